Source: an optimization exercise on an open RTL-to-GDS flow (aim: small area, a short achievable clock period and few clock cycles per item). Production flows keep margins and buffers that such runs may drop. Only simulation tests tie the RTL to the original design; equivalence was not proved. Order is by start time. A run may have started before the one above it ended, and the first run may already hold edits. Some runs may be left out. An edit can pass the tests and still lose a function that they never use.

**flow/config.mk**
```make
export PLATFORM = sky130hd
export DESIGN_NAME = buddy_block_allocator
export DESIGN_NICKNAME = buddy_block_allocator
export VERILOG_FILES = /design/flow/design.v
export SDC_FILE = /design/flow/constraint.sdc
export NUM_CORES = 4
export LEC_CHECK = 0
export CAP_MARGIN = 20
export CELL_PAD_IN_SITES_DETAIL_PLACEMENT = 1
export CELL_PAD_IN_SITES_GLOBAL_PLACEMENT = 2
export CORE_MARGIN = 2
export CORE_UTILIZATION = 25
export SLEW_MARGIN = 20
```
**flow/constraint.sdc**
```tcl
create_clock -name core_clock -period 10.0 [get_ports {i_clk}]
set_input_delay 2.0000 -clock core_clock [delete_from_list [all_inputs] [get_ports {i_clk}]]
set_output_delay 2.0000 -clock core_clock [all_outputs]
set_load 0.01 [all_outputs]
```
**flow/design.v**
```verilog
`timescale 1ns / 1ps
package bba_pkg;
    localparam int POOL_ORDER_DEF   = 16;
    localparam int HEADER_BYTES_DEF = 32;
    localparam int GRAIN_ORDER_DEF  = 8;
    localparam int ENTRY_W  = 7;
    localparam int HEAD_POS = 6;
    localparam int FREE_POS = 5;
    localparam logic OP_ALLOC   = 1'b0;
    localparam logic OP_RELEASE = 1'b1;
    localparam logic [1:0] ST_DONE   = 2'd0;
    localparam logic [1:0] ST_REJECT = 2'd1;
    localparam logic [1:0] ST_NOMEM  = 2'd2;
    typedef struct packed {
        logic        op;
        logic [16:0] request_bytes;
        logic [15:0] release_address;
    } t_bba_in;
    typedef struct packed {
        logic [1:0]  status;
        logic [15:0] data_address;
    } t_bba_out;
    typedef enum logic [3:0] {
        S_CLEAR, S_IDLE, S_ORDER, S_SCAN_RD, S_SCAN_CK, S_SPLIT,
        S_REL_RD, S_REL_CK, S_BUD_RD, S_BUD_CK, S_MARK, S_DONE
    } t_bba_state;
endpackage
`timescale 1ns / 1ps
module bba_ram #(
    parameter int WIDTH = 8,
    parameter int DEPTH = 16
) (
    input  logic                     i_clk,
    input  logic                     i_we,
    input  logic [$clog2(DEPTH)-1:0] i_waddr,
    input  logic [WIDTH-1:0]         i_wdata,
    input  logic [$clog2(DEPTH)-1:0] i_raddr,
    output logic [WIDTH-1:0]         o_rdata
);
    logic [WIDTH-1:0] r_mem [DEPTH];
    logic [WIDTH-1:0] r_rdata;
    always_ff @(posedge i_clk) begin
        if (i_we) begin
            r_mem[i_waddr] <= i_wdata;
        end
        r_rdata <= r_mem[i_raddr];
    end
    assign o_rdata = r_rdata;
endmodule
`timescale 1ns / 1ps
import bba_pkg::*;
module bba_ctrl #(
    parameter int POOL_ORDER   = bba_pkg::POOL_ORDER_DEF,
    parameter int HEADER_BYTES = bba_pkg::HEADER_BYTES_DEF,
    parameter int GRAIN_ORDER  = bba_pkg::GRAIN_ORDER_DEF,
    localparam int IW = POOL_ORDER - GRAIN_ORDER
) (
    input  logic               i_clk,
    input  logic               i_rst_n,
    input  logic               i_in_valid,
    output logic               o_in_ready,
    input  bba_pkg::t_bba_in   i_in_data,
    output logic               o_res_valid,
    input  logic               i_res_free,
    output bba_pkg::t_bba_out  o_res_data,
    output logic               o_we,
    output logic [IW-1:0]      o_waddr,
    output logic [bba_pkg::ENTRY_W-1:0] o_wdata,
    output logic [IW-1:0]      o_raddr,
    input  logic [bba_pkg::ENTRY_W-1:0] i_rdata
);
    bba_pkg::t_bba_state r_state, n_state;
    bba_pkg::t_bba_in    r_in, n_in;
    bba_pkg::t_bba_out   r_res, n_res;
    logic [IW:0]   r_idx, n_idx;
    logic [IW-1:0] r_hit, n_hit;
    logic [4:0]    r_k, n_k;
    logic [4:0]    r_need, n_need;
    logic          r_found, n_found;
    logic [IW:0]   one_w, step, e_step;
    logic [4:0]    e_ord;
    logic          e_head, e_free;
    logic [17:0]   need;
    logic [4:0]    calc_ord;
    logic          calc_ok;
    logic [24:0]   off;
    logic [IW-1:0] bidx;
    logic [31:0]   data_addr;
    assign one_w  = {{IW{1'b0}}, 1'b1};
    assign e_ord  = i_rdata[4:0];
    assign e_head = i_rdata[HEAD_POS];
    assign e_free = i_rdata[FREE_POS];
    assign e_step = one_w << (e_ord - 5'(GRAIN_ORDER));
    assign step   = one_w << (r_k - 5'(GRAIN_ORDER));
    assign need   = 18'(r_in.request_bytes) + 18'(HEADER_BYTES);
    assign off    = 25'(r_in.release_address) - 25'(HEADER_BYTES);
    assign bidx   = r_idx[IW-1:0] ^ step[IW-1:0];
    assign data_addr = (32'(r_hit) << GRAIN_ORDER) + 32'(HEADER_BYTES);
    always_comb begin
        calc_ord = 5'(POOL_ORDER);
        calc_ok  = 1'b0;
        for (int o = 24; o >= 0; o--) begin
            if (o >= GRAIN_ORDER && o <= POOL_ORDER && (33'd1 << o) >= 33'(need)) begin
                calc_ord = 5'(o);
                calc_ok  = 1'b1;
            end
        end
    end
    always_ff @(posedge i_clk) begin
        if (!i_rst_n) begin
            r_state <= S_CLEAR;
            r_idx   <= '0;
            r_found <= 1'b0;
        end else begin
            r_state <= n_state;
            r_idx   <= n_idx;
            r_found <= n_found;
        end
        r_in   <= n_in;
        r_res  <= n_res;
        r_hit  <= n_hit;
        r_k    <= n_k;
        r_need <= n_need;
    end
    always_comb begin
        n_state = r_state;
        n_in    = r_in;
        n_res   = r_res;
        n_idx   = r_idx;
        n_hit   = r_hit;
        n_k     = r_k;
        n_need  = r_need;
        n_found = r_found;
        o_in_ready  = 1'b0;
        o_res_valid = 1'b0;
        o_we    = 1'b0;
        o_waddr = r_idx[IW-1:0];
        o_wdata = '0;
        o_raddr = r_idx[IW-1:0];
        unique case (r_state)
            S_CLEAR: begin
                o_we = 1'b1;
                o_wdata = (r_idx == '0) ? ENTRY_W'({2'b11, 5'(POOL_ORDER)}) : '0;
                n_idx = r_idx + 1'b1;
                if (n_idx[IW]) begin
                    n_idx   = '0;
                    n_state = S_IDLE;
                end
            end
            S_IDLE: begin
                o_in_ready = 1'b1;
                if (i_in_valid) begin
                    n_in  = i_in_data;
                    n_res = {ST_DONE, 16'd0};
                    n_state = (i_in_data.op == OP_ALLOC) ? S_ORDER : S_REL_RD;
                end
            end
            S_ORDER: begin
                if (r_in.request_bytes == '0 ||
                    25'(r_in.request_bytes) > (25'd1 << POOL_ORDER)) begin
                    n_res.status = ST_REJECT;
                    n_state = S_DONE;
                end else if (!calc_ok) begin
                    n_res.status = ST_NOMEM;
                    n_state = S_DONE;
                end else begin
                    n_need  = calc_ord;
                    n_idx   = '0;
                    n_found = 1'b0;
                    n_state = S_SCAN_RD;
                end
            end
            S_SCAN_RD: begin
                if (r_idx[IW]) begin
                    if (r_found) begin
                        n_state = S_SPLIT;
                    end else begin
                        n_res.status = ST_NOMEM;
                        n_state = S_DONE;
                    end
                end else begin
                    n_state = S_SCAN_CK;
                end
            end
            S_SCAN_CK: begin
                n_idx   = r_idx + e_step;
                n_state = S_SCAN_RD;
                if (e_head && e_free && e_ord >= r_need && (!r_found || e_ord < r_k)) begin
                    n_hit   = r_idx[IW-1:0];
                    n_k     = e_ord;
                    n_found = 1'b1;
                    if (e_ord == r_need) begin
                        n_state = S_SPLIT;
                    end
                end
            end
            S_SPLIT: begin
                o_we = 1'b1;
                if (r_k > r_need) begin
                    n_k = r_k - 1'b1;
                    o_waddr = r_hit + IW'((one_w << (n_k - 5'(GRAIN_ORDER))));
                    o_wdata = {2'b11, n_k};
                end else begin
                    o_waddr = r_hit;
                    o_wdata = {2'b10, r_need};
                    n_res.data_address = data_addr[15:0];
                    n_state = S_DONE;
                end
            end
            S_REL_RD: begin
                n_idx = {1'b0, off[GRAIN_ORDER +: IW]};
                o_raddr = off[GRAIN_ORDER +: IW];
                if (25'(r_in.release_address) < 25'(HEADER_BYTES) ||
                    off[GRAIN_ORDER-1:0] != '0 || (off >> POOL_ORDER) != '0) begin
                    n_state = S_DONE;
                end else begin
                    n_state = S_REL_CK;
                end
            end
            S_REL_CK: begin
                if (!e_head || e_free) begin
                    n_state = S_DONE;
                end else begin
                    n_k = e_ord;
                    n_state = S_BUD_RD;
                end
            end
            S_BUD_RD: begin
                o_raddr = bidx;
                n_state = (r_k >= 5'(POOL_ORDER)) ? S_MARK : S_BUD_CK;
            end
            S_BUD_CK: begin
                if (e_head && e_free && e_ord == r_k) begin
                    o_we = 1'b1;
                    if (bidx < r_idx[IW-1:0]) begin
                        o_waddr = r_idx[IW-1:0];
                        n_idx = {1'b0, bidx};
                    end else begin
                        o_waddr = bidx;
                    end
                    n_k = r_k + 1'b1;
                    n_state = S_BUD_RD;
                end else begin
                    n_state = S_MARK;
                end
            end
            S_MARK: begin
                o_we = 1'b1;
                o_wdata = {2'b11, r_k};
                n_state = S_DONE;
            end
            S_DONE: begin
                if (i_res_free) begin
                    o_res_valid = 1'b1;
                    n_state = S_IDLE;
                end
            end
            default: n_state = S_IDLE;
        endcase
    end
    assign o_res_data = r_res;
endmodule
`timescale 1ns / 1ps
import bba_pkg::*;
module buddy_block_allocator #(
    parameter int POOL_ORDER   = bba_pkg::POOL_ORDER_DEF,
    parameter int HEADER_BYTES = bba_pkg::HEADER_BYTES_DEF,
    parameter int GRAIN_ORDER  = bba_pkg::GRAIN_ORDER_DEF
) (
    input  logic     i_clk,
    input  logic     i_rst_n,
    input  logic     i_in_valid,
    output logic     o_in_ready,
    input  logic [33:0] i_in_data,
    output logic     o_out_valid,
    input  logic     i_out_ready,
    output logic [17:0] o_out_data
);
    localparam int IW = POOL_ORDER - GRAIN_ORDER;
    logic               we;
    logic [IW-1:0]      waddr, raddr;
    logic [ENTRY_W-1:0] wdata, rdata;
    logic               res_valid, res_free;
    bba_pkg::t_bba_out  res_data;
    logic     r_out_valid;
    bba_pkg::t_bba_out r_out_data;
    assign res_free = !r_out_valid || i_out_ready;
    bba_ram #(
        .WIDTH (ENTRY_W),
        .DEPTH (1 << IW)
    ) u_table (
        .i_clk   (i_clk),
        .i_we    (we),
        .i_waddr (waddr),
        .i_wdata (wdata),
        .i_raddr (raddr),
        .o_rdata (rdata)
    );
    bba_ctrl #(
        .POOL_ORDER   (POOL_ORDER),
        .HEADER_BYTES (HEADER_BYTES),
        .GRAIN_ORDER  (GRAIN_ORDER)
    ) u_ctrl (
        .i_clk       (i_clk),
        .i_rst_n     (i_rst_n),
        .i_in_valid  (i_in_valid),
        .o_in_ready  (o_in_ready),
        .i_in_data   (i_in_data),
        .o_res_valid (res_valid),
        .i_res_free  (res_free),
        .o_res_data  (res_data),
        .o_we        (we),
        .o_waddr     (waddr),
        .o_wdata     (wdata),
        .o_raddr     (raddr),
        .i_rdata     (rdata)
    );
    always_ff @(posedge i_clk) begin
        if (!i_rst_n) begin
            r_out_valid <= 1'b0;
        end else if (res_valid) begin
            r_out_valid <= 1'b1;
        end else if (i_out_ready) begin
            r_out_valid <= 1'b0;
        end
        if (res_valid) begin
            r_out_data <= res_data;
        end
    end
    assign o_out_valid = r_out_valid;
    assign o_out_data  = r_out_data;
endmodule
```
**flow/run.sh**
```bash
#!/bin/bash
# synth_recipe.tcl (not shown) runs the flow's synth.tcl, then flattens the netlist and writes it again
# the make line also repeats each setting of config.mk as NAME=value (left out here)
make -C /OpenROAD-flow-scripts/flow DESIGN_CONFIG=/design/flow/config.mk WORK_HOME=/design/flow/orfs CLKGATE_MAP_FILE= SYNTH_SCRIPT=/design/flow/synth_recipe.tcl finish
```
==> results of run 1 <==
cell families after synthesis:
logic type                 Yosys count  share of synthesized area
DFF                               1887                      0.717
other                                1                  0.0000476
muxes                              215                     0.0282
buffers and inverters              459                     0.0259
xor gates and xnor gates            32                    0.00356
adders and majority gates           43                    0.00702
AOI/OAI and AO/OA                  865                     0.0754
and+or+nand+nor                   2594                      0.143
flip-flops by register name, indices dropped and copies added, names as in the netlist, 4 cells and up:
signal	flops
u_ctrl.r_idx	9
u_ctrl.r_res	11
u_ctrl.r_in	33
u_ctrl.r_state	4
u_ctrl.r_need	5
u_ctrl.r_k	5
r_out_data	11
u_table.r_mem	1792
u_ctrl.r_hit	8
u_table.r_rdata	7
worst max-delay path, stage by stage, from the launching register on:
cell      delay (ns)
edfxtp_1        0.57
inv_1           0.21
ha_1            0.35
or4_1           0.57
a21oi_1         0.20
o21ai_1         0.16
or2_2           0.35
fa_1            0.43
nor2b_1         0.14
o21ai_0         0.12
a21boi_0        0.30
nor2_1          0.09
mux2_2          0.29
a221oi_1        0.65
nand2b_1        0.49
or4_1           0.83
buf_4           0.35
nor2_1          0.52
placed cells by master (no fill, tap or decap), types with 50 or more instances in the layout:
cell type           n
edfxtp_1         1865
nand2_1          1382
nand3_1           517
nor2_1            348
a21oi_1           222
clkbuf_16         206
mux2i_1           199
buf_4             154
a31oi_1            95
o21ai_0            84
and3_1             72
a32oi_1            67
nand4_1            62
o22ai_1            53
nor3_1             51
clkdlybuf4s50_1    50
cell type report:
type | count | area (um2)
Multi-Input combinational cell | 3756 | 20700
Clock inverter | 134 | 1460
Antenna cell | 3 | 7.51
Clock buffer | 248 | 5310
Inverter | 46 | 175
Timing Repair Buffer | 227 | 2090
Sequential cell | 1887 | 56400
Tap cell | 4160 | 5200
Fill cell | 33700 | 223000
how the worst max path moves through the flow:
| stage | from | endpoint | slack [ns] | depth (start not counted) |
|---|---|---|---|---|
| after global placement | u_ctrl.r_k[1]$_DFFE_PP_ | u_table.r_mem[102][1]$_DFFE_PP_ | 2.81 | 16 |
| final | u_ctrl.r_k[1]$_DFFE_PP_ | u_table.r_mem[207][6]$_DFFE_PP_ | 3.03 | 17 |
| after floorplan | u_ctrl.r_k[1]$_DFFE_PP_ | u_table.r_mem[0][4]$_DFFE_PP_ | -0.1 | 10 |
| after global routing | u_ctrl.r_k[1]$_DFFE_PP_ | u_table.r_mem[236][6]$_DFFE_PP_ | 2.90 | 19 |
| after detailed placement | u_ctrl.r_k[1]$_DFFE_PP_ | u_table.r_mem[207][1]$_DFFE_PP_ | 3.21 | 17 |
| after CTS | u_ctrl.r_k[1]$_DFFE_PP_ | u_table.r_mem[207][6]$_DFFE_PP_ | 3.20 | 17 |
through the flow:
step / instances / util / instance area [um2]
2_1_floorplan: 6102 / - / 78800
3_3_place_gp: 10100 / 0.269 / 84500
3_5_place_dp: 10100 / 0.269 / 84600
4_1_cts: 10500 / 0.291 / 91300
5_1_grt: 10500 / 0.291 / 91400
6_report: 10500 / 0.291 / 91400
metal layers:
layer	up-vias	track usage
met4	4	0.0628
met1	28100	0.258
li1	22900	-
met2	1795	0.303
met5	-	0
met3	395	0.0253
==> impl_metrics.tcl, run 1 <==
set metrics [dict create \
    vias 53200 \
    grt-ovfl-total 0 \
    path_clk_slew_ns 0.06 \
    place.gp.congestion 0.843 \
    r2r_end "u_table.r_mem[207][6]$_DFFE_PP_" \
    run_status "complete, no violations" \
    crit_arrival_ns 7.46 \
    dpl.hpwl_um 191000 \
    wl_met1_um 135000 \
    numCtsBuffers 204 \
    first_pass_iters 5 \
    seq_area_frac_synth 0.717 \
    clockRootBuffer "clkbuf_16" \
    grt_usage 0.187 \
    synth_commonest_cells "edfxtp_1, nand2_1, nand3_1" \
    clock_latency_ns 0.89 \
    num_io_pins 58 \
    post-route-min-period_ns 6.97 \
    wl_per_cell_um 29.2 \
    port_buffers 50 \
    maxCapViolCount 0 \
    ys_types 93 \
    synth_edf_count 1865 \
    rows 206 \
    cts_setup_buffers 0 \
    ctsLongestPathBuffers 3 \
    syn_area_um2 78800 \
    tns_ns 0 \
    setup_viol 0 \
    synth-seq-cells 1887 \
    clock.fmax_mhz 144 \
    met2_wirelength_um 142000 \
    synth_top_cell_by_area "edfxtp_1" \
    required_ns 10.49 \
    antenna_found_initial 12 \
    synth_flop_cell "edfxtp_1" \
    cts.repair.resized 0 \
    crit_path_start_kind "flip-flop" \
    clkSinkCount 1887 \
    syn_to_final_growth_pct 16.0 \
    hp-class "flip-flop to flip-flop" \
    setup_ws_ns 3.03 \
    synth_cells 6096 \
    drt_iter0_markers 5331 \
    postRouteAntennaNets 0 \
    clock-skew-final_ns 0.0544 \
    yosys_warnings 3 \
    hold_buffers 0 \
    grt_first_pass_wirelength_um 429000 \
    grt_start_max_net_pins 138 \
    fp.dieH_um 565 \
    yosys.area.top_type_share 0.711 \
    top_layer "met5" \
    rr_worst_depth 17 \
    synthArstFlopShare 0 \
    end_kind "flip-flop" \
    worst_pin_slew_ns 1.22 \
    yosys.cell_count.top_type "edfxtp_1" \
    drive_above_1_share 0.0915 \
    maxSlewViolCount 0 \
    coreArea_um2 314000 \
    wl_um 305000 \
    finalHoldViolations 0 \
    viasPerCell 5.09 \
    max-slew-margin-rel 0.189 \
    wl_met3_um 17500 \
    crit_type "flip-flop to flip-flop" \
    holdCritStartpoint "u_ctrl.r_res[15]$_SDFFCE_PN0P_" \
    grt_setup_unrepaired "false" \
    dp_slack_ns 3.21 \
    syn_area_per_cell_um2 12.9 \
    finalNetCount 6203 \
    start_util 0.251 \
    r2r-start "u_ctrl.r_k[1]$_DFFE_PP_" \
    fin_crit_sh 0.697 \
    ctsHtreeMaxLevel 4 \
    whs_endpoint "r_out_data[15]$_DFFE_PP_" \
    grt_pass1_vias 53900 \
    ys_top_cells_by_area "edfxtp_1, nand2_1, nand3_1" \
    die_width_um 565 \
    hold_ws_ns 0.420 \
    die-area_um2 320000 \
    reg2reg_setup_slack_ns 3.03 \
    drc_errors 0 \
    path_max_fanout 12 \
    cts_tree "done" \
    hold_depth 0 \
]
Testbench counts, summed over its fixed seeds: cycles 138,130, items 4,000.
Power of run 1 is not shown: the default activity estimate is doubtful for this run.
==> run 2: changes to the inputs <==
==> flow/design.v (replaced) <==
`timescale 1ns / 1ps
package bba_pkg;
    localparam logic [1:0] ST_DONE   = 2'd0;
    localparam logic [1:0] ST_REJECT = 2'd1;
    localparam logic [1:0] ST_NOMEM  = 2'd2;
endpackage
`timescale 1ns / 1ps
`timescale 1ns / 1ps
module bba_pe #(
    parameter int W = 8
) (
    input  logic [(1<<W)-1:0] i_v,
    output logic              o_any,
    output logic [W-1:0]      o_idx
);
    localparam int N = 1 << W;
    logic [2*N-1:1]   an;
    logic [2*N*W-1:0] ix;
    genvar h;
    generate
        for (h = N; h < 2 * N; h++) begin : g_leaf
            assign an[h]          = i_v[h-N];
            assign ix[h*W +: W]   = W'(h - N);
        end
        for (h = N - 1; h >= 1; h--) begin : g_node
            assign an[h]        = an[2*h] | an[2*h+1];
            assign ix[h*W +: W] = an[2*h] ? ix[(2*h)*W +: W] : ix[(2*h+1)*W +: W];
        end
    endgenerate
    assign o_any = an[1];
    assign o_idx = ix[W +: W];
endmodule
`timescale 1ns / 1ps
module buddy_block_allocator (
    input  logic        i_clk,
    input  logic        i_rst_n,
    input  logic        i_in_valid,
    output logic        o_in_ready,
    input  logic [33:0] i_in_data,
    output logic        o_out_valid,
    input  logic        i_out_ready,
    output logic [17:0] o_out_data
);
    logic [255:1] r_s;
    logic [255:0] r_a;
    logic       r_v;     
    logic       r_clr;   
    logic       r_op;    
    logic       r_rej;   
    logic [8:0] r_ge;    
    logic       r_rok;   
    logic [7:0] r_g;     
    logic        r_hv, r_tv;
    logic [10:0] r_hd, r_td;
    logic [16:0] in_n;
    logic [8:0]  in_ge;
    logic        accept, go;
    assign in_n = i_in_data[32:16];
    always_comb begin
        for (int m = 8; m <= 16; m++) begin
            in_ge[m-8] = (in_n <= 17'((1 << m) - 32));
        end
    end
    assign go         = r_v & !r_tv;
    assign o_in_ready = !r_clr & (!r_v | !r_tv);
    assign accept     = i_in_valid & o_in_ready;
    logic [511:1] fv;      
    logic [8:0]   any_l;   
    logic [71:0]  gl;      
    genvar h, m;
    generate
        for (h = 1; h < 512; h++) begin : g_fv
            localparam int W  = $clog2(h + 1) - 1;         
            localparam int FG = (h - (1 << W)) << (8 - W);  
            if (h == 1) begin : g_root
                assign fv[h] = !r_s[1] && !r_a[0];
            end else if (h < 256) begin : g_inner
                assign fv[h] = r_s[h/2] && !r_s[h] && !r_a[FG];
            end else begin : g_grain
                assign fv[h] = r_s[h/2] && !r_a[FG];
            end
        end
        for (m = 8; m < 16; m++) begin : g_lvl
            logic [15-m:0] idx;
            bba_pe #(.W(16 - m)) u_pe (
                .i_v   (fv[(2 << (16 - m)) - 1 : (1 << (16 - m))]),
                .o_any (any_l[m-8]),
                .o_idx (idx)
            );
            assign gl[(m-8)*8 +: 8] = 8'(idx) << (m - 8);
        end
    endgenerate
    assign any_l[8]  = fv[1];
    assign gl[64 +: 8] = 8'd0;
    logic [8:0] cand, below, lsel;
    logic       found;
    logic [7:0] g_al;
    always_comb begin
        cand  = any_l & r_ge;
        found = |cand;
        below[0] = 1'b0;
        for (int i = 1; i < 9; i++) below[i] = below[i-1] | cand[i-1];
        lsel = cand & ~below;
        g_al = '0;
        for (int i = 0; i < 9; i++) g_al = g_al | (lsel[i] ? gl[i*8 +: 8] : 8'd0);
    end
    logic [16:8] s_anc;   
    logic [15:8] bf;      
    generate
        for (m = 9; m <= 16; m++) begin : g_anc
            localparam int W = 16 - m;
            if (W == 0) begin : g_root
                assign s_anc[m] = r_s[1];
            end else begin : g_node
                logic [(1<<W)-1:0] sl;
                assign sl = r_s[(2 << W) - 1 : (1 << W)];
                assign s_anc[m] = sl[r_g[7 -: W]];
            end
        end
        for (m = 8; m < 16; m++) begin : g_bud
            localparam int W = 16 - m;
            logic [W-1:0] bi;
            assign bi = r_g[7 -: W] ^ W'(1);
            if (m == 8) begin : g_grain
                assign bf[m] = !r_a[bi];
            end else begin : g_node
                logic [(1<<W)-1:0] sl, aa;
                assign sl = r_s[(2 << W) - 1 : (1 << W)];
                for (genvar i = 0; i < (1 << W); i++) begin : g_aa
                    assign aa[i] = r_a[i << (m - 8)];
                end
                assign bf[m] = !sl[bi] && !aa[bi];
            end
        end
    endgenerate
    logic [16:9] en_rel;
    always_comb begin
        logic run;
        run = 1'b1;
        for (int i = 9; i <= 16; i++) begin
            run = run & (!s_anc[i] | bf[i-1]);
            en_rel[i] = s_anc[i] & run;
        end
    end
    logic       alloc_go, rel_go, val_s, en_a;
    logic [16:9] en_s;
    logic [7:0] gu;
    assign alloc_go = go && !r_op && !r_rej && found;
    assign rel_go   = go && r_op && r_rok && r_a[r_g];
    assign val_s    = !r_op && !r_clr;
    assign en_a     = r_clr || alloc_go || rel_go;
    assign gu       = (r_op || r_clr) ? r_g : g_al;
    always_comb begin
        for (int i = 9; i <= 16; i++) begin
            en_s[i] = r_clr || (alloc_go && r_ge[i-9] && !below[i-8]) || (rel_go && en_rel[i]);
        end
    end
    generate
        for (h = 1; h < 256; h++) begin : g_su
            localparam int W = $clog2(h + 1) - 1;
            always_ff @(posedge i_clk) begin
                if (en_s[16-W] && (gu >> (8 - W)) == 8'(h - (1 << W))) begin
                    r_s[h] <= val_s;
                end
            end
        end
        for (h = 0; h < 256; h++) begin : g_au
            always_ff @(posedge i_clk) begin
                if (en_a && gu == 8'(h)) begin
                    r_a[h] <= val_s;
                end
            end
        end
    endgenerate
    always_ff @(posedge i_clk) begin
        if (!i_rst_n) begin
            r_v   <= 1'b0;
            r_clr <= 1'b1;
            r_g   <= '0;
        end else begin
            if (accept) begin
                r_v <= 1'b1;
            end else if (go) begin
                r_v <= 1'b0;
            end
            if (r_clr) begin
                r_g <= r_g + 1'b1;
                if (r_g == 8'hff) begin
                    r_clr <= 1'b0;
                end
            end else if (accept) begin
                r_g <= i_in_data[15:8];
            end
        end
        if (accept) begin
            r_op  <= i_in_data[33];
            r_rej <= (in_n == '0) || (in_n > 17'd65536);
            r_ge  <= in_ge;
            r_rok <= (i_in_data[7:0] == 8'h20);
        end
    end
    logic [10:0] res;
    logic        ok;
    logic [1:0]  st;
    assign ok  = !r_op && !r_rej && found;
    assign st  = r_op ? bba_pkg::ST_DONE : r_rej ? bba_pkg::ST_REJECT :
                 found ? bba_pkg::ST_DONE : bba_pkg::ST_NOMEM;
    assign res = {st, ok ? g_al : 8'd0, ok};
    always_ff @(posedge i_clk) begin
        if (!i_rst_n) begin
            r_hv <= 1'b0;
            r_tv <= 1'b0;
        end else if (r_tv) begin
            if (i_out_ready) begin
                r_tv <= 1'b0;
            end
        end else if (!r_hv || i_out_ready) begin
            r_hv <= go;
        end else if (go) begin
            r_tv <= 1'b1;
        end
    end
    always_ff @(posedge i_clk) begin
        if (r_tv) begin
            if (i_out_ready) begin
                r_hd <= r_td;
            end
        end else if (!r_hv || i_out_ready) begin
            r_hd <= res;
        end else if (go) begin
            r_td <= res;
        end
    end
    assign o_out_valid = r_hv;
    assign o_out_data  = {r_hd[10:1], 2'b00, r_hd[0], 5'd0};
endmodule
==> run 2 against run 1 <==
  * Count of clock-buffer cells in the layout fell by 148
  * Sequential share of layout area shrank 26 points
  * Critical path depth shrank 6
  * Critical endpoint is now r_a[148]$_DFFE_PP_
  * Highest routed layer unchanged
==> impl_metrics.tcl, run 2 <==
set metrics [dict create \
    syn_to_final_growth_pct 12.3 \
    wl_per_cell_um 34.4 \
    crit_type "flip-flop to flip-flop" \
    num_io_pins 58 \
    vias 37500 \
    clockRootBuffer "clkbuf_16" \
    dpl.hpwl_um 148000 \
    cts.repair.resized 0 \
    grt-ovfl-total 0 \
    cts_setup_buffers 0 \
    maxSlewViolCount 0 \
    setup_viol 0 \
    drive_above_1_share 0.170 \
    hold_buffers 0 \
    yosys.area.top_type_share 0.399 \
    clkSinkCount 557 \
    ctsLongestPathBuffers 3 \
    grt_first_pass_wirelength_um 293000 \
    run_status "complete, no violations" \
    synth_top_cell_by_area "edfxtp_1" \
    tns_ns 0 \
    largest-register "r_a" \
    hp-class "flip-flop to flip-flop" \
    finalNetCount 3827 \
    wl_um 207000 \
    layout_commonest_cell "edfxtp_1" \
    most-common-layout-cells "edfxtp_1, nor2_1, nor4_1" \
    first_pass_iters 8 \
    end_kind "flip-flop" \
    syn_area_per_cell_um2 10.5 \
    synth_edf_count 545 \
    grt_pass1_vias 36700 \
    yosys.cell_count.top_type "edfxtp_1" \
    path_clk_slew_ns 0.06 \
    drt_iter0_markers 4451 \
    finalHoldViolations 0 \
    place.gp.congestion 0.999 \
    fp.dieH_um 409 \
    crit_path_start_kind "flip-flop" \
    largest_register_ffs 256 \
    post-route-min-period_ns 7.22 \
    coreArea_um2 163000 \
    seq_area_frac_synth 0.405 \
    ctsHtreeMaxLevel 3 \
    fin_crit_sh 0.722 \
    die_width_um 409 \
    rr_worst_depth 11 \
    maxCapViolCount 0 \
    grt_start_max_net_pins 224 \
    synth_commonest_cells "edfxtp_1, nor2_1, nor4_1" \
    max-slew-margin-rel 0.112 \
    rows 148 \
    cts_tree "done" \
    worst_pin_slew_ns 1.33 \
    grt_usage 0.242 \
    clock.fmax_mhz 138 \
    path_max_fanout 42 \
    antenna_found_initial 9 \
    grt_setup_unrepaired "false" \
    hold_depth 2 \
    port_buffers 50 \
    clock_latency_ns 0.72 \
    synth_cells 3901 \
    clock-skew-final_ns 0.0499 \
    synth-seq-cells 557 \
    yosys_warnings 1 \
    synth_flop_cell "edfxtp_1" \
    postRouteAntennaNets 0 \
    ys_top_cells_by_area "edfxtp_1, mux4_2, nor4_1" \
    viasPerCell 6.22 \
    start_util 0.252 \
    crit_arrival_ns 7.58 \
    syn_area_um2 41000 \
    ys_types 122 \
    die-area_um2 167000 \
    largestRegisters "r_a (256), r_s (255)" \
    required_ns 10.36 \
    numCtsBuffers 73 \
    synthArstFlopShare 0 \
    drc_errors 0 \
]
## run 2: critical path: stages, from the launching register on
cell and delay (ns):
edfxtp_1 0.80, nand2_1 0.23, a2111oi_4 0.65, nand4_1 0.41, nor2_1 0.80, a41oi_2 0.62, o211ai_1 0.28, o221ai_2 0.18
o22ai_4 0.46, buf_4 0.75, nand3_2 1.06, nor3_1 0.53
## run 2: final timing paths
path,start,slack [ns],to
min,r_v$_SDFFE_PN0P_,0.50,r_v$_SDFFE_PN0P_
min reg2reg,r_v$_SDFFE_PN0P_,0.50,r_v$_SDFFE_PN0P_
max,r_a[16]$_DFFE_PP_,2.78,r_a[148]$_DFFE_PP_
max reg2reg,r_a[16]$_DFFE_PP_,2.78,r_a[148]$_DFFE_PP_
## run 2: cell type report
class	instances	area (um2)
diodes	3	7.51
clock buffers	100	2090
clock inverters	34	363
fillers	18100	117000
inverters	136	518
multi-input cells	2879	22500
flip-flops and latches	557	16600
well taps	2175	2720
repair buffers	141	1230
## run 2: kinds of logic after synthesis
group | after synthesis | share of synthesized area
adder cells (fa/ha/maj) | 1 | 0.000305
other | 1 | 0.0000914
AO/OA/AOI/OAI | 1015 | 0.189
AND/OR/NAND/NOR | 1527 | 0.201
flip-flops | 557 | 0.405
multiplexers | 327 | 0.154
buffers and inverters | 471 | 0.0506
XOR/XNOR | 2 | 0.000427
## run 2: metrics by stage
stage          std cells  area [um2]  utilization  worst slack [ns]  hold slack, ns
2_1_floorplan       3907       41000            -            0.0354           0.463
3_3_place_gp        5888       43600        0.268              3.13           0.477
3_5_place_dp        5888       43600        0.268              3.00           0.495
4_1_cts             6022       46000        0.283              2.96           0.503
5_1_grt             6023       46000        0.283              2.53           0.539
6_report            6025       46100        0.283              2.78           0.502
## run 2: per-layer routing
metal | global-route usage | wire length (um) | part of all wire | up-vias
met5 | 0 | 36 | 0.00017 | -
met4 | 0.0955 | 8580 | 0.041 | 6
met3 | 0.0344 | 14100 | 0.068 | 297
met2 | 0.371 | 92200 | 0.44 | 1655
met1 | 0.341 | 92300 | 0.45 | 19900
li1 | - | - | - | 15600
Testbench counts for the RTL of run 2, summed over its fixed seeds: cycles 4,016, items 4,000.
Power of run 2 is not shown: the default activity estimate is doubtful for this run.
==> run 3: changes to the inputs <==
--- a/flow/design.v
+++ b/flow/design.v
@@ -106,29 +106,17 @@
     end
-    logic [16:8] s_anc;   
-    logic [15:8] bf;      
-    generate
-        for (m = 9; m <= 16; m++) begin : g_anc
+    logic [1:0]  a_pair;   
+    logic        a_self;
+    logic [15:8] bf;       
+    assign a_pair[0] = r_a[{r_g[7:1], 1'b0}];
+    assign a_pair[1] = r_a[{r_g[7:1], 1'b1}];
+    assign a_self    = r_g[0] ? a_pair[1] : a_pair[0];
+    assign bf[8]     = !(r_g[0] ? a_pair[0] : a_pair[1]);
+    generate
+        for (m = 9; m < 16; m++) begin : g_bud
             localparam int W = 16 - m;
-            if (W == 0) begin : g_root
-                assign s_anc[m] = r_s[1];
-            end else begin : g_node
-                logic [(1<<W)-1:0] sl;
-                assign sl = r_s[(2 << W) - 1 : (1 << W)];
-                assign s_anc[m] = sl[r_g[7 -: W]];
-            end
-        end
-        for (m = 8; m < 16; m++) begin : g_bud
-            localparam int W = 16 - m;
-            logic [W-1:0] bi;
-            assign bi = r_g[7 -: W] ^ W'(1);
-            if (m == 8) begin : g_grain
-                assign bf[m] = !r_a[bi];
-            end else begin : g_node
-                logic [(1<<W)-1:0] sl, aa;
-                assign sl = r_s[(2 << W) - 1 : (1 << W)];
-                for (genvar i = 0; i < (1 << W); i++) begin : g_aa
-                    assign aa[i] = r_a[i << (m - 8)];
-                end
-                assign bf[m] = !sl[bi] && !aa[bi];
-            end
+            logic [(1<<W)-1:0] nfa;
+            for (genvar i = 0; i < (1 << W); i++) begin : g_nfa
+                assign nfa[i] = !r_s[(1 << W) + i] && !r_a[i << (m - 8)];
+            end
+            assign bf[m] = nfa[r_g[7 -: W] ^ W'(1)];
         end
@@ -140,4 +128,4 @@
         for (int i = 9; i <= 16; i++) begin
-            run = run & (!s_anc[i] | bf[i-1]);
-            en_rel[i] = s_anc[i] & run;
+            run = run & bf[i-1];
+            en_rel[i] = run;
         end
@@ -148,3 +136,3 @@
     assign alloc_go = go && !r_op && !r_rej && found;
-    assign rel_go   = go && r_op && r_rok && r_a[r_g];
+    assign rel_go   = go && r_op && r_rok && a_self;
     assign val_s    = !r_op && !r_clr;
@@ -157,2 +145,6 @@
     end
+    logic [15:0] dhi;
+    always_comb begin
+        for (int i = 0; i < 16; i++) dhi[i] = (gu[7:4] == 4'(i));
+    end
     generate
@@ -160,4 +152,13 @@
             localparam int W = $clog2(h + 1) - 1;
+            localparam int J = h - (1 << W);
+            logic sel;
+            if (W > 4) begin : g_lo
+                assign sel = dhi[J >> (W - 4)] && en_s[16-W] && (gu[3 -: W-4] == (W-4)'(J));
+            end else if (W > 0) begin : g_hi
+                assign sel = en_s[16-W] && (gu[7 -: W] == W'(J));
+            end else begin : g_root
+                assign sel = en_s[16];
+            end
             always_ff @(posedge i_clk) begin
-                if (en_s[16-W] && (gu >> (8 - W)) == 8'(h - (1 << W))) begin
+                if (sel) begin
                     r_s[h] <= val_s;
@@ -168,3 +169,3 @@
             always_ff @(posedge i_clk) begin
-                if (en_a && gu == 8'(h)) begin
+                if (en_a && dhi[h >> 4] && gu[3:0] == 4'(h)) begin
                     r_a[h] <= val_s;
--- a/flow/config.mk
+++ b/flow/config.mk
@@ -11,3 +11,4 @@
 export CORE_MARGIN = 2
-export CORE_UTILIZATION = 25
+export CORE_UTILIZATION = 50
+export SETUP_SLACK_MARGIN = 4
 export SLEW_MARGIN = 20
==> run 3 against run 2 <==
  * Fmax increased by 19%
  * Area after synthesis fell by 12%
  * First-iteration DRC count rose by 22%
  * Largest cell class unchanged
  * Sequential share of layout area grew 5.6 points
  * Synthesized cell count shrank 8.9%
==> impl_metrics.tcl, run 3 <==
set metrics [dict create \
    run_status "complete, no violations" \
    clockRootBuffer "clkbuf_16" \
    hp-class "flip-flop to flip-flop" \
    place.gp.congestion 1.08 \
    finalHoldViolations 0 \
    grt_pass1_vias 33600 \
    grt_setup_unrepaired "true" \
    ctsHtreeMaxLevel 3 \
    r2r-start "r_g[2]$_SDFFE_PN0P_" \
    maxSlewViolCount 0 \
    synthArstFlopShare 0 \
    rr_worst_depth 12 \
    grt_start_max_net_pins 226 \
    largest_register_ffs 256 \
    crit_type "flip-flop to flip-flop" \
    syn_area_um2 36100 \
    fp.dieH_um 273 \
    ctsLongestPathBuffers 3 \
    synth_top_cell_by_area "edfxtp_1" \
    largestRegisters "r_a (256), r_s (255)" \
    grt_first_pass_wirelength_um 243000 \
    clkSinkCount 557 \
    die_width_um 273 \
    synth_edf_count 545 \
    synth_commonest_cells "edfxtp_1, nor2_1, nor3_1" \
    layout_commonest_cell "edfxtp_1" \
    crit_path_start_kind "flip-flop" \
    synth_flop_cell "edfxtp_1" \
    first_pass_iters 8 \
    crit_arrival_ns 6.36 \
    synth-xor-area-share 0.000242 \
    rows 98 \
    wl_per_cell_um 37.9 \
    synth_comb_area_leader "compound AO/OA/AOI/OAI gates" \
    max-slew-margin-rel 0.171 \
    syn_to_final_growth_pct 10.3 \
    worst_pin_slew_ns 1.24 \
    maxCapViolCount 0 \
    end_kind "flip-flop" \
    grt-ovfl-total 0 \
    tns_ns 0 \
    path_clk_slew_ns 0.06 \
    antenna_found_initial 14 \
    required_ns 10.30 \
    coreArea_um2 71500 \
    start_util 0.506 \
    whs_endpoint "r_v$_SDFFE_PN0P_" \
    muxShareOfSynthArea 0.0831 \
    clock_latency_ns 0.65 \
    fin_crit_sh 0.606 \
    synth-seq-cells 557 \
    dpl.hpwl_um 119000 \
    synth-simple-area-share 0.203 \
    holdCritStartpoint "r_v$_SDFFE_PN0P_" \
    drc_errors 0 \
    port_buffers 50 \
    seq_area_frac_synth 0.459 \
    path_max_fanout 32 \
    synth_cells 3553 \
    numCtsBuffers 69 \
    most-common-layout-cells "edfxtp_1, nor2_1, nor3_1" \
    r2r_end "r_a[129]$_DFFE_PP_" \
    synthAdderAreaFrac 0.000346 \
    syn_area_per_cell_um2 10.2 \
    num_io_pins 58 \
    reg2reg_setup_slack_ns 3.94 \
    hold_depth 2 \
    ys_top_cells_by_area "edfxtp_1, mux4_2, nor2_1" \
    die-area_um2 74500 \
    yosys.area.top_type_share 0.453 \
    largest-register "r_a" \
    cts_tree "done" \
    setup_viol 0 \
    wl_um 171000 \
    yosys.cell_count.top_type "edfxtp_1" \
    synth_compound_area_frac 0.209 \
    drt_iter0_markers 5424 \
    drive_above_1_share 0.126 \
    post-route-min-period_ns 6.06 \
    yosys_warnings 1 \
    grt_usage 0.453 \
    clock-skew-final_ns 0.0337 \
    viasPerCell 7.71 \
    clock.fmax_mhz 165 \
    vias 34800 \
    finalNetCount 3549 \
    postRouteAntennaNets 0 \
    ys_types 111 \
]
-- run 3: changes by cell type after synthesis, moves of 24 or more --
cell	change
nor2_1	+67
inv_1	-25
nor3_2	-24
nor3_1	+55
nor4_1	-112
mux4_2	-134
-- run 3: logic make-up after synthesis --
logic type | Yosys count
AO/OA/AOI/OAI | 1000
buffers and inverters | 372
flip-flops | 557
multiplexers | 165
adder cells (fa/ha/maj) | 1
other | 1
XOR/XNOR | 1
AND/OR/NAND/NOR | 1456
-- run 3: stage by stage --
stage | setup slack, ns | instances | util | hold slack [ns] | area, um2
global route | 3.93 | 4514 | 0.558 | 0.550 | 39900
detailed placement | 3.52 | 4370 | 0.522 | 0.504 | 37300
floorplan | 5.34 | 3559 | - | 0.463 | 36200
CTS | 4.02 | 4503 | 0.556 | 0.513 | 39700
global placement | 3.62 | 4367 | 0.522 | 0.478 | 37300
finish | 3.94 | 4515 | 0.558 | 0.514 | 39900
-- run 3: cell type report --
type | instances | area (um2)
clock buffers | 81 | 1790
repair buffers | 136 | 1160
clock inverters | 44 | 512
fillers | 7712 | 31600
multi-input cells | 2633 | 18200
diodes | 1 | 2.50
flip-flops and latches | 557 | 16600
well taps | 950 | 1190
inverters | 113 | 432
-- run 3: routing by layer --
metal | GRT usage | routed length, um | vias to the layer above
met5 | 0 | 85 | -
met4 | 0.242 | 11000 | 12
met3 | 0.152 | 24000 | 555
met2 | 0.646 | 71100 | 2707
met1 | 0.608 | 65000 | 17500
li1 | - | - | 14000
-- run 3: worst max-delay path by stage --
stage	slack (ns)	from	end	cells past startpoint
4_1_cts	4.02	r_a[0]$_DFFE_PP_	r_s[162]$_DFFE_PP_	12
3_3_place_gp	3.62	r_a[192]$_DFFE_PP_	r_a[113]$_DFFE_PP_	11
2_1_floorplan	5.34	r_op$_DFFE_PP_	r_a[108]$_DFFE_PP_	8
5_1_grt	3.93	r_a[176]$_DFFE_PP_	r_a[115]$_DFFE_PP_	11
6_report	3.94	r_g[2]$_SDFFE_PN0P_	r_a[129]$_DFFE_PP_	12
3_5_place_dp	3.52	r_a[0]$_DFFE_PP_	r_a[225]$_DFFE_PP_	11
-- run 3: critical path, cell delays in order, from the launching register on --
cell and delay [ns]:
dfxtp_4 0.59, buf_4 0.47, nand3_1 0.88, o22ai_1 0.45, a211oi_1 0.09, a21oi_1 0.41, a22o_1 0.38, and2_1 0.21
a21o_1 0.12, a211o_1 0.53, nand2_2 0.51, buf_4 0.45, nor4_1 0.48
-- run 3: what timing repair did --
action,in CTS,in global routing
hold buffers,0,0
setup endpoints to repair,414,378
gates resized for setup,12,8
cloned,3,0
setup buffers,5,11
pin swaps,4,2
Testbench counts for the RTL of run 3, summed over its fixed seeds: cycles 4,016, items 4,000.
Power of run 3 is not shown: the default activity estimate is doubtful for this run.
==> run 4: changes to the inputs <==
--- a/flow/config.mk
+++ b/flow/config.mk
@@ -7,2 +7,3 @@
 export LEC_CHECK = 0
+export ABC_AREA = 1
 export CAP_MARGIN = 20
==> run 4 against run 3 <==
  * Non-clock buffer count down 30
  * Design area decreased by 5.3%
  * Area after synthesis fell by 4.7%
  * Via count grew 0.13%
  * Die area fell by 4.7%
  * Cell count grew 19%
  * Worst setup slack improved by 0.16 ns
  * Routed wire length decreased by 7.4%
  * Count of clock-buffer cells in the layout grew 4
  * Critical path depth up 2
  * Critical path type unchanged
  * Sequential share of layout area is 2.3 points higher
==> impl_metrics.tcl, run 4 <==
set metrics [dict create \
    grt-ovfl-total 0 \
    postRouteAntennaNets 0 \
    ctsLongestPathBuffers 3 \
    post-route-min-period_ns 5.90 \
    syn_area_per_cell_um2 7.77 \
    synth_cells 4435 \
    clock_latency_ns 0.64 \
    grt_first_pass_wirelength_um 228000 \
    die-area_um2 71000 \
    wl_met1_um 60200 \
    drive_above_1_share 0.0648 \
    reg2reg_setup_slack_ns 4.10 \
    clock-skew-final_ns 0.0373 \
    worst_pin_slew_ns 1.29 \
    coreArea_um2 68300 \
    fillers 8428 \
    clock.fmax_mhz 169 \
    end_kind "flip-flop" \
    setup_viol 0 \
    synth_commonest_cells "nand2_1, nor2_1, edfxtp_1" \
    wl_um 159000 \
    finalHoldViolations 0 \
    largestRegisters "r_a (256), r_s (255)" \
    antenna_found_initial 5 \
    cts_tree "done" \
    rr_worst_depth 14 \
    tns_ns 0 \
    place.gp.congestion 1.08 \
    dpl.hpwl_um 109000 \
    worstSetupEndpoint "r_a[199]$_DFFE_PP_" \
    cpPeakStageDelay_ns 0.70 \
    path_clk_slew_ns 0.06 \
    seq_area_frac_synth 0.482 \
    synthArstFlopShare 0 \
    layout_commonest_cell "nand2_1" \
    ctsHtreeMaxLevel 3 \
    num_io_pins 58 \
    ys_types 62 \
    yosys.cell_count.top_type "nand2_1" \
    r2r-start "r_g[2]$_SDFFE_PN0P_" \
    synth_edf_count 545 \
    maxSlewViolCount 0 \
    fin_crit_sh 0.590 \
    synth_flop_cell "edfxtp_1" \
    yosys.area.top_type_share 0.475 \
    crit_arrival_ns 6.15 \
    crit_path_frequent_cell "nand3_1" \
    syn_to_final_growth_pct 9.66 \
    crit_type "flip-flop to flip-flop" \
    yosys_warnings 1 \
    hp-class "flip-flop to flip-flop" \
    synth-seq-cells 557 \
    fp.dieH_um 266 \
    largest_register_ffs 256 \
    largest-register "r_a" \
    worst_path_max_delay_cell "dfxtp_4" \
    grt_start_max_net_pins 223 \
    ys_top_cells_by_area "edfxtp_1, nand2_1, nor2_1" \
    start_util 0.504 \
    path_max_fanout 52 \
    syn_area_um2 34400 \
    crit_start "r_g[2]$_SDFFE_PN0P_" \
    grt_pass1_vias 33900 \
    clockRootBuffer "clkbuf_16" \
    cp_cell_sequence "buf_6 -> buf_4 -> o21ai_0 -> o21ai_0 -> nand2_1 -> nand3_1 -> a21oi_1 -> nand3_1 -> nand3_1 -> a21boi_2 -> nor2_1 -> nand2_4 -> nand4_4 -> nor2_1" \
    grt_usage 0.444 \
    port_buffers 50 \
    most-common-layout-cells "nand2_1, nor2_1, edfxtp_1" \
    die_width_um 266 \
    wl_per_cell_um 29.6 \
    crit_path_start_kind "flip-flop" \
    drc_errors 0 \
    hold_buffers 0 \
    drt_iter0_markers 5116 \
    clkSinkCount 557 \
    rows 96 \
    max-slew-margin-rel 0.137 \
    numCtsBuffers 68 \
    required_ns 10.25 \
    r2r_end "r_a[199]$_DFFE_PP_" \
    top_layer "met5" \
    run_status "complete, no violations" \
    synth_top_cell_by_area "edfxtp_1" \
    first_pass_iters 8 \
    grt_setup_unrepaired "false" \
    viasPerCell 6.50 \
    wl_met3_um 18400 \
    vias 34800 \
    maxCapViolCount 0 \
    cts_setup_buffers 0 \
    finalNetCount 4465 \
    met2_wirelength_um 68700 \
]
[run 4: changes by cell type after synthesis, moves of 211 or more]
| cell | change |
|---|---|
| nor3_1 | -246 |
| nand3_1 | +264 |
| nand2_1 | +820 |
| inv_1 | +211 |
| o21ai_0 | +285 |
| nor2_1 | +527 |
[run 4: layout make-up]
| class | count | area [um2] | area share |
|---|---|---|---|
| Multi-Input combinational cell | 3362 | 15700 | 0.417 |
| Antenna cell | 1 | 2.50 | 0.0000663 |
| Inverter | 331 | 1250 | 0.0330 |
| Clock buffer | 85 | 1790 | 0.0473 |
| Clock inverter | 34 | 325 | 0.00861 |
| Sequential cell | 557 | 16600 | 0.440 |
| Tap cell | 882 | 1100 | 0.0292 |
| Timing Repair Buffer | 106 | 948 | 0.0251 |
[run 4: layer usage]
metal / GRT usage / vias to the layer above
met5: 0 / -
li1: - / 15100
met4: 0.278 / 6
met2: 0.670 / 2222
met1: 0.585 / 17000
met3: 0.0900 / 500
[run 4: what timing repair did]
item                                    4_1_cts  5_1_grt
cloned                                        0        0
gates resized for setup                       1        6
endpoints found under the setup margin        1      204
[run 4: how the worst min path moves through the flow]
stage | depth (start not counted) | from | slack (ns) | to
2_1_floorplan | 2 | r_td[9]$_DFFE_PP_ | 0.49 | r_hd[9]$_DFFE_PP_
3_3_place_gp | 2 | r_td[3]$_DFFE_PP_ | 0.50 | r_hd[3]$_DFFE_PP_
3_5_place_dp | 2 | r_td[0]$_DFFE_PP_ | 0.51 | r_hd[0]$_DFFE_PP_
4_1_cts | 2 | r_td[0]$_DFFE_PP_ | 0.53 | r_hd[0]$_DFFE_PP_
5_1_grt | 2 | r_td[0]$_DFFE_PP_ | 0.56 | r_hd[0]$_DFFE_PP_
6_report | 2 | r_td[6]$_DFFE_PP_ | 0.53 | r_hd[6]$_DFFE_PP_
[run 4: critical path, delay by kind of cell (launching register included)]
family,cells,cell delay (ns)
buffers and inverters,2,1.11
AOI/OAI and AO/OA,4,1.11
and+or+nand+nor,8,2.49
DFF,1,0.70
[run 4: cell families (layout without fill, tap and decap cells)]
group | after synthesis | in the layout | synth area share
compound gates | 819 | 819 | 0.137
flops | 557 | 557 | 0.482
xor+xnor | 1 | 1 | 0.000254
fa+ha+maj | 1 | 1 | 0.000363
mux | 1 | 1 | 0.000291
other cells | 1 | 8 | 0.000109
buf+inv | 522 | 556 | 0.0635
simple gates | 2533 | 2533 | 0.316
[run 4: through the flow]
step / utilization / hold slack [ns] / setup slack [ns] / instances / instance area [um2]
2_1_floorplan: - / 0.491 / 5.51 / 4441 / 34500
5_1_grt: 0.553 / 0.558 / 4.07 / 5357 / 37800
3_3_place_gp: 0.521 / 0.499 / 4.15 / 5238 / 35600
6_report: 0.553 / 0.529 / 4.10 / 5358 / 37800
4_1_cts: 0.552 / 0.530 / 4.02 / 5357 / 37700
3_5_place_dp: 0.521 / 0.510 / 3.98 / 5238 / 35600
Power of run 4 is not shown: the default activity estimate is doubtful for this run.
==> run 5: changes to the inputs <==
--- a/flow/config.mk
+++ b/flow/config.mk
@@ -12,4 +12,4 @@
 export CORE_MARGIN = 2
-export CORE_UTILIZATION = 50
-export SETUP_SLACK_MARGIN = 4
+export CORE_UTILIZATION = 55
+export SETUP_SLACK_MARGIN = 5
 export SLEW_MARGIN = 20
==> run 5 against run 4 <==
  * The flow now stops in global placement without I/O
  * Synthesized cell count is the same
  * Area after synthesis stayed put
==> impl_metrics.tcl, run 5 <==
set metrics [dict create \
    run_status "aborted with a tool error" \
    stop_stage "global placement without I/O" \
    error "[ERROR GPL-0301] Utilization 107.892 % exceeds 100%." \
    synth-seq-cells 557 \
    yosys.cell_count.top_type "nand2_1" \
    synth_edf_count 545 \
    synth_comb_area_leader "simple AND/OR/NAND/NOR gates" \
    synthArstFlopShare 0 \
    synth_compound_area_frac 0.137 \
    yosys_warnings 1 \
    synth-simple-area-share 0.316 \
    synth_flop_cell "edfxtp_1" \
    syn_area_per_cell_um2 7.77 \
    ys_types 62 \
    start_util 0.557 \
    syn_area_um2 34400 \
    muxShareOfSynthArea 0.000291 \
    synthAdderAreaFrac 0.000363 \
    seq_area_frac_synth 0.482 \
    synth_top_cell_by_area "edfxtp_1" \
    rows 91 \
    fp.dieH_um 254 \
    ys_top_cells_by_area "edfxtp_1, nand2_1, nor2_1" \
    yosys.area.top_type_share 0.475 \
    synth_cells 4435 \
    synth-xor-area-share 0.000254 \
    die_width_um 254 \
    synth_commonest_cells "nand2_1, nor2_1, edfxtp_1" \
]
run 5: cell counts after synthesis:
No cell type changed its count.
run 5: cell families after synthesis:
kind of cell    Yosys count
xor+xnor                  1
buf+inv                 522
flops                   557
mux                       1
other cells               1
simple gates           2533
compound gates          819
fa+ha+maj                 1
==> run 6: changes to the inputs <==
--- a/flow/config.mk
+++ b/flow/config.mk
@@ -12,3 +12,3 @@
 export CORE_MARGIN = 2
-export CORE_UTILIZATION = 55
+export CORE_UTILIZATION = 50
 export SETUP_SLACK_MARGIN = 5
==> run 6 against run 5 <==
  * The run now finishes clean
  * Synthesized cell count unchanged
  * Area after synthesis is the same
==> impl_metrics.tcl, run 6 <==
set metrics [dict create \
    tns_ns 0 \
    most-common-layout-cells "nand2_1, nor2_1, edfxtp_1" \
    setup_viol 0 \
    ys_top_cells_by_area "edfxtp_1, nand2_1, nor2_1" \
    synth_commonest_cells "nand2_1, nor2_1, edfxtp_1" \
    clock.fmax_mhz 196 \
    setup_ws_ns 4.90 \
    finalHoldViolations 0 \
    place.gp.congestion 1.08 \
    maxCapViolCount 0 \
    num_io_pins 58 \
    required_ns 10.31 \
    largestRegisters "r_a (256), r_s (255)" \
    grt_usage 0.447 \
    syn_area_um2 34400 \
    wl_met3_um 19000 \
    die_width_um 266 \
    worst_pin_slew_ns 1.14 \
    clock-skew-final_ns 0.0353 \
    grt_pass1_vias 34100 \
    grt_setup_unrepaired "true" \
    met2_wirelength_um 70000 \
    antenna_found_initial 3 \
    grt-ovfl-total 0 \
    clockRootBuffer "clkbuf_16" \
    wl_per_cell_um 29.9 \
    max-slew-margin-rel 0.235 \
    numCtsBuffers 68 \
    yosys_warnings 1 \
    wl_met1_um 61200 \
    drive_above_1_share 0.0863 \
    postRouteAntennaNets 0 \
    syn_area_per_cell_um2 7.77 \
    finalNonFillerCells 5425 \
    synth_edf_count 545 \
    largest_register_ffs 256 \
    grt_first_pass_wirelength_um 230000 \
    run_status "complete, no violations" \
    first_pass_iters 5 \
    synth_cells 4435 \
    syn_to_final_growth_pct 12.9 \
    ctsHtreeMaxLevel 3 \
    synth_flop_cell "edfxtp_1" \
    start_util 0.504 \
    port_buffers 50 \
    cts_tree "done" \
    post-route-min-period_ns 5.10 \
    dpl.cell_count 5238 \
    layout_commonest_cell "nand2_1" \
    crit_type "flip-flop to flip-flop" \
    top_layer "met5" \
    path_clk_slew_ns 0.06 \
    synthArstFlopShare 0 \
    drt_iter0_markers 5119 \
    rows 96 \
    grt_start_max_net_pins 223 \
    coreArea_um2 68300 \
    seq_area_frac_synth 0.482 \
    end_kind "flip-flop" \
    drc_errors 0 \
    synth_top_cell_by_area "edfxtp_1" \
    vias 35300 \
    viasPerCell 6.51 \
    ctsLongestPathBuffers 3 \
    path_max_fanout 52 \
    yosys.area.top_type_share 0.475 \
    dpl.hpwl_um 109000 \
    clock_latency_ns 0.64 \
    largest-register "r_a" \
    fin_crit_sh 0.510 \
    ys_types 62 \
    hp-class "flip-flop to flip-flop" \
    yosys.cell_count.top_type "nand2_1" \
    fillers 8380 \
    final_util 0.569 \
    dp_slack_ns 3.98 \
    crit_arrival_ns 5.41 \
    fp.dieH_um 266 \
    maxSlewViolCount 0 \
    die-area_um2 71000 \
    synth-seq-cells 557 \
    finalNetCount 4532 \
    wl_um 162000 \
    crit_path_start_kind "flip-flop" \
    clkSinkCount 557 \
]
[run 6: cell counts after synthesis]
Identical to the previous run, type by type.
[run 6: path summary, 6_finish.rpt]
| kind | depth (start not counted) | slack (ns) | startpoint | endpoint |
|---|---|---|---|---|
| setup / recovery | 17 | 4.90 | r_g[2]$_SDFFE_PN0P_ | r_s[95]$_DFFE_PP_ |
| hold / removal | 2 | 0.53 | r_td[6]$_DFFE_PP_ | r_hd[6]$_DFFE_PP_ |
| setup reg to reg | 17 | 4.90 | r_g[2]$_SDFFE_PN0P_ | r_s[95]$_DFFE_PP_ |
| hold reg to reg | 2 | 0.53 | r_td[6]$_DFFE_PP_ | r_hd[6]$_DFFE_PP_ |
[run 6: routing by layer]
layer	global-route usage	vias to the layer above
li1	-	15300
met1	0.591	17300
met2	0.674	2228
met3	0.0921	530
met4	0.280	4
met5	0	-
[run 6: worst max-delay path, cell delays in order (launching register included)]
cell     delay [ns]
dfxtp_4        0.63
buf_8          0.42
buf_8          0.38
a21oi_1        0.07
o21ai_0        0.09
o21ai_0        0.11
nand2_1        0.07
nand3_1        0.24
a21oi_2        0.38
nand3_1        0.37
nand3_1        0.21
nand2_1        0.07
nor2_1         0.23
nand2_1        0.10
nand3_1        0.40
buf_4          0.40
nand4_1        0.26
nor2_1         0.22
[run 6: timing repair]
| action | in CTS | in global routing |
|---|---|---|
| setup buffers | 17 | 48 |
| gates cloned | 0 | 2 |
| hold endpoints to repair | 0 | 0 |
| setup endpoints to repair | 498 | 462 |
| hold buffers | 0 | 0 |
| pin swaps | 4 | 11 |
| resized for setup | 57 | 37 |
[run 6: cells by family (layout without fill, tap and decap cells)]
kind of cell	after synthesis	count (layout)	synth area share
compound gates	819	819	0.137
xor+xnor	1	1	0.000254
fa+ha+maj	1	1	0.000363
buf+inv	522	621	0.0635
flops	557	557	0.482
mux	1	1	0.000291
other cells	1	8	0.000109
simple gates	2533	2535	0.316
[run 6: area by class of cell]
| type | instances | area [um2] | share of cell area |
|---|---|---|---|
| diodes | 1 | 2.50 | 0.0000644 |
| clock buffers | 85 | 1790 | 0.0460 |
| clock inverters | 34 | 325 | 0.00837 |
| inverters | 331 | 1260 | 0.0325 |
| multi-input cells | 3364 | 16100 | 0.414 |
| flip-flops and latches | 557 | 16600 | 0.427 |
| well taps | 882 | 1100 | 0.0284 |
| repair buffers | 171 | 1680 | 0.0431 |
[run 6: through the flow]
step                      instance area, um2  hold WS (ns)
final                                  38900         0.529
after global routing                   38900         0.558
after CTS                              38200         0.530
after detailed placement               35600         0.510
after global placement                 35600         0.499
after floorplan                        34500         0.491
Power of run 6 is not shown: the default activity estimate is doubtful for this run.
==> run 7: changes to the inputs <==
--- a/flow/design.v
+++ b/flow/design.v
@@ -134,3 +134,2 @@
     logic [16:9] en_s;
-    logic [7:0] gu;
     assign alloc_go = go && !r_op && !r_rej && found;
@@ -139,3 +138,2 @@
     assign en_a     = r_clr || alloc_go || rel_go;
-    assign gu       = (r_op || r_clr) ? r_g : g_al;
     always_comb begin
@@ -145,5 +143,16 @@
     end
-    logic [15:0] dhi;
-    always_comb begin
-        for (int i = 0; i < 16; i++) dhi[i] = (gu[7:4] == 4'(i));
+    logic [15:0] dh_al, dl_al, dhi, dlo;
+    always_comb begin
+        dh_al = '0;
+        dl_al = '0;
+        for (int i = 0; i < 9; i++) begin
+            for (int v = 0; v < 16; v++) begin
+                dh_al[v] = dh_al[v] | (lsel[i] && gl[i*8+4 +: 4] == 4'(v));
+                dl_al[v] = dl_al[v] | (lsel[i] && gl[i*8 +: 4] == 4'(v));
+            end
+        end
+        for (int v = 0; v < 16; v++) begin
+            dhi[v] = (r_op || r_clr) ? (r_g[7:4] == 4'(v)) : dh_al[v];
+            dlo[v] = (r_op || r_clr) ? (r_g[3:0] == 4'(v)) : dl_al[v];
+        end
     end
@@ -155,5 +164,17 @@
             if (W > 4) begin : g_lo
-                assign sel = dhi[J >> (W - 4)] && en_s[16-W] && (gu[3 -: W-4] == (W-4)'(J));
+                logic lo;
+                always_comb begin
+                    lo = 1'b0;
+                    for (int v = 0; v < 16; v++)
+                        if ((v >> (8 - W)) == (J % (1 << (W - 4)))) lo = lo | dlo[v];
+                end
+                assign sel = dhi[J >> (W - 4)] && en_s[16-W] && lo;
             end else if (W > 0) begin : g_hi
-                assign sel = en_s[16-W] && (gu[7 -: W] == W'(J));
+                logic hi;
+                always_comb begin
+                    hi = 1'b0;
+                    for (int v = 0; v < 16; v++)
+                        if ((v >> (4 - W)) == J) hi = hi | dhi[v];
+                end
+                assign sel = en_s[16-W] && hi;
             end else begin : g_root
@@ -169,3 +190,3 @@
             always_ff @(posedge i_clk) begin
-                if (en_a && dhi[h >> 4] && gu[3:0] == 4'(h)) begin
+                if (en_a && dhi[h >> 4] && dlo[h % 16]) begin
                     r_a[h] <= val_s;
==> run 7 against run 6 <==
  * Hold slack improved by 0.043 ns
  * Non-clock buffer count fell by 57
  * Utilization fell by 1.1 points
  * Critical path depth rose by 1
  * Worst setup slack got worse by 0.090 ns
  * Critical endpoint is now r_s[190]$_DFFE_PP_
  * Largest cell class is now multi-input gates
==> impl_metrics.tcl, run 7 <==
set metrics [dict create \
    synth_commonest_cells "nand2_1, nor2_1, edfxtp_1" \
    dpl.cell_count 5938 \
    fp.dieH_um 276 \
    first_pass_iters 6 \
    syn_to_final_growth_pct 10.3 \
    crit_path_start_kind "flip-flop" \
    wl_um 174000 \
    register_area_um2 16600 \
    end_kind "flip-flop" \
    max-slew-margin-rel 0.182 \
    num_io_pins 58 \
    die-area_um2 76000 \
    syn_area_um2 36900 \
    synth_edf_count 545 \
    port_buffers 50 \
    gr-usage-met2 0.679 \
    required_ns 10.32 \
    crit_arrival_ns 5.50 \
    use_met1 0.561 \
    syn_area_per_cell_um2 7.34 \
    cts_tree "done" \
    seq_area_frac_synth 0.450 \
    hold_buffers 0 \
    multiInputGateArea_um2 17600 \
    grt_usage 0.452 \
    finalNetCount 5104 \
    clock-skew-final_ns 0.0294 \
    antenna_found_initial 8 \
    crit_buf_inv 4 \
    grt_pass1_vias 37800 \
    finalHoldViolations 0 \
    most-common-layout-cells "nand2_1, nor2_1, edfxtp_1" \
    vias 38200 \
    largest_register_ffs 256 \
    drive_above_1_share 0.0874 \
    start_util 0.506 \
    ctsHtreeMaxLevel 3 \
    worst_pin_slew_ns 1.22 \
    path_clk_slew_ns 0.06 \
    crit_path_frequent_cell "nand2_1" \
    clock_latency_ns 0.64 \
    drt_iter0_markers 5008 \
    largestRegisters "r_a (256), r_s (255)" \
    numCtsBuffers 67 \
    fin_crit_sh 0.518 \
    cpPeakStageDelay_ns 0.60 \
    largest-register "r_a" \
    yosys_warnings 1 \
    maxCapViolCount 0 \
    rows 99 \
    clockRootBuffer "clkbuf_16" \
    use_met3 0.121 \
    clkSinkCount 557 \
    synthArstFlopShare 0 \
    synth_cells 5029 \
    busiest_layer "met2" \
    synth_top_cell_by_area "edfxtp_1" \
    path_max_fanout 59 \
    run_status "complete, no violations" \
    maxSlewViolCount 0 \
    place.gp.congestion 1.13 \
    grt_first_pass_wirelength_um 248000 \
    cp_cell_sequence "inv_4 -> buf_6 -> nor2_1 -> o21ai_0 -> o21ai_1 -> o21ai_0 -> nor2_1 -> nand3_1 -> nor2_1 -> nand2_1 -> nand2_1 -> inv_1 -> nand2_1 -> nand2_1 -> nand2_2 -> buf_6 -> nand2_1 -> nor2_1" \
    layout_commonest_cell "nand2_1" \
    postRouteAntennaNets 0 \
    viasPerCell 6.30 \
    finalNonFillerCells 6075 \
    yosys.cell_count.top_type "nand2_1" \
    synth_flop_cell "edfxtp_1" \
    clock.fmax_mhz 193 \
    yosys.area.top_type_share 0.444 \
    post-route-min-period_ns 5.18 \
    coreArea_um2 73000 \
    synth-seq-cells 557 \
    ys_types 71 \
    fillers 9279 \
    ctsLongestPathBuffers 3 \
    grt_start_max_net_pins 200 \
    ys_top_cells_by_area "edfxtp_1, nand2_1, nor2_1" \
    hp-class "flip-flop to flip-flop" \
    path_delay_family "simple AND/OR/NAND/NOR gates" \
    die_width_um 276 \
    crit_type "flip-flop to flip-flop" \
    tns_ns 0 \
    worst_path_max_delay_cell "dfxtp_4" \
    drc_errors 0 \
    setup_viol 0 \
    wl_per_cell_um 28.6 \
    dpl.hpwl_um 122000 \
    grt-ovfl-total 0 \
    grt_setup_unrepaired "false" \
    final_util 0.558 \
]
run 7: cells by family after synthesis:
kind of cell	count (synthesis)	share of synthesized area
other	1	0.000102
DFF	557	0.450
and+or+nand+nor	2974	0.347
adders and majority gates	4	0.00136
buffers and inverters	687	0.0762
xor gates and xnor gates	1	0.000237
AOI/OAI and AO/OA	805	0.125
run 7: layout make-up:
| class | count | share of cell area |
|---|---|---|
| repair buffers | 114 | 0.0269 |
| multi-input cells | 3791 | 0.432 |
| well taps | 959 | 0.0295 |
| flip-flops and latches | 557 | 0.408 |
| clock inverters | 42 | 0.0103 |
| clock buffers | 80 | 0.0437 |
| inverters | 531 | 0.0495 |
| diodes | 1 | 0.0000615 |
run 7: worst register-to-register path: cells and delay by family (launching register included):
family          cells  cell delay [ns]
buf+inv             4             1.13
simple gates       11             2.28
flops               1             0.60
compound gates      3             0.88
run 7: timing repair:
item                                   4_1_cts  5_1_grt
endpoints found under the hold margin        0        0
setup endpoints to repair                  423      254
setup buffers                                6        8
pin swaps                                    0        3
gates resized for setup                     14        8
run 7: final timing paths:
check	startpoint	endpoint	slack (ns)	cells after the start
worst max register to register	r_g[1]$_SDFFE_PN0P_	r_s[190]$_DFFE_PP_	4.82	18
worst min register to register	r_td[1]$_DFFE_PP_	r_hd[1]$_DFFE_PP_	0.57	2
worst max-delay path	r_g[1]$_SDFFE_PN0P_	r_s[190]$_DFFE_PP_	4.82	18
worst min-delay path	r_td[1]$_DFFE_PP_	r_hd[1]$_DFFE_PP_	0.57	2
run 7: per-layer routing:
| layer | up-vias | wire length [um] |
|---|---|---|
| li1 | 16700 | - |
| met1 | 18600 | 64700 |
| met2 | 2230 | 74200 |
| met4 | 12 | 14900 |
| met3 | 703 | 20100 |
| met5 | - | 77 |
run 7: through the flow:
step	instance area [um2]	worst slack, ns	hold slack, ns
5_1_grt	40700	4.91	0.600
4_1_cts	40600	5.05	0.570
3_3_place_gp	38200	4.74	0.542
6_report	40700	4.82	0.572
3_5_place_dp	38200	4.58	0.555
2_1_floorplan	36900	5.30	0.491
Testbench counts for the RTL of run 7, summed over its fixed seeds: cycles 4,016, items 4,000.
Power of run 7 is not shown: the default activity estimate is doubtful for this run.
==> run 8: changes to the inputs <==
--- a/flow/design.v
+++ b/flow/design.v
@@ -134,2 +134,3 @@
     logic [16:9] en_s;
+    logic [7:0] gu;
     assign alloc_go = go && !r_op && !r_rej && found;
@@ -138,2 +139,3 @@
     assign en_a     = r_clr || alloc_go || rel_go;
+    assign gu       = (r_op || r_clr) ? r_g : g_al;
     always_comb begin
@@ -143,16 +145,5 @@
     end
-    logic [15:0] dh_al, dl_al, dhi, dlo;
-    always_comb begin
-        dh_al = '0;
-        dl_al = '0;
-        for (int i = 0; i < 9; i++) begin
-            for (int v = 0; v < 16; v++) begin
-                dh_al[v] = dh_al[v] | (lsel[i] && gl[i*8+4 +: 4] == 4'(v));
-                dl_al[v] = dl_al[v] | (lsel[i] && gl[i*8 +: 4] == 4'(v));
-            end
-        end
-        for (int v = 0; v < 16; v++) begin
-            dhi[v] = (r_op || r_clr) ? (r_g[7:4] == 4'(v)) : dh_al[v];
-            dlo[v] = (r_op || r_clr) ? (r_g[3:0] == 4'(v)) : dl_al[v];
-        end
+    logic [15:0] dhi;
+    always_comb begin
+        for (int i = 0; i < 16; i++) dhi[i] = (gu[7:4] == 4'(i));
     end
@@ -164,17 +155,5 @@
             if (W > 4) begin : g_lo
-                logic lo;
-                always_comb begin
-                    lo = 1'b0;
-                    for (int v = 0; v < 16; v++)
-                        if ((v >> (8 - W)) == (J % (1 << (W - 4)))) lo = lo | dlo[v];
-                end
-                assign sel = dhi[J >> (W - 4)] && en_s[16-W] && lo;
+                assign sel = dhi[J >> (W - 4)] && en_s[16-W] && (gu[3 -: W-4] == (W-4)'(J));
             end else if (W > 0) begin : g_hi
-                logic hi;
-                always_comb begin
-                    hi = 1'b0;
-                    for (int v = 0; v < 16; v++)
-                        if ((v >> (4 - W)) == J) hi = hi | dhi[v];
-                end
-                assign sel = en_s[16-W] && hi;
+                assign sel = en_s[16-W] && (gu[7 -: W] == W'(J));
             end else begin : g_root
@@ -190,3 +169,3 @@
             always_ff @(posedge i_clk) begin
-                if (en_a && dhi[h >> 4] && dlo[h % 16]) begin
+                if (en_a && dhi[h >> 4] && gu[3:0] == 4'(h)) begin
                     r_a[h] <= val_s;
==> flow/flow/run.sh (new file) <==
#!/bin/bash
set -euo pipefail
MARGIN=${MARGIN:-6.5}
sed -E "s/SETUP_SLACK_MARGIN=[0-9.]+/SETUP_SLACK_MARGIN=${MARGIN}/" standard.sh > standard_margin.sh
grep -q "SETUP_SLACK_MARGIN=${MARGIN}" standard_margin.sh
bash standard_margin.sh > layout.log 2>&1
==> flow/standard.sh (new file) <==
#!/bin/bash
# synth_recipe.tcl (not shown) runs the flow's synth.tcl, then flattens the netlist and writes it again
# the make line also repeats each setting of config.mk as NAME=value (left out here)
make -C /OpenROAD-flow-scripts/flow DESIGN_CONFIG=/design/flow/config.mk WORK_HOME=/design/flow/orfs CLKGATE_MAP_FILE= SYNTH_SCRIPT=/design/flow/synth_recipe.tcl "${@:-finish}"
removed: flow/run.sh
==> run 8 against run 7 <==
  * The run now fails in global routing
  * Area after synthesis down 6.6%
  * Synthesized cell count down 12%
==> impl_metrics.tcl, run 8 <==
set metrics [dict create \
    run_status "aborted with a tool error" \
    stop_stage "global routing" \
    error "[ERROR GRT-0116] Global routing finished with congestion. Check the congestion regions in the DRC Viewer." \
    synth_compound_area_frac 0.137 \
    dpl.hpwl_um 110000 \
    syn_area_um2 34400 \
    grt_first_pass_wirelength_um 370000 \
    num_io_pins 58 \
    ctsLongestPathBuffers 3 \
    grt-ovfl-total 1 \
    ctsHtreeMaxLevel 3 \
    clkSinkCount 557 \
    grt_pass1_vias 49800 \
    rows 96 \
    synthAdderAreaFrac 0.000363 \
    clockRootBuffer "clkbuf_16" \
    port_buffers 50 \
    muxShareOfSynthArea 0.000291 \
    synth-seq-cells 557 \
    synth_comb_area_leader "simple AND/OR/NAND/NOR gates" \
    fp.dieH_um 266 \
    yosys_warnings 1 \
    synth_flop_cell "edfxtp_1" \
    synth_cells 4435 \
    synth_commonest_cells "nand2_1, nor2_1, edfxtp_1" \
    dp_slack_ns 4.07 \
    seq_area_frac_synth 0.482 \
    start_util 0.504 \
    numCtsBuffers 68 \
    synth_edf_count 545 \
    yosys.cell_count.top_type "nand2_1" \
    ys_types 62 \
    synth-xor-area-share 0.000254 \
    ys_top_cells_by_area "edfxtp_1, nand2_1, nor2_1" \
    grt_start_max_net_pins 104 \
    grt_usage 0.738 \
    synth_top_cell_by_area "edfxtp_1" \
    synthArstFlopShare 0 \
    synth-simple-area-share 0.316 \
    yosys.area.top_type_share 0.475 \
    place.gp.congestion 1.11 \
    die_width_um 266 \
    place_area_um2 35600 \
    syn_area_per_cell_um2 7.77 \
]
==> run 8: cell count changes after synthesis, sizes merged, moves of 20 or more <==
cell / change
nand2: -328
o21ai: -32
nor3: -23
clkbuf: +40
nor2: -102
a32oi: +20
inv: -196
nand4: +57
==> run 8: stage by stage <==
stage | hold slack [ns] | cells
3_3_place_gp | 0.505 | 5239
4_1_cts | 0.529 | 5865
2_1_floorplan | 0.491 | 4441
3_5_place_dp | 0.514 | 5240
==> run 8: cells by family after synthesis <==
group / Yosys count
other: 1
DFF: 557
buffers and inverters: 522
xor gates and xnor gates: 1
and+or+nand+nor: 2533
AOI/OAI and AO/OA: 819
muxes: 1
adders and majority gates: 1
==> run 8: worst max-delay path by stage <==
stage,endpoint
floorplan,r_ge[8]$_DFFE_PP_
global placement,r_a[147]$_DFFE_PP_
detailed placement,r_s[153]$_DFFE_PP_
CTS,r_a[212]$_DFFE_PP_
==> run 8: repair_timing <==
| action | CTS |
|---|---|
| gates resized for setup | 1226 |
| cloned | 57 |
| endpoints found under the setup margin | 544 |
| pin swaps | 188 |
| setup buffers | 443 |
| hold buffers | 0 |
==> run 8: routing by layer <==
metal / track usage / overflow
met2: 0.908 / 0
met3: 0.589 / 0
met4: 0.687 / 1
met5: 0.410 / 0
met1: 0.738 / 0
Testbench counts for the RTL of run 8, summed over its fixed seeds: cycles 4,016, items 4,000.
==> run 9: changes to the inputs <==
--- a/flow/design.v
+++ b/flow/design.v
@@ -51,3 +51,4 @@
     logic       r_rok;   
-    logic [7:0] r_g;     
+    logic [15:0] r_gh;   
+    logic [15:0] r_gl;   
     logic        r_hv, r_tv;
@@ -106,9 +107,17 @@
     end
-    logic [1:0]  a_pair;   
-    logic        a_self;
+    logic [15:0] arow;     
+    logic        a_self;   
     logic [15:8] bf;       
-    assign a_pair[0] = r_a[{r_g[7:1], 1'b0}];
-    assign a_pair[1] = r_a[{r_g[7:1], 1'b1}];
-    assign a_self    = r_g[0] ? a_pair[1] : a_pair[0];
-    assign bf[8]     = !(r_g[0] ? a_pair[0] : a_pair[1]);
+    always_comb begin
+        for (int j = 0; j < 16; j++) begin
+            arow[j] = 1'b0;
+            for (int i = 0; i < 16; i++) arow[j] = arow[j] | (r_gh[i] & r_a[16*i+j]);
+        end
+        a_self = 1'b0;
+        bf[8]  = 1'b1;
+        for (int j = 0; j < 16; j++) begin
+            a_self = a_self | (r_gl[j] & arow[j]);
+            bf[8]  = bf[8] & !(r_gl[j^1] & arow[j]);
+        end
+    end
     generate
@@ -120,3 +129,28 @@
             end
-            assign bf[m] = nfa[r_g[7 -: W] ^ W'(1)];
+            if (W > 4) begin : g_lo
+                localparam int X = 1 << (W - 4);
+                logic [X-1:0] lsl, row;
+                always_comb begin
+                    for (int x = 0; x < X; x++) begin
+                        lsl[x] = 1'b0;
+                        for (int v = 0; v < 16; v++)
+                            if ((v >> (m - 8)) == x) lsl[x] = lsl[x] | r_gl[v];
+                        row[x] = 1'b0;
+                        for (int i = 0; i < 16; i++) row[x] = row[x] | (r_gh[i] & nfa[i*X+x]);
+                    end
+                    bf[m] = 1'b0;
+                    for (int x = 0; x < X; x++) bf[m] = bf[m] | (lsl[x^1] & row[x]);
+                end
+            end else begin : g_hi
+                logic [(1<<W)-1:0] hsl;
+                always_comb begin
+                    for (int y = 0; y < (1 << W); y++) begin
+                        hsl[y] = 1'b0;
+                        for (int v = 0; v < 16; v++)
+                            if ((v >> (m - 12)) == y) hsl[y] = hsl[y] | r_gh[v];
+                    end
+                    bf[m] = 1'b0;
+                    for (int y = 0; y < (1 << W); y++) bf[m] = bf[m] | (hsl[y^1] & nfa[y]);
+                end
+            end
         end
@@ -132,5 +166,4 @@
     end
-    logic       alloc_go, rel_go, val_s, en_a;
+    logic       alloc_go, rel_go, val_s, en_a, use_r;
     logic [16:9] en_s;
-    logic [7:0] gu;
     assign alloc_go = go && !r_op && !r_rej && found;
@@ -139,3 +172,3 @@
     assign en_a     = r_clr || alloc_go || rel_go;
-    assign gu       = (r_op || r_clr) ? r_g : g_al;
+    assign use_r    = r_op || r_clr;
     always_comb begin
@@ -145,5 +178,8 @@
     end
-    logic [15:0] dhi;
-    always_comb begin
-        for (int i = 0; i < 16; i++) dhi[i] = (gu[7:4] == 4'(i));
+    logic [15:0] dhi, dlo;
+    always_comb begin
+        for (int v = 0; v < 16; v++) begin
+            dhi[v] = use_r ? r_gh[v] : (g_al[7:4] == 4'(v));
+            dlo[v] = use_r ? r_gl[v] : (g_al[3:0] == 4'(v));
+        end
     end
@@ -153,9 +189,20 @@
             localparam int J = h - (1 << W);
-            logic sel;
+            logic sel, part;
             if (W > 4) begin : g_lo
-                assign sel = dhi[J >> (W - 4)] && en_s[16-W] && (gu[3 -: W-4] == (W-4)'(J));
+                always_comb begin
+                    part = 1'b0;
+                    for (int v = 0; v < 16; v++)
+                        if ((v >> (8 - W)) == (J % (1 << (W - 4)))) part = part | dlo[v];
+                end
+                assign sel = dhi[J >> (W - 4)] && en_s[16-W] && part;
             end else if (W > 0) begin : g_hi
-                assign sel = en_s[16-W] && (gu[7 -: W] == W'(J));
+                always_comb begin
+                    part = 1'b0;
+                    for (int v = 0; v < 16; v++)
+                        if ((v >> (4 - W)) == J) part = part | dhi[v];
+                end
+                assign sel = en_s[16-W] && part;
             end else begin : g_root
-                assign sel = en_s[16];
+                assign part = 1'b1;
+                assign sel  = en_s[16];
             end
@@ -169,3 +216,3 @@
             always_ff @(posedge i_clk) begin
-                if (en_a && dhi[h >> 4] && gu[3:0] == 4'(h)) begin
+                if (en_a && dhi[h >> 4] && dlo[h % 16]) begin
                     r_a[h] <= val_s;
@@ -179,3 +226,4 @@
             r_clr <= 1'b1;
-            r_g   <= '0;
+            r_gh  <= 16'd1;
+            r_gl  <= 16'd1;
         end else begin
@@ -187,8 +235,12 @@
             if (r_clr) begin
-                r_g <= r_g + 1'b1;
-                if (r_g == 8'hff) begin
-                    r_clr <= 1'b0;
+                r_gl <= {r_gl[14:0], r_gl[15]};
+                if (r_gl[15]) begin
+                    r_gh <= {r_gh[14:0], r_gh[15]};
+                    if (r_gh[15]) begin
+                        r_clr <= 1'b0;
+                    end
                 end
             end else if (accept) begin
-                r_g <= i_in_data[15:8];
+                r_gh <= 16'd1 << i_in_data[15:12];
+                r_gl <= 16'd1 << i_in_data[11:8];
             end
==> flow/run.sh (new file) <==
#!/bin/bash
# synth_recipe.tcl (not shown) runs the flow's synth.tcl, then flattens the netlist and writes it again
# the make line also repeats each setting of config.mk as NAME=value (left out here)
make -C /OpenROAD-flow-scripts/flow DESIGN_CONFIG=/design/flow/config.mk WORK_HOME=/design/flow/orfs CLKGATE_MAP_FILE= SYNTH_SCRIPT=/design/flow/synth_recipe.tcl finish
removed: flow/flow/run.sh
removed: flow/standard.sh
==> run 9 against run 8 <==
  * Now fails the layout checks on max-slew violations
  * Synthesized cell count decreased by 1.3%
  * Area after synthesis increased by 0.31%
==> impl_metrics.tcl, run 9 <==
set metrics [dict create \
    run_status "complete, but fails checks" \
    violations "max-slew violations" \
    syn_area_um2 34500 \
    hold_ws_ns 0.555 \
    grt_pass1_vias 35000 \
    start_util 0.505 \
    wl_um 184000 \
    synth_cells 4378 \
    end_kind "flip-flop" \
    syn_to_final_growth_pct 11.2 \
    most-common-layout-cells "nand2_1, nor2_1, edfxtp_1" \
    clockRootBuffer "clkbuf_16" \
    num_io_pins 58 \
    ctsLongestPathBuffers 3 \
    rows 96 \
    grt_first_pass_wirelength_um 253000 \
    fillers 8387 \
    clock.fmax_mhz 196 \
    path_clk_slew_ns 0.06 \
    drt_iter0_markers 5898 \
    largest_register_ffs 256 \
    largestRegisters "r_a (256), r_s (255)" \
    worst_pin_slew_ns 1.60 \
    die-area_um2 71200 \
    clkSinkCount 581 \
    ys_types 66 \
    port_buffers 50 \
    drc_errors 0 \
    required_ns 10.37 \
    dpl.cell_count 5234 \
    gr-usage-met2 0.741 \
    dpl.hpwl_um 137000 \
    multiInputGateArea_um2 15200 \
    setup_viol 0 \
    clock_latency_ns 0.66 \
    drive_above_1_share 0.0835 \
    finalNetCount 4474 \
    synth-seq-cells 581 \
    finalHoldViolations 0 \
    postRouteAntennaNets 0 \
    tns_ns 0 \
    place.gp.congestion 1.20 \
    reg2reg_setup_slack_ns 4.90 \
    crit_arrival_ns 5.47 \
    grt-ovfl-total 0 \
    finalNonFillerCells 5381 \
    use_met3 0.179 \
    antenna_found_initial 17 \
    yosys_warnings 1 \
    wl_per_cell_um 34.2 \
    first_pass_iters 10 \
    register_area_um2 17100 \
    maxCapViolCount 0 \
    vias 36300 \
    synth_edf_count 545 \
    fp.dieH_um 267 \
    seq_area_frac_synth 0.495 \
    busiest_layer "met2" \
    final_util 0.561 \
    clock-skew-final_ns 0.0285 \
    hold_buffers 0 \
    synth_flop_cell "edfxtp_1" \
    cts_tree "done" \
    die_width_um 267 \
    post-route-min-period_ns 5.10 \
    synth_commonest_cells "nand2_1, nor2_1, edfxtp_1" \
    maxSlewViolCount 96 \
    hp-class "flip-flop to flip-flop" \
    grt_usage 0.511 \
    max-slew-margin-rel -0.0645 \
    synthArstFlopShare 0 \
    crit_path_start_kind "flip-flop" \
    yosys.area.top_type_share 0.474 \
    path_max_fanout 16 \
    ctsHtreeMaxLevel 3 \
    viasPerCell 6.75 \
    fin_crit_sh 0.510 \
    coreArea_um2 68500 \
    numCtsBuffers 68 \
    crit_type "flip-flop to flip-flop" \
    yosys.cell_count.top_type "nand2_1" \
    syn_area_per_cell_um2 7.89 \
    largest-register "r_a" \
    synth_top_cell_by_area "edfxtp_1" \
    use_met1 0.601 \
    layout_commonest_cell "nand2_1" \
    grt_start_max_net_pins 278 \
    ys_top_cells_by_area "edfxtp_1, nand2_1, nor2_1" \
    grt_setup_unrepaired "true" \
]
## run 9: cell types whose count changed after synthesis, sizes merged, moves of 30 or more
cell / change
nor2: -30
nand3: -75
inv: +93
nor3: +64
nand2: +45
a21oi: -41
clkbuf: -30
nand4: -45
o21ai: -120
## run 9: metal layers
layer  vias up  share of wire
met5         -         0.0014
met1     17500           0.34
met4        18           0.11
met2      2937           0.41
met3       916           0.14
li1      15000              -
## run 9: area by class of cell
cell class                 instances  share of cell area
inverter                         425              0.0430
timing repair buffer             120              0.0286
multi-input combinational       3240               0.396
tap                              882              0.0287
antenna                            9            0.000586
clock inverter                    38             0.00892
sequential                       581               0.445
clock buffer                      86              0.0496
## run 9: critical path: stages (launching register included)
cell and delay, ns:
dfxtp_1 0.30, buf_4 0.21, buf_4 0.27, inv_1 0.53, o22ai_1 0.35, nor2_1 0.60
o2111ai_1 0.39, nor2_1 0.27, o2111ai_1 0.13, nor2_1 0.17, nand3_1 0.11, nand2_1 0.16
nand3_4 0.56, nand2_2 0.62, nor2_1 0.11
## run 9: worst paths after layout
path,startpoint,endpoint,depth (start not counted)
max,r_gh[7]$_SDFFE_PN0P_,r_a[206]$_DFFE_PP_,14
min,r_td[4]$_DFFE_PP_,r_hd[4]$_DFFE_PP_,2
max reg2reg,r_gh[7]$_SDFFE_PN0P_,r_a[206]$_DFFE_PP_,14
min reg2reg,r_td[4]$_DFFE_PP_,r_hd[4]$_DFFE_PP_,2
## run 9: kinds of logic after synthesis
logic type | Yosys count | synth area share
simple gates | 2507 | 0.309
compound gates | 725 | 0.128
flops | 581 | 0.495
buf+inv | 563 | 0.0677
xor+xnor | 1 | 0.000254
other cells | 1 | 0.000109
## run 9: through the flow
stage / setup WS (ns) / instance area [um2]
after global routing: 4.88 / 38400
after global placement: 5.01 / 35900
final: 4.90 / 38400
after CTS: 4.99 / 38200
after detailed placement: 4.84 / 35900
after floorplan: 5.79 / 34600
## run 9: repair_timing
item                       in CTS  in global routing
setup buffers                   6                  7
pin swaps                       2                  0
setup endpoints to repair     163                473
gates resized for setup        10                 17
Testbench counts for the RTL of run 9, summed over its fixed seeds: cycles 4,016, items 4,000.
Power of run 9 is not shown: the default activity estimate is doubtful for this run.
==> run 10: changes to the inputs <==
==> flow/flow/run.sh (new file) <==
#!/bin/bash
set -euo pipefail
MARGIN=6.5
sed -E "s/SETUP_SLACK_MARGIN=[0-9.]+/SETUP_SLACK_MARGIN=${MARGIN}/" standard.sh > standard_margin.sh
grep -q "SETUP_SLACK_MARGIN=${MARGIN}" standard_margin.sh
bash standard_margin.sh > layout.log 2>&1
==> flow/standard.sh (new file) <==
#!/bin/bash
# synth_recipe.tcl (not shown) runs the flow's synth.tcl, then flattens the netlist and writes it again
# the make line also repeats each setting of config.mk as NAME=value (left out here)
make -C /OpenROAD-flow-scripts/flow DESIGN_CONFIG=/design/flow/config.mk WORK_HOME=/design/flow/orfs CLKGATE_MAP_FILE= SYNTH_SCRIPT=/design/flow/synth_recipe.tcl "${@:-finish}"
--- a/flow/config.mk
+++ b/flow/config.mk
@@ -12,3 +12,3 @@
 export CORE_MARGIN = 2
-export CORE_UTILIZATION = 50
+export CORE_UTILIZATION = 35
 export SETUP_SLACK_MARGIN = 5
removed: flow/run.sh
==> run 10 against run 9 <==
  * Non-clock buffer count is 495 higher
  * Largest cell class is now multi-input gates
  * Highest routed layer unchanged
  * Cell count rose by 17%
  * Utilization decreased by 3.0 points
  * Still fails the layout checks on max-slew violations
==> impl_metrics.tcl, run 10 <==
set metrics [dict create \
    largest_register_ffs 256 \
    synth_commonest_cells "nand2_1, nor2_1, edfxtp_1" \
    drive_above_1_share 0.370 \
    postRouteAntennaNets 0 \
    wl_um 235000 \
    largest-register "r_a" \
    synth_edf_count 545 \
    grt_setup_unrepaired "true" \
    clockRootBuffer "clkbuf_16" \
    drt_iter0_markers 4953 \
    viasPerCell 6.14 \
    cts_tree "done" \
    required_ns 10.44 \
    setup_viol 0 \
    fp.dieH_um 318 \
    ys_top_cells_by_area "edfxtp_1, nand2_1, nor2_1" \
    synth_top_cell_by_area "edfxtp_1" \
    ctsLongestPathBuffers 3 \
    post-route-min-period_ns 4.00 \
    clock-skew-final_ns 0.0292 \
    yosys.area.top_type_share 0.474 \
    synthArstFlopShare 0 \
    clock.fmax_mhz 250 \
    path_max_fanout 4 \
    antenna_found_initial 17 \
    grt-ovfl-total 0 \
    fillers 11100 \
    synth-xor-area-share 0.000254 \
    yosys_warnings 1 \
    syn_to_final_growth_pct 50.9 \
    synthAdderAreaFrac 0 \
    muxShareOfSynthArea 0 \
    yosys.cell_count.top_type "nand2_1" \
    clock_latency_ns 0.69 \
    grt_start_max_net_pins 236 \
    max-slew-margin-rel -0.0363 \
    hp-class "flip-flop to flip-flop" \
    end_kind "flip-flop" \
    reg2reg_setup_slack_ns 6.00 \
    finalNetCount 4996 \
    crit_type "flip-flop to flip-flop" \
    numCtsBuffers 73 \
    rows 115 \
    crit_path_start_kind "flip-flop" \
    synth-seq-cells 581 \
    synth_comb_area_leader "simple AND/OR/NAND/NOR gates" \
    maxSlewViolCount 57 \
    worst_pin_slew_ns 1.55 \
    seq_area_frac_synth 0.495 \
    wl_per_cell_um 37.3 \
    place.gp.congestion 1.04 \
    port_buffers 50 \
    synth_flop_cell "edfxtp_1" \
    grt_pass1_vias 37000 \
    syn_area_per_cell_um2 7.89 \
    grt_first_pass_wirelength_um 308000 \
    most-common-layout-cells "nand2_1, edfxtp_1, nor2_4" \
    start_util 0.352 \
    drc_errors 0 \
    maxCapViolCount 0 \
    crit_arrival_ns 4.44 \
    ys_types 66 \
    synth-simple-area-share 0.309 \
    coreArea_um2 98100 \
    tns_ns 0 \
    syn_area_um2 34500 \
    ctsHtreeMaxLevel 3 \
    die-area_um2 101000 \
    die_width_um 318 \
    finalHoldViolations 0 \
    synth_compound_area_frac 0.128 \
    dpl.hpwl_um 161000 \
    num_io_pins 58 \
    clkSinkCount 581 \
    synth_cells 4378 \
    violations "max-slew violations" \
    layout_commonest_cell "nand2_1" \
    vias 38700 \
    grt_usage 0.443 \
    largestRegisters "r_a (256), r_s (255)" \
    first_pass_iters 6 \
    path_clk_slew_ns 0.07 \
    run_status "complete, but fails checks" \
    fin_crit_sh 0.400 \
]
[run 10: cell count changes in the layout (fill, tap and decap cells not counted), moves of 53 or more]
cell     change
buf_12      +68
nor2_4     +518
nor2_1     -586
buf_4      +288
buf_6      +101
nand2_2     +53
nand2_8     +86
nand2_1    -145
nor2_2      +69
inv_1       -55
[run 10: final cells by class]
type                       instances  area [um2]  area share
timing repair inverter             6        85.1     0.00163
tap                             1287        1610      0.0309
multi-input combinational       3256       22400       0.430
clock inverter                    44         398     0.00763
timing repair buffer             615        6690       0.128
clock buffer                      88        1950      0.0373
inverter                         425        1870      0.0359
antenna                            7        17.5    0.000336
sequential                       581       17100       0.328
[run 10: cell families after synthesis]
| group | Yosys count |
|---|---|
| simple gates | 2507 |
| compound gates | 725 |
| flops | 581 |
| buf+inv | 563 |
| xor+xnor | 1 |
| other cells | 1 |
[run 10: timing repair]
item | in CTS | in global routing
hold buffers | 0 | 0
pin swaps | 243 | 201
resized for setup | 1689 | 435
endpoints found under the setup margin | 560 | 537
setup buffers | 343 | 146
cloned | 30 | 9
[run 10: path summary, 6_finish.rpt]
kind / startpoint / endpoint / depth (start not counted)
min reg2reg: r_td[1]$_DFFE_PP_ / r_hd[1]$_DFFE_PP_ / 2
max reg2reg: r_a[0]$_DFFE_PP_ / r_s[33]$_DFFE_PP_ / 21
min: r_td[1]$_DFFE_PP_ / r_hd[1]$_DFFE_PP_ / 2
max: r_a[0]$_DFFE_PP_ / r_s[33]$_DFFE_PP_ / 21
[run 10: stage by stage]
step | instances | utilization | setup WS (ns) | cell area, um2 | hold WS [ns]
2_1_floorplan | 4384 | - | 6.52 | 34600 | 0.465
3_3_place_gp | 5641 | 0.371 | 4.36 | 36400 | 0.501
3_5_place_dp | 5642 | 0.371 | 4.29 | 36500 | 0.511
4_1_cts | 6147 | 0.499 | 6.26 | 49000 | 0.529
5_1_grt | 6302 | 0.531 | 6.03 | 52100 | 0.550
6_report | 6309 | 0.531 | 6.00 | 52100 | 0.526
[run 10: critical path: stages (launching register included)]
cell and delay, ns:
edfxtp_1 0.47, buf_4 0.18, a21oi_4 0.16, inv_2 0.07
nand2_2 0.09, nor2_4 0.05, nand2_4 0.10, nor2_4 0.06
nand2_4 0.16, clkinvlp_4 0.28, nand2_4 0.19, nand4_1 0.32
nor2_4 0.32, buf_6 0.17, nor2_4 0.06, nand3_1 0.14
nand2_2 0.10, nor2_4 0.22, nand2_8 0.10, nor2_4 0.25
clkbuf_16 0.23, nor2_2 0.04
[run 10: metal layers]
layer  vias up  global-route usage  routed length [um]
met5         -                   0                  88
met4        12               0.323               21100
met3       785               0.103               23600
met2      2337               0.662              100000
met1     19500               0.561               90200
li1      16100                   -                   -
Power of run 10 is not shown: the default activity estimate is doubtful for this run.
==> run 11: changes to the inputs <==
==> flow/design.v: back to that of run 3 <==
==> flow/run.sh (new file) <==
#!/bin/bash
# synth_recipe.tcl (not shown) runs the flow's synth.tcl, then flattens the netlist and writes it again
# the make line also repeats each setting of config.mk as NAME=value (left out here)
make -C /OpenROAD-flow-scripts/flow DESIGN_CONFIG=/design/flow/config.mk WORK_HOME=/design/flow/orfs CLKGATE_MAP_FILE= SYNTH_SCRIPT=/design/flow/synth_recipe.tcl finish
--- a/flow/config.mk
+++ b/flow/config.mk
@@ -12,4 +12,5 @@
 export CORE_MARGIN = 2
-export CORE_UTILIZATION = 35
+export CORE_UTILIZATION = 50
+export CTS_BUF_LIST = sky130_fd_sc_hd__clkbuf_8
 export SETUP_SLACK_MARGIN = 5
-export SLEW_MARGIN = 20
+export SLEW_MARGIN = 30
removed: flow/flow/run.sh
removed: flow/standard.sh
==> run 11 against run 10 <==
  * Cell count is 13% lower
  * Worst setup slack worse by 1.0 ns
  * Now clean on timing, DRC and antenna
  * Global-route usage grew 0.20 points
  * Sequential share of layout area grew 10 points
==> impl_metrics.tcl, run 11 <==
set metrics [dict create \
    numCtsBuffers 101 \
    yosys_warnings 1 \
    ctsLongestPathBuffers 3 \
    r2r_end "r_s[94]$_DFFE_PP_" \
    ys_top_cells_by_area "edfxtp_1, nand2_1, nor2_1" \
    worstSetupEndpoint "r_s[94]$_DFFE_PP_" \
    synth_edf_count 545 \
    syn_area_um2 34400 \
    grt_setup_unrepaired "true" \
    crit_start "r_g[2]$_SDFFE_PN0P_" \
    port_buffers 50 \
    postRouteAntennaNets 0 \
    synthArstFlopShare 0 \
    fp.dieH_um 266 \
    rr_worst_depth 17 \
    grt_usage 0.445 \
    reg2reg_setup_slack_ns 5.00 \
    viasPerCell 6.50 \
    num_io_pins 58 \
    ctsHtreeMaxLevel 3 \
    required_ns 10.44 \
    largest_register_ffs 256 \
    crit_type "flip-flop to flip-flop" \
    crit_buf_inv 3 \
    yosys.cell_count.top_type "nand2_1" \
    clockRootBuffer "clkbuf_8" \
    antenna_found_initial 4 \
    drive_above_1_share 0.0948 \
    worst_pin_slew_ns 1.14 \
    maxCapViolCount 0 \
    dpl.hpwl_um 109000 \
    crit_cells 17 \
    layout_commonest_cell "nand2_1" \
    drc_errors 0 \
    rows 96 \
    syn_to_final_growth_pct 12.8 \
    synth_top_cell_by_area "edfxtp_1" \
    first_pass_iters 5 \
    most-common-layout-cells "nand2_1, nor2_1, edfxtp_1" \
    wl_um 162000 \
    synth_cells 4435 \
    largest-register "r_a" \
    syn_area_per_cell_um2 7.77 \
    cts_tree "done" \
    clkSinkCount 557 \
    wl_per_cell_um 29.4 \
    crit_path_start_kind "flip-flop" \
    synth_commonest_cells "nand2_1, nor2_1, edfxtp_1" \
    clock-skew-final_ns 0.0307 \
    grt-ovfl-total 0 \
    cp_cell_sequence "buf_8 -> buf_8 -> a21oi_1 -> o21ai_0 -> o21ai_0 -> nand2_1 -> nand3_1 -> a21oi_2 -> nand3_1 -> nand3_1 -> nand2_1 -> nor2_1 -> nand2_1 -> nand3_2 -> buf_4 -> nand4_1 -> nor2_1" \
    finalNetCount 4567 \
    post-route-min-period_ns 5.00 \
    yosys.area.top_type_share 0.475 \
    hp-class "flip-flop to flip-flop" \
    crit_arrival_ns 5.44 \
    maxSlewViolCount 0 \
    ys_types 62 \
    coreArea_um2 68300 \
    stdcell_area_um2 38800 \
    run_status "complete, no violations" \
    path_delay_family "simple AND/OR/NAND/NOR gates" \
    end_kind "flip-flop" \
    r2r-start "r_g[2]$_SDFFE_PN0P_" \
    clock.fmax_mhz 200 \
    grt_start_max_net_pins 223 \
    tns_ns 0 \
    path_max_fanout 52 \
    seq_area_frac_synth 0.482 \
    fin_crit_sh 0.500 \
    cpPeakStageDelay_ns 0.64 \
    place_area_um2 35600 \
    synth-seq-cells 557 \
    path_clk_slew_ns 0.07 \
    worst_path_max_delay_cell "dfxtp_4" \
    synth_flop_cell "edfxtp_1" \
    start_util 0.504 \
    vias 35700 \
    finalHoldViolations 0 \
    die-area_um2 71000 \
    setup_viol 0 \
    largestRegisters "r_a (256), r_s (255)" \
    grt_first_pass_wirelength_um 229000 \
    grt_pass1_vias 34200 \
    die_width_um 266 \
    place.gp.congestion 1.08 \
    max-slew-margin-rel 0.232 \
    drt_iter0_markers 4874 \
    hold_buffers 0 \
    clock_latency_ns 0.75 \
]
## run 11: changes by cell type in the layout (fill, tap and decap cells not counted), moves of 107 or more
cell      previous run  this run
buf_4              351        94
clkbuf_8             2       109
nand2_1            908      1040
nand3_1            163       275
nor2_1             319       959
nor2_4             531        16
o21ai_0            195       351
## run 11: cells by family after synthesis
group                    Yosys count  share of synthesized area
buffers and inverters            522                     0.0635
AND/OR/NAND/NOR                 2533                      0.316
flip-flops                       557                      0.482
XOR/XNOR                           1                   0.000254
multiplexers                       1                   0.000291
other                              1                   0.000109
adder cells (fa/ha/maj)            1                   0.000363
AO/OA/AOI/OAI                    819                      0.137
## run 11: final cells by class
class	count	area, um2
Inverter	331	1260
Fill cell	8429	29500
Clock buffer	108	1490
Clock inverter	78	558
Tap cell	882	1100
Sequential cell	557	16600
Multi-Input combinational cell	3364	16100
Timing Repair Buffer	173	1720
Antenna cell	4	10.0
## run 11: worst min-delay path by stage
stage,depth (start not counted),from,slack [ns],endpoint
3_5_place_dp,2,r_td[6]$_DFFE_PP_,0.51,r_hd[6]$_DFFE_PP_
6_report,2,r_td[6]$_DFFE_PP_,0.53,r_hd[6]$_DFFE_PP_
4_1_cts,2,r_td[6]$_DFFE_PP_,0.53,r_hd[6]$_DFFE_PP_
3_3_place_gp,2,r_td[3]$_DFFE_PP_,0.50,r_hd[3]$_DFFE_PP_
2_1_floorplan,2,r_td[9]$_DFFE_PP_,0.49,r_hd[9]$_DFFE_PP_
5_1_grt,2,r_td[6]$_DFFE_PP_,0.56,r_hd[6]$_DFFE_PP_
## run 11: through the flow
step / hold WS, ns / util / instances / setup slack [ns]
after floorplan: 0.491 / - / 4441 / 5.51
after global placement: 0.499 / 0.521 / 5238 / 4.15
after detailed placement: 0.508 / 0.521 / 5238 / 4.01
after CTS: 0.528 / 0.557 / 5445 / 4.84
after global routing: 0.560 / 0.568 / 5494 / 4.95
final: 0.527 / 0.568 / 5497 / 5.00
## run 11: per-layer routing
layer  up-vias  track usage  part of all wire
met5         -            0           0.00027
met1     17400        0.586              0.38
met4         6        0.291             0.074
met2      2445        0.663              0.43
li1      15400            -                 -
met3       581       0.0971              0.12
## run 11: timing repair
action / 4_1_cts / 5_1_grt
setup buffers: 21 / 46
gates resized for setup: 43 / 46
pin swaps: 5 / 13
cloned: 0 / 2
endpoints found under the setup margin: 491 / 458
hold endpoints to repair: 0 / 0
## run 11: tightest hold or removal path, delay by kind of cell (launching register included)
kind / cells / cell delay (ns)
DFF: 1 / 0.32
and+or+nand+nor: 2 / 0.10
Testbench counts for the RTL of run 11, summed over its fixed seeds: cycles 4,016, items 4,000.
Power of run 11 is not shown: the default activity estimate is doubtful for this run.
==> run 12: changes to the inputs <==
==> flow/flow/run.sh (new file) <==
#!/bin/bash
set -euo pipefail
MARGIN=5.7
sed -E "s/SETUP_SLACK_MARGIN=[0-9.]+/SETUP_SLACK_MARGIN=${MARGIN}/" standard.sh > standard_margin.sh
grep -q "SETUP_SLACK_MARGIN=${MARGIN}" standard_margin.sh
bash standard_margin.sh > layout.log 2>&1
==> flow/standard.sh (new file) <==
#!/bin/bash
# synth_recipe.tcl (not shown) runs the flow's synth.tcl, then flattens the netlist and writes it again
# the make line also repeats each setting of config.mk as NAME=value (left out here)
make -C /OpenROAD-flow-scripts/flow DESIGN_CONFIG=/design/flow/config.mk WORK_HOME=/design/flow/orfs CLKGATE_MAP_FILE= SYNTH_SCRIPT=/design/flow/synth_recipe.tcl "${@:-finish}"
removed: flow/run.sh
==> run 12 against run 11 <==
  * Highest routed layer unchanged
  * Hold slack better by 0.0018 ns
  * Fmax is 13% higher
  * Sequential share of layout area down 2.4 points
  * Cell count grew 2.6%
==> impl_metrics.tcl, run 12 <==
set metrics [dict create \
    largestRegisters "r_a (256), r_s (255)" \
    fin_crit_sh 0.441 \
    fillers 8296 \
    syn_area_um2 34400 \
    reg2reg_setup_slack_ns 5.59 \
    port_buffers 50 \
    clkSinkCount 557 \
    synth-seq-cells 557 \
    clock.fmax_mhz 227 \
    grt-ovfl-total 0 \
    ys_types 62 \
    register_area_um2 16600 \
    syn_to_final_growth_pct 19.5 \
    rows 96 \
    postRouteAntennaNets 0 \
    synth_commonest_cells "nand2_1, nor2_1, edfxtp_1" \
    coreArea_um2 68300 \
    clock_latency_ns 0.81 \
    synthAdderAreaFrac 0.000363 \
    clockRootBuffer "clkbuf_8" \
    synth_flop_cell "edfxtp_1" \
    most-common-layout-cells "nand2_1, nor2_1, edfxtp_1" \
    synth_top_cell_by_area "edfxtp_1" \
    grt_setup_unrepaired "false" \
    first_pass_iters 6 \
    grt_pass1_vias 35500 \
    grt_usage 0.470 \
    max-slew-margin-rel 0.274 \
    post-route-min-period_ns 4.41 \
    cts_tree "done" \
    layout_commonest_cell "nand2_1" \
    die-area_um2 71000 \
    seq_area_frac_synth 0.482 \
    wl_per_cell_um 31.0 \
    die_width_um 266 \
    muxShareOfSynthArea 0.000291 \
    ctsHtreeMaxLevel 3 \
    path_clk_slew_ns 0.07 \
    largest-register "r_a" \
    hp-class "flip-flop to flip-flop" \
    yosys.area.top_type_share 0.475 \
    worst_pin_slew_ns 1.09 \
    clock-skew-final_ns 0.0613 \
    numCtsBuffers 98 \
    fp.dieH_um 266 \
    synth-xor-area-share 0.000254 \
    synth-simple-area-share 0.316 \
    ys_top_cells_by_area "edfxtp_1, nand2_1, nor2_1" \
    synth_compound_area_frac 0.137 \
    finalHoldViolations 0 \
    dpl.hpwl_um 112000 \
    grt_start_max_net_pins 134 \
    crit_path_start_kind "flip-flop" \
    viasPerCell 6.61 \
    drt_iter0_markers 6062 \
    start_util 0.504 \
    crit_type "flip-flop to flip-flop" \
    drc_errors 0 \
    largest_register_ffs 256 \
    drive_above_1_share 0.143 \
    synth_cells 4435 \
    place.gp.congestion 1.08 \
    vias 37300 \
    maxSlewViolCount 0 \
    synth_comb_area_leader "simple AND/OR/NAND/NOR gates" \
    yosys.cell_count.top_type "nand2_1" \
    tns_ns 0 \
    ctsLongestPathBuffers 3 \
    end_kind "flip-flop" \
    syn_area_per_cell_um2 7.77 \
    synth_edf_count 545 \
    setup_viol 0 \
    yosys_warnings 1 \
    wl_um 175000 \
    multiInputGateArea_um2 16800 \
    run_status "complete, no violations" \
    num_io_pins 58 \
    crit_arrival_ns 4.91 \
    antenna_found_initial 9 \
    finalNetCount 4711 \
    maxCapViolCount 0 \
    hold_buffers 0 \
    grt_first_pass_wirelength_um 241000 \
    required_ns 10.50 \
    path_max_fanout 9 \
    synthArstFlopShare 0 \
]
[run 12: cell counts after synthesis]
Identical to the previous run, type by type.
[run 12: what timing repair did]
item / 4_1_cts / 5_1_grt
gates cloned: 5 / 7
pin swaps: 19 / 30
endpoints found under the setup margin: 529 / 521
setup buffers: 116 / 83
gates resized for setup: 160 / 133
[run 12: path summary, 6_finish.rpt]
kind / startpoint / cells past startpoint / end
setup / recovery: r_a[200]$_DFFE_PP_ / 21 / r_a[151]$_DFFE_PP_
setup reg to reg: r_a[200]$_DFFE_PP_ / 21 / r_a[151]$_DFFE_PP_
hold reg to reg: r_td[10]$_DFFE_PP_ / 2 / r_hd[10]$_DFFE_PP_
hold / removal: r_td[10]$_DFFE_PP_ / 2 / r_hd[10]$_DFFE_PP_
[run 12: through the flow]
| stage | worst slack, ns | instances | hold slack [ns] | util | cell area (um2) |
|---|---|---|---|---|---|
| finish | 5.59 | 5639 | 0.529 | 0.602 | 41200 |
| global route | 5.56 | 5636 | 0.554 | 0.602 | 41200 |
| CTS | 5.70 | 5544 | 0.532 | 0.580 | 39600 |
| detailed placement | 3.90 | 5242 | 0.517 | 0.522 | 35700 |
| global placement | 3.77 | 5241 | 0.502 | 0.521 | 35600 |
| floorplan | 6.47 | 4441 | 0.491 | - | 34500 |
[run 12: kinds of logic (layout without fill, tap and decap cells)]
group | after synthesis | after routing
AO/OA/AOI/OAI | 819 | 819
XOR/XNOR | 1 | 1
adder cells (fa/ha/maj) | 1 | 1
buffers and inverters | 522 | 829
flip-flops | 557 | 557
multiplexers | 1 | 1
other | 1 | 11
AND/OR/NAND/NOR | 2533 | 2538
[run 12: worst max-delay path, cell delays in order (launching register included)]
cell	delay, ns
edfxtp_1	0.50
buf_4	0.19
nor2_1	0.14
nand2_1	0.09
nand2_1	0.10
nor2_1	0.07
nand2_2	0.12
inv_1	0.07
nand2_1	0.27
a21oi_1	0.21
nand2_1	0.16
o21ai_0	0.22
nand3_1	0.13
nand3_1	0.12
nor2_2	0.28
nand4_4	0.23
a21oi_4	0.30
buf_4	0.18
buf_16	0.16
nand4_4	0.15
buf_4	0.22
nor2_2	0.18
[run 12: cell type report]
class,instances,area share
inverter,331,0.0312
clock buffer,98,0.0328
sequential,557,0.404
timing repair buffer,316,0.0812
timing repair inverter,1,0.000182
multi-input combinational,3367,0.409
clock inverter,83,0.0155
tap,882,0.0268
antenna,4,0.000243
[run 12: per-layer routing]
layer	track usage	wire [um]	vias up	share of wire
met5	0	57	-	0.00033
met4	0.318	14800	8	0.085
met3	0.142	24200	809	0.14
met2	0.692	72900	2812	0.42
met1	0.596	62900	18000	0.36
li1	-	-	15700	-
Power of run 12 is not shown: the default activity estimate is doubtful for this run.
==> run 13: changes to the inputs <==
--- a/flow/flow/run.sh
+++ b/flow/flow/run.sh
@@ -2,3 +2,3 @@
 set -euo pipefail
-MARGIN=5.7
+MARGIN=6.0
 sed -E "s/SETUP_SLACK_MARGIN=[0-9.]+/SETUP_SLACK_MARGIN=${MARGIN}/" standard.sh > standard_margin.sh
==> run 13 against run 12 <==
  * Still clean on timing, DRC and antenna
  * Clock skew up 0.0063 ns
  * Via count up 6.3%
  * Worst setup slack worse by 0.49 ns
  * Area after synthesis unchanged
  * Global-route usage up 1.9 points
  * Count of clock-buffer cells in the layout unchanged
  * Cell count up 2.1%
  * Register-to-register slack worse by 0.49 ns
  * Sequential share of layout area down 1.9 points
  * Design area up 4.9%
==> impl_metrics.tcl, run 13 <==
set metrics [dict create \
    drc_errors 0 \
    path_max_fanout 14 \
    yosys_warnings 1 \
    maxCapViolCount 0 \
    post-route-min-period_ns 4.91 \
    whs_endpoint "r_hd[10]$_DFFE_PP_" \
    synth_commonest_cells "nand2_1, nor2_1, edfxtp_1" \
    grt_pass1_vias 36800 \
    dpl.hpwl_um 112000 \
    hold_depth 2 \
    dpl.cell_count 5242 \
    clockRootBuffer "clkbuf_8" \
    grt_setup_unrepaired "true" \
    vias 39600 \
    cts_tree "done" \
    path_clk_slew_ns 0.07 \
    seq_area_frac_synth 0.482 \
    port_buffers 50 \
    rows 96 \
    finalHoldViolations 0 \
    max-slew-margin-rel 0.169 \
    syn_to_final_growth_pct 25.4 \
    ctsLongestPathBuffers 3 \
    clock.fmax_mhz 204 \
    grt_start_max_net_pins 134 \
    required_ns 10.49 \
    dp_slack_ns 3.90 \
    die_width_um 266 \
    multiInputGateArea_um2 17600 \
    final_util 0.632 \
    wl_um 190000 \
    antenna_found_initial 15 \
    finalNonFillerCells 5756 \
    finalNetCount 4821 \
    end_kind "flip-flop" \
    rr_worst_depth 14 \
    fillers 8153 \
    synth_cells 4435 \
    layout_commonest_cell "nand2_1" \
    fp.dieH_um 266 \
    setup_ws_ns 5.09 \
    clock-skew-final_ns 0.0676 \
    synth-seq-cells 557 \
    crit_arrival_ns 5.40 \
    reg2reg_setup_slack_ns 5.09 \
    wl_per_cell_um 33.0 \
    syn_area_per_cell_um2 7.77 \
    drive_above_1_share 0.188 \
    num_io_pins 58 \
    hp-class "flip-flop to flip-flop" \
    clkSinkCount 557 \
    largest-register "r_a" \
    ys_types 62 \
    hold_buffers 0 \
    setup_viol 0 \
    start_util 0.504 \
    numCtsBuffers 98 \
    syn_area_um2 34400 \
    tns_ns 0 \
    viasPerCell 6.88 \
    r2r-start "r_a[200]$_DFFE_PP_" \
    r2r_end "r_s[131]$_DFFE_PP_" \
    synth_flop_cell "edfxtp_1" \
    ys_top_cells_by_area "edfxtp_1, nand2_1, nor2_1" \
    register_area_um2 16600 \
    most-common-layout-cells "nand2_1, nor2_1, edfxtp_1" \
    grt-ovfl-total 0 \
    grt_usage 0.489 \
    worst_pin_slew_ns 1.24 \
    die-area_um2 71000 \
    crit_type "flip-flop to flip-flop" \
    crit_path_start_kind "flip-flop" \
    postRouteAntennaNets 0 \
    clock_latency_ns 0.81 \
    maxSlewViolCount 0 \
    drt_iter0_markers 6770 \
    largestRegisters "r_a (256), r_s (255)" \
    synth_edf_count 545 \
    synth_top_cell_by_area "edfxtp_1" \
    yosys.cell_count.top_type "nand2_1" \
    run_status "complete, no violations" \
    fin_crit_sh 0.491 \
    synthArstFlopShare 0 \
    holdCritStartpoint "r_td[10]$_DFFE_PP_" \
    coreArea_um2 68300 \
    yosys.area.top_type_share 0.475 \
    ctsHtreeMaxLevel 3 \
    grt_first_pass_wirelength_um 250000 \
    largest_register_ffs 256 \
    first_pass_iters 9 \
    place.gp.congestion 1.08 \
]
-- run 13: cell counts after synthesis --
Identical to the previous run, type by type.
-- run 13: cell type report --
class	instances	area share
multi-input combinational	3369	0.408
sequential	557	0.385
timing repair buffer	424	0.104
clock buffer	98	0.0312
inverter	331	0.0301
antenna	11	0.000638
timing repair inverter	1	0.000174
tap	882	0.0256
clock inverter	83	0.0148
-- run 13: worst max-delay path by stage --
stage | startpoint | endpoint | slack, ns
after floorplan | r_op$_DFFE_PP_ | r_s[154]$_DFFE_PP_ | 6.47
after global placement | r_a[160]$_DFFE_PP_ | r_a[215]$_DFFE_PP_ | 3.77
after detailed placement | r_a[160]$_DFFE_PP_ | r_s[183]$_DFFE_PP_ | 3.90
after CTS | r_a[168]$_DFFE_PP_ | r_a[199]$_DFFE_PP_ | 5.98
after global routing | r_a[200]$_DFFE_PP_ | r_s[131]$_DFFE_PP_ | 5.31
final | r_a[200]$_DFFE_PP_ | r_s[131]$_DFFE_PP_ | 5.09
-- run 13: kinds of logic (layout without fill, tap and decap cells) --
kind of cell	after synthesis	count (layout)	synth area share
flip-flops	557	557	0.482
multiplexers	1	1	0.000291
other	1	18	0.000109
AND/OR/NAND/NOR	2533	2540	0.316
adder cells (fa/ha/maj)	1	1	0.000363
buffers and inverters	522	937	0.0635
AO/OA/AOI/OAI	819	819	0.137
XOR/XNOR	1	1	0.000254
-- run 13: metal layers --
metal	global-route usage	share of wire	vias to the layer above
met2	0.715	0.41	3525
met5	0.00416	0.0013	-
met3	0.167	0.16	1181
met1	0.605	0.34	19000
met4	0.345	0.097	16
li1	-	-	15900
-- run 13: worst max-delay path, stage by stage (launching register included) --
cell       delay (ns)
edfxtp_1         0.47
nor2_1           0.14
o21ai_0          0.35
nand2_1          0.16
inv_1            0.14
nand2_1          0.15
o21ai_0          0.96
a21oi_1          0.27
o2111ai_2        0.28
nand4_1          0.25
o21ai_4          0.32
buf_12           0.24
nand3_4          0.27
buf_6            0.35
nor2_1           0.26
-- run 13: through the flow --
stage               hold WS, ns  instance area [um2]
finish                    0.527                43200
global route              0.555                43200
CTS                       0.532                40800
detailed placement        0.517                35700
global placement          0.502                35600
floorplan                 0.491                34500
-- run 13: repair_timing --
action	4_1_cts	5_1_grt
setup endpoints to repair	532	521
gates resized for setup	286	270
gates cloned	11	8
setup buffers	164	139
pin swaps	41	102
Power of run 13 is not shown: the default activity estimate is doubtful for this run.
==> run 14: changes to the inputs <==
--- a/flow/design.v
+++ b/flow/design.v
@@ -134,3 +134,2 @@
     logic [16:9] en_s;
-    logic [7:0] gu;
     assign alloc_go = go && !r_op && !r_rej && found;
@@ -139,3 +138,2 @@
     assign en_a     = r_clr || alloc_go || rel_go;
-    assign gu       = (r_op || r_clr) ? r_g : g_al;
     always_comb begin
@@ -145,5 +143,16 @@
     end
-    logic [15:0] dhi;
-    always_comb begin
-        for (int i = 0; i < 16; i++) dhi[i] = (gu[7:4] == 4'(i));
+    logic [15:0] dh_al, dl_al, dhi, dlo;
+    always_comb begin
+        dh_al = '0;
+        dl_al = '0;
+        for (int i = 0; i < 9; i++) begin
+            for (int v = 0; v < 16; v++) begin
+                dh_al[v] = dh_al[v] | (lsel[i] && gl[i*8+4 +: 4] == 4'(v));
+                dl_al[v] = dl_al[v] | (lsel[i] && gl[i*8 +: 4] == 4'(v));
+            end
+        end
+        for (int v = 0; v < 16; v++) begin
+            dhi[v] = (r_op || r_clr) ? (r_g[7:4] == 4'(v)) : dh_al[v];
+            dlo[v] = (r_op || r_clr) ? (r_g[3:0] == 4'(v)) : dl_al[v];
+        end
     end
@@ -155,5 +164,17 @@
             if (W > 4) begin : g_lo
-                assign sel = dhi[J >> (W - 4)] && en_s[16-W] && (gu[3 -: W-4] == (W-4)'(J));
+                logic lo;
+                always_comb begin
+                    lo = 1'b0;
+                    for (int v = 0; v < 16; v++)
+                        if ((v >> (8 - W)) == (J % (1 << (W - 4)))) lo = lo | dlo[v];
+                end
+                assign sel = dhi[J >> (W - 4)] && en_s[16-W] && lo;
             end else if (W > 0) begin : g_hi
-                assign sel = en_s[16-W] && (gu[7 -: W] == W'(J));
+                logic hi;
+                always_comb begin
+                    hi = 1'b0;
+                    for (int v = 0; v < 16; v++)
+                        if ((v >> (4 - W)) == J) hi = hi | dhi[v];
+                end
+                assign sel = en_s[16-W] && hi;
             end else begin : g_root
@@ -169,3 +190,3 @@
             always_ff @(posedge i_clk) begin
-                if (en_a && dhi[h >> 4] && gu[3:0] == 4'(h)) begin
+                if (en_a && dhi[h >> 4] && dlo[h % 16]) begin
                     r_a[h] <= val_s;
--- a/flow/flow/run.sh
+++ b/flow/flow/run.sh
@@ -2,3 +2,3 @@
 set -euo pipefail
-MARGIN=6.0
+MARGIN=5.7
 sed -E "s/SETUP_SLACK_MARGIN=[0-9.]+/SETUP_SLACK_MARGIN=${MARGIN}/" standard.sh > standard_margin.sh
==> run 14 against run 13 <==
  * Still clean
  * First-iteration DRC count decreased by 25%
  * Register-to-register slack improved by 0.52 ns
  * Utilization decreased by 5.8 points
  * Non-clock buffer count decreased by 210
  * Clock skew decreased by 0.033 ns
  * Routed wire length decreased by 3.6%
  * Cell count increased by 8.2%
  * Critical path depth unchanged
  * Worst setup slack improved by 0.52 ns
==> impl_metrics.tcl, run 14 <==
set metrics [dict create \
    holdCritStartpoint "r_td[6]$_DFFE_PP_" \
    numCtsBuffers 94 \
    required_ns 10.44 \
    tns_ns 0 \
    num_io_pins 58 \
    largestRegisters "r_a (256), r_s (255)" \
    largest-register "r_a" \
    setup_viol 0 \
    dpl.hpwl_um 125000 \
    clock.fmax_mhz 228 \
    grt_pass1_vias 38300 \
    synth_flop_cell "edfxtp_1" \
    r2r_end "r_s[81]$_DFFE_PP_" \
    synthArstFlopShare 0 \
    post-route-min-period_ns 4.39 \
    maxSlewViolCount 0 \
    crit_type "flip-flop to flip-flop" \
    synth_edf_count 545 \
    ys_top_cells_by_area "edfxtp_1, nand2_1, nor2_1" \
    crit_path_start_kind "flip-flop" \
    grt_start_max_net_pins 114 \
    max-slew-margin-rel 0.249 \
    first_pass_iters 8 \
    seq_area_frac_synth 0.450 \
    crit_arrival_ns 4.83 \
    wl_per_cell_um 29.4 \
    fp.dieH_um 276 \
    syn_to_final_growth_pct 13.5 \
    clockRootBuffer "clkbuf_8" \
    rows 99 \
    worst_pin_slew_ns 1.12 \
    r2r-start "r_a[224]$_DFFE_PP_" \
    syn_area_per_cell_um2 7.34 \
    clock_latency_ns 0.76 \
    clock-skew-final_ns 0.0347 \
    yosys.cell_count.top_type "nand2_1" \
    hold_depth 2 \
    layout_commonest_cell "nand2_1" \
    postRouteAntennaNets 0 \
    place.gp.congestion 1.21 \
    synth-seq-cells 557 \
    grt-ovfl-total 0 \
    cts_tree "done" \
    grt_usage 0.471 \
    start_util 0.506 \
    wl_um 183000 \
    reg2reg_setup_slack_ns 5.61 \
    yosys.area.top_type_share 0.444 \
    viasPerCell 6.37 \
    finalNetCount 5233 \
    syn_area_um2 36900 \
    ctsLongestPathBuffers 3 \
    drive_above_1_share 0.125 \
    run_status "complete, no violations" \
    synth_cells 5029 \
    vias 39700 \
    clkSinkCount 557 \
    coreArea_um2 73000 \
    whs_endpoint "r_hd[6]$_DFFE_PP_" \
    end_kind "flip-flop" \
    synth_commonest_cells "nand2_1, nor2_1, edfxtp_1" \
    synth_top_cell_by_area "edfxtp_1" \
    finalHoldViolations 0 \
    die-area_um2 76000 \
    hp-class "flip-flop to flip-flop" \
    path_max_fanout 8 \
    antenna_found_initial 16 \
    drc_errors 0 \
    port_buffers 50 \
    ctsHtreeMaxLevel 3 \
    drt_iter0_markers 5101 \
    maxCapViolCount 0 \
    grt_setup_unrepaired "true" \
    most-common-layout-cells "nand2_1, nor2_1, edfxtp_1" \
    rr_worst_depth 14 \
    fin_crit_sh 0.439 \
    yosys_warnings 1 \
    ys_types 71 \
    largest_register_ffs 256 \
    path_clk_slew_ns 0.07 \
    grt_first_pass_wirelength_um 256000 \
    die_width_um 276 \
]
-- run 14: layer usage --
metal,wire length [um],track usage
met2,78100,0.692
met1,65700,0.576
met3,23900,0.160
met5,206,0.0113
met4,15200,0.340
-- run 14: stage by stage --
stage / utilization / setup slack [ns] / area, um2 / std cells / hold WS, ns
floorplan: - / 6.24 / 36900 / 5035 / 0.491
global placement: 0.524 / 4.39 / 38300 / 5937 / 0.505
detailed placement: 0.524 / 4.24 / 38300 / 5937 / 0.517
CTS: 0.561 / 5.69 / 41000 / 6153 / 0.533
global route: 0.574 / 5.63 / 41900 / 6222 / 0.580
finish: 0.574 / 5.61 / 41900 / 6228 / 0.531
-- run 14: how the worst max path moves through the flow --
stage	start	endpoint	slack [ns]	cells past startpoint
floorplan	r_clr$_SDFF_PN1_	r_a[217]$_DFFE_PP_	6.24	12
global placement	r_g[3]$_SDFFE_PN0P_	r_s[136]$_DFFE_PP_	4.39	23
detailed placement	r_g[3]$_SDFFE_PN0P_	r_s[136]$_DFFE_PP_	4.24	23
CTS	r_g[3]$_SDFFE_PN0P_	r_s[79]$_DFFE_PP_	5.69	21
global route	r_a[224]$_DFFE_PP_	r_s[142]$_DFFE_PP_	5.63	17
finish	r_a[224]$_DFFE_PP_	r_s[81]$_DFFE_PP_	5.61	14
-- run 14: critical path: stages (launching register included) --
cell and delay, ns:
edfxtp_1 0.47, buf_4 0.21, nor2_1 0.71, o21ai_0 0.25, a31oi_1 0.56, nor3_2 0.16
nand2_1 0.16, nor2_4 0.06, nand2_2 0.11, nand2_4 0.06, buf_4 0.20, o31ai_4 0.45
buf_6 0.25, nand2_1 0.18, nor2_2 0.23
-- run 14: area by class of cell --
cell class	count	area, um2
Clock buffer	98	1350
Tap cell	959	1200
Sequential cell	557	16600
Inverter	531	2080
Clock inverter	65	392
Fill cell	9329	31100
Antenna cell	11	27.5
Timing Repair Buffer	214	2200
Multi-Input combinational cell	3793	18000
-- run 14: kinds of logic (layout without fill, tap and decap cells) --
| family | count (synthesis) | count (layout) | synth area share |
|---|---|---|---|
| and+or+nand+nor | 2974 | 2976 | 0.347 |
| AOI/OAI and AO/OA | 805 | 805 | 0.125 |
| buffers and inverters | 687 | 908 | 0.0762 |
| DFF | 557 | 557 | 0.450 |
| adders and majority gates | 4 | 4 | 0.00136 |
| other | 1 | 18 | 0.000102 |
| xor gates and xnor gates | 1 | 1 | 0.000237 |
-- run 14: repair_timing --
action                                  4_1_cts  5_1_grt
gates cloned                                  2        4
pin swaps                                     5       17
endpoints found under the setup margin      625      494
hold buffers                                  0        0
gates resized for setup                     110      113
endpoints found under the hold margin         0        0
setup buffers                                51       59
Testbench counts for the RTL of run 14, summed over its fixed seeds: cycles 4,016, items 4,000.
Power of run 14 is not shown: the default activity estimate is doubtful for this run.
==> run 15: changes to the inputs <==
--- a/flow/design.v
+++ b/flow/design.v
@@ -134,2 +134,3 @@
     logic [16:9] en_s;
+    logic [7:0] gu;
     assign alloc_go = go && !r_op && !r_rej && found;
@@ -138,2 +139,3 @@
     assign en_a     = r_clr || alloc_go || rel_go;
+    assign gu       = (r_op || r_clr) ? r_g : g_al;
     always_comb begin
@@ -143,16 +145,5 @@
     end
-    logic [15:0] dh_al, dl_al, dhi, dlo;
-    always_comb begin
-        dh_al = '0;
-        dl_al = '0;
-        for (int i = 0; i < 9; i++) begin
-            for (int v = 0; v < 16; v++) begin
-                dh_al[v] = dh_al[v] | (lsel[i] && gl[i*8+4 +: 4] == 4'(v));
-                dl_al[v] = dl_al[v] | (lsel[i] && gl[i*8 +: 4] == 4'(v));
-            end
-        end
-        for (int v = 0; v < 16; v++) begin
-            dhi[v] = (r_op || r_clr) ? (r_g[7:4] == 4'(v)) : dh_al[v];
-            dlo[v] = (r_op || r_clr) ? (r_g[3:0] == 4'(v)) : dl_al[v];
-        end
+    logic [15:0] dhi;
+    always_comb begin
+        for (int i = 0; i < 16; i++) dhi[i] = (gu[7:4] == 4'(i));
     end
@@ -164,17 +155,5 @@
             if (W > 4) begin : g_lo
-                logic lo;
-                always_comb begin
-                    lo = 1'b0;
-                    for (int v = 0; v < 16; v++)
-                        if ((v >> (8 - W)) == (J % (1 << (W - 4)))) lo = lo | dlo[v];
-                end
-                assign sel = dhi[J >> (W - 4)] && en_s[16-W] && lo;
+                assign sel = dhi[J >> (W - 4)] && en_s[16-W] && (gu[3 -: W-4] == (W-4)'(J));
             end else if (W > 0) begin : g_hi
-                logic hi;
-                always_comb begin
-                    hi = 1'b0;
-                    for (int v = 0; v < 16; v++)
-                        if ((v >> (4 - W)) == J) hi = hi | dhi[v];
-                end
-                assign sel = en_s[16-W] && hi;
+                assign sel = en_s[16-W] && (gu[7 -: W] == W'(J));
             end else begin : g_root
@@ -190,3 +169,3 @@
             always_ff @(posedge i_clk) begin
-                if (en_a && dhi[h >> 4] && dlo[h % 16]) begin
+                if (en_a && dhi[h >> 4] && gu[3:0] == 4'(h)) begin
                     r_a[h] <= val_s;
--- a/flow/config.mk
+++ b/flow/config.mk
@@ -12,3 +12,3 @@
 export CORE_MARGIN = 2
-export CORE_UTILIZATION = 50
+export CORE_UTILIZATION = 44
 export CTS_BUF_LIST = sky130_fd_sc_hd__clkbuf_8
==> run 15 against run 14 <==
  * Fmax hardly changed
  * Synthesized cell count shrank 12%
  * Area after synthesis down 6.6%
  * Non-clock buffer count up 94
  * Clock skew rose by 0.015 ns
  * Die area increased by 6.0%
  * Routed wire length down 4.4%
  * Cell count is 6.9% lower
  * Hold slack got worse by 0.0048 ns
  * Sequential cell count unchanged
  * Count of clock-buffer cells in the layout is 5 higher
  * Critical path type unchanged
  * Critical endpoint is now r_s[112]$_DFFE_PP_
==> impl_metrics.tcl, run 15 <==
set metrics [dict create \
    grt_first_pass_wirelength_um 244000 \
    yosys_warnings 1 \
    fillers 9419 \
    register_area_um2 16600 \
    ys_types 62 \
    ctsHtreeMaxLevel 3 \
    setup_viol 0 \
    busiest_layer "met2" \
    viasPerCell 6.26 \
    synthArstFlopShare 0 \
    fin_crit_sh 0.439 \
    clock.fmax_mhz 228 \
    gr-usage-met2 0.612 \
    worstSetupEndpoint "r_s[112]$_DFFE_PP_" \
    synth-seq-cells 557 \
    r2r_end "r_s[112]$_DFFE_PP_" \
    grt_start_max_net_pins 248 \
    multiInputGateArea_um2 17000 \
    numCtsBuffers 101 \
    clkSinkCount 557 \
    maxCapViolCount 0 \
    crit_cells 18 \
    crit_path_start_kind "flip-flop" \
    seq_area_frac_synth 0.482 \
    largest-register "r_a" \
    fp.dieH_um 284 \
    dpl.cell_count 5399 \
    ctsLongestPathBuffers 3 \
    finalNonFillerCells 5799 \
    reg2reg_setup_slack_ns 5.61 \
    rr_worst_depth 18 \
    drive_above_1_share 0.143 \
    place.gp.congestion 1.04 \
    synth_edf_count 545 \
    syn_to_final_growth_pct 20.7 \
    first_pass_iters 6 \
    crit_arrival_ns 4.84 \
    cp_cell_sequence "buf_4 -> nor2_1 -> o21ai_2 -> nand3_2 -> or2_2 -> nor2_4 -> nand2_1 -> nand2_1 -> inv_1 -> nand4_1 -> inv_1 -> nand3_1 -> nand4_1 -> o21ai_4 -> buf_8 -> nand2_2 -> buf_4 -> nor2_1" \
    grt-ovfl-total 0 \
    finalNetCount 4706 \
    maxSlewViolCount 0 \
    antenna_found_initial 5 \
    num_io_pins 58 \
    synth_comb_area_leader "simple AND/OR/NAND/NOR gates" \
    synth_commonest_cells "nand2_1, nor2_1, edfxtp_1" \
    grt_pass1_vias 34600 \
    largest_register_ffs 256 \
    hold_buffers 0 \
    post-route-min-period_ns 4.39 \
    coreArea_um2 77500 \
    required_ns 10.46 \
    clock_latency_ns 0.77 \
    muxShareOfSynthArea 0.000291 \
    crit_type "flip-flop to flip-flop" \
    synth_top_cell_by_area "edfxtp_1" \
    hp-class "flip-flop to flip-flop" \
    yosys.cell_count.top_type "nand2_1" \
    path_clk_slew_ns 0.07 \
    crit_buf_inv 5 \
    r2r-start "r_a[64]$_DFFE_PP_" \
    end_kind "flip-flop" \
    syn_area_um2 34400 \
    synth_cells 4435 \
    vias 36300 \
    layout_commonest_cell "nand2_1" \
    start_util 0.445 \
    path_delay_family "simple AND/OR/NAND/NOR gates" \
    synth_flop_cell "edfxtp_1" \
    final_util 0.537 \
    finalHoldViolations 0 \
    synth-xor-area-share 0.000254 \
    use_met1 0.556 \
    worst_pin_slew_ns 1.00 \
    grt_setup_unrepaired "false" \
    cpPeakStageDelay_ns 0.46 \
    drt_iter0_markers 4839 \
    yosys.area.top_type_share 0.475 \
    tns_ns 0 \
    path_max_fanout 19 \
    ys_top_cells_by_area "edfxtp_1, nand2_1, nor2_1" \
    synth-simple-area-share 0.316 \
    cts_tree "done" \
    synth_compound_area_frac 0.137 \
    dp_slack_ns 3.58 \
    grt_usage 0.417 \
    syn_area_per_cell_um2 7.77 \
    postRouteAntennaNets 0 \
    use_met3 0.102 \
    crit_start "r_a[64]$_DFFE_PP_" \
    clock-skew-final_ns 0.0496 \
    wl_um 175000 \
    drc_errors 0 \
    dpl.hpwl_um 114000 \
    run_status "complete, no violations" \
    port_buffers 50 \
    die-area_um2 80500 \
    largestRegisters "r_a (256), r_s (255)" \
    worst_path_max_delay_cell "edfxtp_1" \
    rows 102 \
    synthAdderAreaFrac 0.000363 \
    most-common-layout-cells "nand2_1, nor2_1, edfxtp_1" \
    setup_ws_ns 5.61 \
    max-slew-margin-rel 0.333 \
    wl_per_cell_um 30.2 \
    die_width_um 284 \
    clockRootBuffer "clkbuf_8" \
]
[run 15: cell types whose count changed after synthesis, moves of 20 or more]
cell      change
a32oi_1      +20
clkbuf_1     +40
inv_1       -168
inv_2        -28
nand2_1     -277
nand2_2      -36
nand4_1      +25
nand4_2      +20
nor2_1       -57
nor2_2       -34
nor3_1       -20
o21ai_0      -29
[run 15: worst min-delay path by stage]
stage                                 start                end  depth (start not counted)
final                     r_td[3]$_DFFE_PP_  r_hd[3]$_DFFE_PP_                          2
after global routing      r_td[7]$_DFFE_PP_  r_hd[7]$_DFFE_PP_                          2
after CTS                 r_td[3]$_DFFE_PP_  r_hd[3]$_DFFE_PP_                          2
after detailed placement  r_td[3]$_DFFE_PP_  r_hd[3]$_DFFE_PP_                          2
after global placement    r_td[6]$_DFFE_PP_  r_hd[6]$_DFFE_PP_                          2
after floorplan           r_td[9]$_DFFE_PP_  r_hd[9]$_DFFE_PP_                          2
[run 15: cell type report]
| type | count | area share |
|---|---|---|
| multi-input cells | 3368 | 0.409 |
| flip-flops and latches | 557 | 0.400 |
| repair buffers | 308 | 0.0797 |
| clock buffers | 103 | 0.0341 |
| well taps | 1040 | 0.0313 |
| inverters | 331 | 0.0312 |
| clock inverters | 87 | 0.0147 |
| diodes | 5 | 0.000301 |
[run 15: logic make-up (layout without fill, tap and decap cells)]
group                    count (synthesis)  in the layout
AO/OA/AOI/OAI                          819            819
multiplexers                             1              1
other                                    1             12
XOR/XNOR                                 1              1
flip-flops                             557            557
AND/OR/NAND/NOR                       2533           2539
buffers and inverters                  522            829
adder cells (fa/ha/maj)                  1              1
[run 15: worst reg2reg max path, stage by stage (launching register included)]
cell and delay, ns:
edfxtp_1 0.46, buf_4 0.23, nor2_1 0.12, o21ai_2 0.25
nand3_2 0.17, or2_2 0.36, nor2_4 0.16, nand2_1 0.08
nand2_1 0.09, inv_1 0.09, nand4_1 0.14, inv_1 0.09
nand3_1 0.11, nand4_1 0.24, o21ai_4 0.29, buf_8 0.31
nand2_2 0.37, buf_4 0.35, nor2_1 0.16
[run 15: routing by layer]
layer  part of all wire  vias up
met3               0.11      574
met4              0.072        4
li1                   -    15600
met1               0.39    17900
met5            0.00040        -
met2               0.42     2184
[run 15: metrics by stage]
step	instance area [um2]	hold slack, ns
finish	41600	0.527
global route	41600	0.557
CTS	40100	0.526
detailed placement	35900	0.512
global placement	35800	0.501
floorplan	34500	0.491
[run 15: what timing repair did]
item,4_1_cts,5_1_grt
cloned,6,5
pin swaps,27,38
setup buffers,110,83
setup endpoints to repair,528,511
gates resized for setup,176,156
Testbench counts for the RTL of run 15, summed over its fixed seeds: cycles 4,016, items 4,000.
Power of run 15 is not shown: the default activity estimate is doubtful for this run.

static timing again, ports no longer ideal:
The flow's constraints put no driver on any port. The routed layouts listed below were extracted and timed again, unchanged, in two steps.
Step 1: set_driving_cell puts a clkbuf_16 on i_clk and a buf_2 on each other input, an assumption about the parent block.
Step 2 moves the port delays by t, midway between the first and last clock arrival at a register: inputs arrive t later, outputs are due t later. That takes back most of the time a late clock gives input paths.
Slacks: ideal / step 1 / step 2; pairs: ideal / step 1.
| run | t (ns) | slack for setup (ns) | clock arrival spread, ns | cell pins on the clock port's net |
|---|---|---|---|---|
| run 1 | 0.950 | 3.034 / 3.034 / 3.034 | 0.056 / 0.056 | 1 |
| run 2 | 0.783 | 2.777 / 2.777 / 2.777 | 0.050 / 0.050 | 1 |
| run 3 | 0.708 | 3.935 / 3.935 / 3.935 | 0.033 / 0.034 | 1 |
| run 4 | 0.690 | 4.099 / 4.099 / 4.099 | 0.037 / 0.038 | 1 |
| run 6 | 0.691 | 4.905 / 4.905 / 4.905 | 0.035 / 0.036 | 1 |
| run 7 | 0.704 | 4.815 / 4.815 / 4.815 | 0.030 / 0.029 | 1 |
| run 9 | 0.720 | 4.903 / 4.903 / 4.903 | 0.029 / 0.029 | 1 |
| run 10 | 0.750 | 5.996 / 5.996 / 5.972 | 0.029 / 0.029 | 1 |
| run 11 | 0.800 | 4.997 / 4.997 / 4.997 | 0.031 / 0.030 | 1 |
| run 12 | 0.844 | 5.587 / 5.587 / 5.365 | 0.062 / 0.062 | 1 |
| run 13 | 0.845 | 5.094 / 5.094 / 5.094 | 0.067 / 0.068 | 1 |
| run 14 | 0.819 | 5.612 / 5.612 / 5.449 | 0.034 / 0.035 | 1 |
| run 15 | 0.821 | 5.614 / 5.614 / 5.614 | 0.050 / 0.049 | 1 |
The setup slack of run 12, which loses most, moves by 0.000 ns with the drivers and by -0.222 ns with both steps.
